Background: an optimization exercise with open tools, aiming at small area. Do not read the settings as production practice. Function was checked by simulation only, so behaviour that the tests miss may differ from the original. Order is by start time. A run may have started before the one above it ended, and the first run may already hold edits. The series may have gaps, and a smaller design here may also do less where the tests do not look. Power and IR drop assume default switching activity. No driver is modelled on the clock port, so clocking that relies on it looks cheaper here than on a real chip.

$ cat flow/design.v
module fitness_collector #(
    parameter int SELF_FIT_LENGTH = 10,
    parameter int POP_SIZE        = 50,
    parameter int IDX_WIDTH       = 6
) (
    input  logic                       clk_i,
    input  logic                       rst_n,
    input  logic                       start_i,
    input  logic                       fit_valid_i,
    input  logic [SELF_FIT_LENGTH-1:0] fit_energy_i,
    input  logic                       fit_bank_i,
    input  logic                       fit_done_i,
    input  logic                       rd_bank_i,
    input  logic [IDX_WIDTH-1:0]       rd_addr_i,
    output logic [SELF_FIT_LENGTH-1:0] rd_data_ff_o,
    output logic [SELF_FIT_LENGTH-1:0] best_energy_ff_o,
    output logic [IDX_WIDTH-1:0]       best_idx_ff_o,
    output logic                       busy_ff_o,
    output logic                       gen_done_ff_o,
    output logic                       sync_err_ff_o
);
    localparam logic [IDX_WIDTH-1:0] LAST_IDX = IDX_WIDTH'(POP_SIZE - 1);
    typedef enum logic [1:0] {
        IDLE    = 2'd0,
        COLLECT = 2'd1,
        DONE    = 2'd2
    } state_t;
    state_t                     state_ff;
    state_t                     state_nxt;
    logic [IDX_WIDTH-1:0]       wr_ptr_ff;
    logic [SELF_FIT_LENGTH-1:0] mem_ff [2][POP_SIZE];
    logic [SELF_FIT_LENGTH-1:0] rd_word;
    logic accept_start;
    logic accept_valid;
    logic last_valid;
    logic new_best;
    always_comb begin
        accept_start = (state_ff == IDLE) && start_i;
        accept_valid = (state_ff == COLLECT) && fit_valid_i;
        last_valid   = accept_valid && (wr_ptr_ff == LAST_IDX);
        new_best     = fit_energy_i < best_energy_ff_o;
    end
    always_ff @(posedge clk_i or negedge rst_n) begin
        if (!rst_n) begin
            state_ff <= IDLE;
        end else begin
            state_ff <= state_nxt;
        end
    end
    always_comb begin
        state_nxt = state_ff;
        case (state_ff)
            IDLE: begin
                if (accept_start) begin
                    state_nxt = COLLECT;
                end
            end
            COLLECT: begin
                if (last_valid) begin
                    state_nxt = DONE;
                end
            end
            DONE: begin
                state_nxt = IDLE;
            end
            default: begin
                state_nxt = IDLE;
            end
        endcase
    end
    always_ff @(posedge clk_i or negedge rst_n) begin
        if (!rst_n) begin
            busy_ff_o     <= 1'b0;
            gen_done_ff_o <= 1'b0;
        end else begin
            busy_ff_o     <= (state_nxt == COLLECT);
            gen_done_ff_o <= (state_nxt == DONE);
        end
    end
    always_ff @(posedge clk_i or negedge rst_n) begin
        if (!rst_n) begin
            wr_ptr_ff <= '0;
        end else if (accept_start) begin
            wr_ptr_ff <= '0;
        end else if (accept_valid && !last_valid) begin
            wr_ptr_ff <= wr_ptr_ff + IDX_WIDTH'(1);
        end
    end
    always_ff @(posedge clk_i or negedge rst_n) begin
        if (!rst_n) begin
            best_energy_ff_o <= '0;
            best_idx_ff_o    <= '0;
        end else if (accept_start) begin
            best_energy_ff_o <= '1;
            best_idx_ff_o    <= '0;
        end else if (accept_valid && new_best) begin
            best_energy_ff_o <= fit_energy_i;
            best_idx_ff_o    <= wr_ptr_ff;
        end
    end
    always_ff @(posedge clk_i or negedge rst_n) begin
        if (!rst_n) begin
            for (int b = 0; b < 2; b++) begin
                for (int i = 0; i < POP_SIZE; i++) begin
                    mem_ff[b][i] <= '0;
                end
            end
        end else if (accept_valid) begin
            for (int i = 0; i < POP_SIZE; i++) begin
                if (wr_ptr_ff == IDX_WIDTH'(i)) begin
                    mem_ff[fit_bank_i][i] <= fit_energy_i;
                end
            end
        end
    end
    always_comb begin
        rd_word = '0;
        for (int i = 0; i < POP_SIZE; i++) begin
            if (rd_addr_i == IDX_WIDTH'(i)) begin
                rd_word = mem_ff[rd_bank_i][i];
            end
        end
    end
    always_ff @(posedge clk_i or negedge rst_n) begin
        if (!rst_n) begin
            rd_data_ff_o <= '0;
        end else begin
            rd_data_ff_o <= rd_word;
        end
    end
    logic sync_err_set;
    always_comb begin
        sync_err_set = (fit_valid_i && (state_ff != COLLECT))
                     || (accept_valid && fit_done_i && (wr_ptr_ff != LAST_IDX))
                     || (last_valid && !fit_done_i);
    end
    always_ff @(posedge clk_i or negedge rst_n) begin
        if (!rst_n) begin
            sync_err_ff_o <= 1'b0;
        end else if (sync_err_set) begin
            sync_err_ff_o <= 1'b1;
        end else if (accept_start) begin
            sync_err_ff_o <= 1'b0;
        end
    end
endmodule
$ cat flow/run.sh
#!/bin/bash
# synth_recipe.tcl (not shown) runs the flow's synth.tcl, then flattens the netlist and writes it again
# the make line also repeats each setting of config.mk as NAME=value (left out here)
make -C /OpenROAD-flow-scripts/flow DESIGN_CONFIG=/design/flow/config.mk WORK_HOME=/design/flow/orfs CLKGATE_MAP_FILE= SYNTH_SCRIPT=/design/flow/synth_recipe.tcl finish
$ cat flow/config.mk
export PLATFORM = sky130hd
export DESIGN_NAME = fitness_collector
export DESIGN_NICKNAME = fitness_collector
export VERILOG_FILES = /design/flow/design.v
export SDC_FILE = /design/flow/constraint.sdc
export NUM_CORES = 4
export LEC_CHECK = 0
export CAP_MARGIN = 20
export CORE_MARGIN = 2
export CORE_UTILIZATION = 40
export SLEW_MARGIN = 20
$ cat flow/constraint.sdc
create_clock -name core_clock -period 5.0 [get_ports {clk_i}]
set_input_delay 1.0000 -clock core_clock [delete_from_list [all_inputs] [get_ports {clk_i}]]
set_output_delay 1.0000 -clock core_clock [all_outputs]
set_load 0.01 [all_outputs]
==> results of run 1 <==
[cell type report]
class | instances | area (µm²)
inverters | 14 | 52.6
diodes | 1 | 2.50
fillers | 11400 | 69100
clock inverters | 29 | 357
multi-input cells | 2577 | 23100
clock buffers | 166 | 3220
flip-flops and latches | 1037 | 25900
repair buffers | 161 | 1550
well taps | 1650 | 2060
[through the flow]
step           util (%)  power [µW]  instance area, µm²  hold WS [ns]  setup slack [ns]
2_1_floorplan         -       15500               50500         0.471              2.15
3_3_place_gp       42.0       17700               52700         0.479             0.383
3_5_place_dp       42.0       17900               52700         0.484             0.340
4_1_cts            44.9       26100               56300         0.418              1.10
5_1_grt            44.9       27100               56300         0.429             0.921
6_report           44.9       25900               56300         0.388             0.886
[how the worst min path moves through the flow]
stage / start / end / slack, ns / depth (start not counted)
global placement: mem_ff[44][5] / mem_ff[44][5] / 0.48 / 1
detailed placement: mem_ff[36][0] / mem_ff[36][0] / 0.48 / 1
global route: rst_n / mem_ff[0][3] / 0.43 / 1
floorplan: flop / flop / 0.47 / 1
CTS: rst_n / mem_ff[50][0] / 0.42 / 1
finish: rst_n / mem_ff[50][3] / 0.39 / 1
[flip-flops by register name (all words and copies together) (netlist names), named ones only]
| name | cells |
|---|---|
| sync_err_ff_o | 1 |
| mem_ff | 937 |
| best_idx_ff_o | 6 |
| rd_data_ff_o | 10 |
| wr_ptr_ff | 6 |
| state_ff | 2 |
| busy_ff_o | 1 |
| best_energy_ff_o | 10 |
| gen_done_ff_o | 1 |
[cell families (layout without fill, tap and decap cells)]
group | after synthesis | after routing | synth area share (%)
muxes | 1480 | 1480 | 32.5
DFF | 1037 | 1037 | 51.4
buffers and inverters | 294 | 370 | 2.92
xor gates and xnor gates | 7 | 7 | 0.121
adders and majority gates | 13 | 13 | 0.322
and+or+nand+nor | 577 | 577 | 5.98
other | 0 | 1 | 0
AOI/OAI and AO/OA | 500 | 500 | 6.77
[report_power, final]
group	leakage, µW	switching [µW]	total, µW	internal [µW]
registers	0.0140	1270	12000	10700
clock network	0.00174	3470	8170	4700
logic	0.0110	2940	5790	2850
total	0.0267	7680	25900	18300
[per-layer routing]
| metal | vias to the layer above | global-route usage, % |
|---|---|---|
| met5 | - | 0 |
| met4 | 0 | 9.84 |
| met3 | 302 | 4.40 |
| met2 | 1143 | 38.0 |
| met1 | 17700 | 33.2 |
| li1 | 14400 | - |
[synthesized netlist by cell type (7+ instances only)]
cell and number:
mux2_2 1117, dfrtp_1 1037, mux2i_1 349, nand2_1 184
clkbuf_1 165, o21ai_0 131, a21oi_1 105, nor2_1 105
nand3_1 83, buf_2 46, buf_4 45, o22ai_1 32
nor2_2 28, a2111oi_0 27, a211oi_1 22, nor3_1 22
nor2b_1 21, o2111ai_1 21, a221oi_1 20, buf_6 19
and3_1 15, nand4_1 15, o211a_1 15, mux4_2 14
o22a_1 14, ha_1 13, inv_1 13, nand2b_1 12
o221ai_1 12, a221o_1 10, and2_1 10, or4_1 10
a211o_1 9, o211ai_1 8, o31ai_1 8, a22o_1 7
a31oi_1 7, nor3_2 7, nor4_1 7
==> flow_summary.json, run 1 <==
{
  "synthDistinctLibCells": 87,
  "synth_top_area_share_pct": 51.4,
  "grt_pass1_vias": 33400,
  "cpPeakStageDelay_ns": 0.83,
  "highest_layer": "met4",
  "grt_max_degree": 120,
  "syn-cell-area_mm2": 0.0505,
  "status": "timing/DRC/antenna clean",
  "worst_pin_slew_ns": 1.09,
  "wl_per_cell_um": 28.1,
  "reg2reg_depth": 4,
  "peakVddDrop_v": 0.000315,
  "synth_edf_count": 0,
  "cts_buffers": 110,
  "yosys-top-cells-area": "dfrtp_1, mux2_2, mux2i_1, nand2_1, o21ai_0",
  "end_kind": "flop",
  "critPathCapture": "rd_data_ff_o[6]",
  "mostFrequentLayoutCell": "mux2_2",
  "yosys_warnings": 2,
  "core_mm2": 0.125,
  "cts_max_path_buffers": 3,
  "path_cells": "clkdlybuf4s50_1 -> buf_4 -> and4b_1 -> nand2_1 -> nand2_1 -> a221oi_1 -> a2111oi_0 -> and3_1 -> a22oi_2",
  "grt_pass1_wl_um": 234000,
  "maxSlewHeadroom_pct": 27.2,
  "port_buffers": 51,
  "cp.required_ns": 5.61,
  "gr-total-overflow": 0,
  "r2r-end": "mem_ff[27][7]",
  "fmax_ghz": 0.243,
  "clock-root-buffer": "clkbuf_16",
  "antenna_found_initial": 5,
  "setup_tns_ns": 0,
  "rsz0062_at_grt": "false",
  "yosys.area.top_type": "dfrtp_1",
  "syn_area_per_cell_um2": 12.9,
  "cp-startpoint": "rd_addr_i[4]",
  "post-cts-setup-buffers": 0,
  "track_usage_pct": 24.3,
  "yosysSeqAreaShare_pct": 51.4,
  "initialDrtViolationCount": 2997,
  "crit_type": "primary input to flop",
  "layout.cells.non_filler": 5635,
  "dieArea_mm2": 0.129,
  "ys.flop_type": "dfrtp_1",
  "drt-total-wl_um": 158000,
  "critPathMaxFanout": 15,
  "min_period_over_period_pct": 82.3,
  "ctsHoldBuffers": 0,
  "nets": 3937,
  "critPathTopFamily": "simple AND/OR/NAND/NOR gates",
  "cap_violations": 0,
  "synth_nets": 3944,
  "slew_violations": 0,
  "syn_to_final_growth_pct": 11.5,
  "dp_hpwl_um": 111000,
  "drt-met1-wl_um": 68600,
  "worst-path-buf-inv": 2,
  "arrival_ns": 4.72,
  "setup_viol_count_final": 0,
  "start_util_pct": 40.2,
  "cts_max_level": 3,
  "num_vias": 33600,
  "placedCellCount": 5439,
  "drc_errors": 0,
  "row_count": 130,
  "slowest_stage": "clkdlybuf4s50_1",
  "fp.dieH_um": 359,
  "antenna_left": 0,
  "globalplace.congestion": 0.989,
  "finalCriticalPeriod_ns": 4.11,
  "synth-async-reset-ratio_pct": 100,
  "met2_length_um": 72500,
  "dr.pass1.iters": 8,
  "start_kind": "primary input",
  "clock_sinks": 1037,
  "final_cell_mix": "mux2_2, dfrtp_1, mux2i_1, nand2_1, o21ai_0",
  "fin_skew_ns": 0.0320,
  "pin_count": 52,
  "clk_pin_slew_worst_paths_ns": 0.07,
  "wl_met3_um": 10000,
  "die_x_um": 359,
  "cts_tree": "built",
  "cts_resized": 0,
  "drive_gt1_share_pct": 37.7,
  "ys_ff_latch": 1037,
  "rr_startpoint": "wr_ptr_ff[3]",
  "viasPerCell": 5.95,
  "rrSetupSlack_ns": 1.66,
  "worst_hold_path_type": "primary input to async pin",
  "cp.depth": 9,
  "p_per_area_mw_per_mm2": 461,
  "syn-instance-count": 3908,
  "finalHoldViolations": 0,
  "clock_latency_ns": 0.73,
  "p_leak_uw": 0.0267,
  "crit_top_cell": "nand2_1"
}
==> run 2: changes to the inputs <==
==> flow/design.v (replaced) <==
module fitness_collector #(
    parameter int SELF_FIT_LENGTH = 10,
    parameter int POP_SIZE        = 50,
    parameter int IDX_WIDTH       = 6
) (
    input  logic                       clk_i,
    input  logic                       rst_n,
    input  logic                       start_i,
    input  logic                       fit_valid_i,
    input  logic [SELF_FIT_LENGTH-1:0] fit_energy_i,
    input  logic                       fit_bank_i,
    input  logic                       fit_done_i,
    input  logic                       rd_bank_i,
    input  logic [IDX_WIDTH-1:0]       rd_addr_i,
    output logic [SELF_FIT_LENGTH-1:0] rd_data_ff_o,
    output logic [SELF_FIT_LENGTH-1:0] best_energy_ff_o,
    output logic [IDX_WIDTH-1:0]       best_idx_ff_o,
    output logic                       busy_ff_o,
    output logic                       gen_done_ff_o,
    output logic                       sync_err_ff_o
);
    localparam logic [IDX_WIDTH-1:0] LAST_IDX = IDX_WIDTH'(POP_SIZE - 1);
    logic [IDX_WIDTH-1:0]       wr_ptr_ff;
    logic [IDX_WIDTH-1:0]       hw_ff;
    logic [SELF_FIT_LENGTH-1:0] mem0_ff [POP_SIZE];
    logic [SELF_FIT_LENGTH-1:0] mem1_ff [POP_SIZE];
    logic [SELF_FIT_LENGTH-1:0] rd_word;
    logic idle;
    logic accept_start;
    logic accept_valid;
    logic at_last;
    logic last_valid;
    logic first_wr;
    logic wen0, wen1;
    logic [SELF_FIT_LENGTH-1:0] wdat0, wdat1;
    assign idle         = !busy_ff_o && !gen_done_ff_o;
    assign accept_start = idle && start_i;
    assign accept_valid = busy_ff_o && fit_valid_i;
    assign at_last      = (wr_ptr_ff == LAST_IDX);
    assign last_valid   = accept_valid && at_last;
    assign first_wr     = (wr_ptr_ff == hw_ff);
    always_ff @(posedge clk_i or negedge rst_n) begin
        if (!rst_n) begin
            busy_ff_o     <= 1'b0;
            gen_done_ff_o <= 1'b0;
        end else begin
            busy_ff_o     <= accept_start || (busy_ff_o && !last_valid);
            gen_done_ff_o <= last_valid;
        end
    end
    always_ff @(posedge clk_i or negedge rst_n) begin
        if (!rst_n) begin
            wr_ptr_ff <= '0;
        end else if (accept_start) begin
            wr_ptr_ff <= '0;
        end else if (accept_valid && !at_last) begin
            wr_ptr_ff <= wr_ptr_ff + IDX_WIDTH'(1);
        end
    end
    always_ff @(posedge clk_i or negedge rst_n) begin
        if (!rst_n) begin
            hw_ff <= '0;
        end else if (accept_valid && first_wr) begin
            hw_ff <= hw_ff + IDX_WIDTH'(1);
        end
    end
    always_ff @(posedge clk_i or negedge rst_n) begin
        if (!rst_n) begin
            best_energy_ff_o <= '0;
            best_idx_ff_o    <= '0;
        end else if (accept_start) begin
            best_energy_ff_o <= '1;
            best_idx_ff_o    <= '0;
        end else if (accept_valid && (fit_energy_i < best_energy_ff_o)) begin
            best_energy_ff_o <= fit_energy_i;
            best_idx_ff_o    <= wr_ptr_ff;
        end
    end
    assign wen0  = accept_valid && (!fit_bank_i || first_wr);
    assign wen1  = accept_valid && ( fit_bank_i || first_wr);
    assign wdat0 = fit_bank_i ? '0 : fit_energy_i;
    assign wdat1 = fit_bank_i ? fit_energy_i : '0;
    always_ff @(posedge clk_i) begin
        for (int i = 0; i < POP_SIZE; i++) begin
            if (wen0 && wr_ptr_ff == IDX_WIDTH'(i)) mem0_ff[i] <= wdat0;
            if (wen1 && wr_ptr_ff == IDX_WIDTH'(i)) mem1_ff[i] <= wdat1;
        end
    end
    always_comb begin
        rd_word = '0;
        for (int i = 0; i < POP_SIZE; i++) begin
            if (rd_addr_i == IDX_WIDTH'(i)) begin
                rd_word = rd_bank_i ? mem1_ff[i] : mem0_ff[i];
            end
        end
        if (!(rd_addr_i < hw_ff)) rd_word = '0;
    end
    always_ff @(posedge clk_i or negedge rst_n) begin
        if (!rst_n) begin
            rd_data_ff_o <= '0;
        end else begin
            rd_data_ff_o <= rd_word;
        end
    end
    logic sync_err_set;
    assign sync_err_set = (fit_valid_i && !busy_ff_o)
                        || (accept_valid && (fit_done_i != at_last));
    always_ff @(posedge clk_i or negedge rst_n) begin
        if (!rst_n) begin
            sync_err_ff_o <= 1'b0;
        end else if (sync_err_set) begin
            sync_err_ff_o <= 1'b1;
        end else if (accept_start) begin
            sync_err_ff_o <= 1'b0;
        end
    end
endmodule
==> flow_summary.json, run 2 <==
{
  "antenna_left": 0,
  "yosys_warnings": 3,
  "dp_slack_ns": 0.105,
  "port_buffers": 51,
  "setup_tns_ns": 0,
  "start_util_pct": 40.4,
  "synth-async-reset-ratio_pct": 3.94,
  "critPathMaxFanout": 26,
  "cp.depth": 13,
  "maxSlewHeadroom_pct": 24.2,
  "grt_max_degree": 79,
  "critPathCapture": "rd_data_ff_o[8]",
  "reg2reg_depth": 7,
  "yosysSeqAreaShare_pct": 70.4,
  "mostFrequentLayoutCell": "edfxtp_1",
  "fin_area_mm2": 0.0513,
  "critPathTopFamily": "compound AO/OA/AOI/OAI gates",
  "slew_violations": 0,
  "use_met1_pct": 36.1,
  "dr.pass1.iters": 6,
  "wl_per_cell_um": 31.4,
  "synthDistinctLibCells": 78,
  "slowest_stage": "a2111oi_0",
  "arrival_ns": 5.02,
  "yosys.area.top_type": "edfxtp_1",
  "cts_buffers": 108,
  "track_usage_pct": 25.8,
  "row_count": 121,
  "p_leak_uw": 0.0177,
  "clk_pin_slew_worst_paths_ns": 0.07,
  "p_per_area_mw_per_mm2": 399,
  "drc_errors": 0,
  "use_met2_pct": 41.2,
  "synth_edf_count": 1000,
  "cp.required_ns": 5.65,
  "rr_startpoint": "wr_ptr_ff[2]",
  "globalplace.congestion": 0.976,
  "antenna_found_initial": 5,
  "synth_xor_area_share_pct": 0.357,
  "clock_latency_ns": 0.71,
  "r2r-end": "mem0_ff[38][9]",
  "syn-instance-count": 2900,
  "dieArea_mm2": 0.113,
  "cts_resized": 0,
  "num_vias": 28200,
  "grt_pass1_wl_um": 207000,
  "dp_hpwl_um": 95300,
  "gr-total-overflow": 0,
  "grt-busiest-layer": "met2",
  "synth_top_area_share_pct": 68.1,
  "cts_max_path_buffers": 3,
  "min_period_over_period_pct": 87.4,
  "yosys-top-cells-count": "edfxtp_1, mux2i_1, nor2_1",
  "cap_violations": 0,
  "synth_most_common_cell": "edfxtp_1",
  "cpPeakStageDelay_ns": 0.83,
  "worst_pin_slew_ns": 1.11,
  "clock-root-buffer": "clkbuf_16",
  "pin_count": 52,
  "nets": 3173,
  "start_kind": "primary input",
  "clock_sinks": 1041,
  "path_cells": "clkdlybuf4s50_1 -> buf_12 -> nand4bb_1 -> a211oi_1 -> a211oi_1 -> a2111oi_0 -> buf_4 -> nand2_1 -> a31oi_1 -> buf_4 -> o2111ai_1 -> a21oi_1 -> buf_4",
  "synth-compound-area-share_pct": 9.86,
  "worst_hold_path_type": "primary input to async pin",
  "die_x_um": 336,
  "post-cts-setup-buffers": 0,
  "setup_viol_count_final": 0,
  "grt_pass1_vias": 27800,
  "antennaDiodeCount": 0,
  "end_kind": "flop",
  "ys_ff_latch": 1041,
  "viasPerCell": 6.01,
  "grt_use_met3_pct": 4.17,
  "synthAdderAreaFrac_pct": 0.539,
  "rrSetupSlack_ns": 1.74,
  "fmax_ghz": 0.229,
  "power_uw": 20500,
  "crit_type": "primary input to flop",
  "ctsHoldBuffers": 0,
  "synth_comb_area_leader": "multiplexers",
  "final_cell_mix": "edfxtp_1, mux2i_1, nor2_1, buf_4, o21ai_0",
  "largest_registers": "mem0_ff: 500 flops, mem1_ff: 500 flops",
  "finalCriticalPeriod_ns": 4.37,
  "crit_top_cell": "buf_4",
  "syn_area_per_cell_um2": 15.2,
  "synth_nets": 2942,
  "cp-startpoint": "rd_addr_i[4]",
  "drt-total-wl_um": 147000,
  "worst_slack_ns": 0.630,
  "ys.flop_type": "edfxtp_1",
  "syn-cell-area_mm2": 0.0441,
  "drive_gt1_share_pct": 19.2,
  "muxShareOfSynthArea_pct": 10.5,
  "post_dp_cell_area_mm2": 0.0476,
  "yosys-top-cells-area": "edfxtp_1, mux2i_1, mux2_2, dfrtp_1, o21ai_0",
  "synthSimpleGateAreaFrac_pct": 6.14,
  "syn_to_final_growth_pct": 16.3,
  "rsz0062_at_grt": "false",
  "cts_tree": "built",
  "worst-path-buf-inv": 5,
  "finalHoldViolations": 0,
  "fp.dieH_um": 336,
  "status": "timing/DRC/antenna clean",
  "initialDrtViolationCount": 3668,
  "fin_skew_ns": 0.0397,
  "peakVddDrop_v": 0.000286,
  "cts_max_level": 3,
  "core_mm2": 0.109
}
-- run 2: cell types whose count changed after synthesis, moves of 41 or more --
cell and change:
edfxtp_1 +1000, dfrtp_1 -996, mux2_2 -981, nor2_1 +114
clkbuf_1 -96, nand2_1 -78, o21ai_0 +62, nand3_1 -51
mux2i_1 -41
-- run 2: how the worst min path moves through the flow --
stage | to | from | cells past startpoint
6_report | rd_data_ff_o[2] | rst_n | 2
4_1_cts | rd_data_ff_o[2] | rst_n | 2
5_1_grt | rd_data_ff_o[2] | rst_n | 2
3_3_place_gp | sync_err_ff_o | sync_err_ff_o | 1
3_5_place_dp | sync_err_ff_o | sync_err_ff_o | 1
2_1_floorplan | hw_ff[5] | hw_ff[5] | 1
-- run 2: layout make-up --
| cell class | instances | area, µm² |
|---|---|---|
| flip-flops and latches | 1041 | 31100 |
| inverters | 27 | 101 |
| well taps | 1476 | 1850 |
| repair buffers | 278 | 2430 |
| clock buffers | 129 | 2880 |
| fillers | 9390 | 57800 |
| multi-input cells | 1675 | 12200 |
| clock inverters | 73 | 811 |
-- run 2: stage by stage --
step	hold slack, ns	util (%)	instances
floorplan	0.485	-	2900
global placement	0.467	43.6	4496
detailed placement	0.469	43.6	4496
CTS	0.401	47.0	4698
global route	0.444	47.0	4699
finish	0.419	47.0	4699
-- run 2: cell families (layout without fill, tap and decap cells) --
group | Yosys count | count (layout)
XOR/XNOR | 18 | 18
multiplexers | 445 | 445
flip-flops | 1041 | 1041
AND/OR/NAND/NOR | 546 | 546
AO/OA/AOI/OAI | 647 | 647
buffers and inverters | 184 | 507
adder cells (fa/ha/maj) | 19 | 19
-- run 2: layer usage --
metal	share of wire, %	up-vias	wire length (µm)
met1	42	14500	61300
met3	8.5	284	12500
met4	3.4	2	5070
li1	-	11900	-
met2	46	1545	68500
met5	0.0081	-	12
-- run 2: report_power, final --
| group | total (µW) | internal [µW] | switching, µW |
|---|---|---|---|
| clock | 8380 | 4900 | 3480 |
| combinational | 2120 | 699 | 1420 |
| sequential | 9990 | 9810 | 179 |
| total | 20500 | 15400 | 5080 |
==> run 3: changes to the inputs <==
--- a/flow/design.v
+++ b/flow/design.v
@@ -22,5 +22,5 @@
     localparam logic [IDX_WIDTH-1:0] LAST_IDX = IDX_WIDTH'(POP_SIZE - 1);
     logic [IDX_WIDTH-1:0]       wr_ptr_ff;
-    logic [IDX_WIDTH-1:0]       hw_ff;
+    logic                       full_ff;
     logic [SELF_FIT_LENGTH-1:0] mem0_ff [POP_SIZE];
     logic [SELF_FIT_LENGTH-1:0] mem1_ff [POP_SIZE];
@@ -39,5 +39,5 @@
     assign at_last      = (wr_ptr_ff == LAST_IDX);
     assign last_valid   = accept_valid && at_last;
-    assign first_wr     = (wr_ptr_ff == hw_ff);
+    assign first_wr     = !full_ff;
     always_ff @(posedge clk_i or negedge rst_n) begin
         if (!rst_n) begin
@@ -60,7 +60,7 @@
     always_ff @(posedge clk_i or negedge rst_n) begin
         if (!rst_n) begin
-            hw_ff <= '0;
-        end else if (accept_valid && first_wr) begin
-            hw_ff <= hw_ff + IDX_WIDTH'(1);
+            full_ff <= 1'b0;
+        end else if (last_valid) begin
+            full_ff <= 1'b1;
         end
     end
@@ -79,6 +79,6 @@
     assign wen0  = accept_valid && (!fit_bank_i || first_wr);
     assign wen1  = accept_valid && ( fit_bank_i || first_wr);
-    assign wdat0 = fit_bank_i ? '0 : fit_energy_i;
-    assign wdat1 = fit_bank_i ? fit_energy_i : '0;
+    assign wdat0 = fit_bank_i ? '1 : ~fit_energy_i;
+    assign wdat1 = fit_bank_i ? ~fit_energy_i : '1;
     always_ff @(posedge clk_i) begin
         for (int i = 0; i < POP_SIZE; i++) begin
@@ -87,12 +87,26 @@
         end
     end
+    logic [POP_SIZE-1:0]        sel0_n, sel1_n;
+    logic [SELF_FIT_LENGTH-1:0] pair [POP_SIZE];
+    logic [SELF_FIT_LENGTH-1:0] rd_or;
     always_comb begin
-        rd_word = '0;
         for (int i = 0; i < POP_SIZE; i++) begin
-            if (rd_addr_i == IDX_WIDTH'(i)) begin
-                rd_word = rd_bank_i ? mem1_ff[i] : mem0_ff[i];
-            end
+            sel0_n[i] = !(!rd_bank_i && (rd_addr_i == IDX_WIDTH'(i)));
+            sel1_n[i] = !( rd_bank_i && (rd_addr_i == IDX_WIDTH'(i)));
         end
-        if (!(rd_addr_i < hw_ff)) rd_word = '0;
+    end
+    for (genvar i = 0; i < POP_SIZE; i++) begin : g_pair
+        for (genvar k = 0; k < SELF_FIT_LENGTH; k++) begin : g_bit
+            fc_rd_pair u_pair (
+                .a_n_i(mem0_ff[i][k]), .sa_n_i(sel0_n[i]),
+                .b_n_i(mem1_ff[i][k]), .sb_n_i(sel1_n[i]),
+                .y_o(pair[i][k])
+            );
+        end
+    end
+    always_comb begin
+        rd_or = '0;
+        for (int i = 0; i < POP_SIZE; i++) rd_or = rd_or | pair[i];
+        rd_word = (full_ff || (rd_addr_i < wr_ptr_ff)) ? rd_or : '0;
     end
     always_ff @(posedge clk_i or negedge rst_n) begin
@@ -116,2 +130,11 @@
     end
 endmodule
+module fc_rd_pair (
+    input  logic a_n_i,
+    input  logic sa_n_i,
+    input  logic b_n_i,
+    input  logic sb_n_i,
+    output logic y_o
+);
+    assign y_o = ~((a_n_i | sa_n_i) & (b_n_i | sb_n_i));
+endmodule
--- a/flow/config.mk
+++ b/flow/config.mk
@@ -10,2 +10,4 @@
 export CORE_UTILIZATION = 40
 export SLEW_MARGIN = 20
+export SYNTH_HIERARCHICAL = 1
+export SYNTH_MINIMUM_KEEP_SIZE = 0
==> flow_summary.json, run 3 <==
{
  "fmax_ghz": 0.231,
  "port_buffers": 51,
  "clock_latency_ns": 0.69,
  "cts_buffers": 97,
  "maxSlewHeadroom_pct": 22.7,
  "wl_per_cell_um": 30.2,
  "slowest_stage": "nor4_1",
  "rsz0062_at_grt": "false",
  "yosys.area.top_type": "edfxtp_1",
  "antenna_found_initial": 2,
  "nFillCells": 7777,
  "fin_skew_ns": 0.0343,
  "cts_tree": "built",
  "finalHoldViolations": 0,
  "cts_max_path_buffers": 3,
  "gr-total-overflow": 0,
  "antenna_left": 0,
  "worst-path-buf-inv": 2,
  "clk_pin_slew_worst_paths_ns": 0.06,
  "critPathTopFamily": "simple AND/OR/NAND/NOR gates",
  "final_cell_mix": "edfxtp_1, o22ai_1, buf_4, nor2_1, nand2_1",
  "track_usage_pct": 23.7,
  "yosys_warnings": 12,
  "drive_gt1_share_pct": 13.3,
  "crit_type": "primary input to flop",
  "clock-root-buffer": "clkbuf_16",
  "grt_pass1_wl_um": 161000,
  "synth_edf_count": 1000,
  "row_count": 111,
  "pin_count": 52,
  "min_period_over_period_pct": 86.7,
  "yosys-top-cells-area": "edfxtp_1, o22ai_1, dfrtp_1, nor4_1, nand2_1",
  "cp.required_ns": 5.49,
  "ys_ff_latch": 1036,
  "worst_pin_slew_ns": 1.16,
  "slew_violations": 0,
  "peakVddDrop_v": 0.000309,
  "p_leak_uw": 0.0138,
  "ys.flop_type": "edfxtp_1",
  "critPathMaxFanout": 16,
  "cts_resized": 0,
  "viasPerCell": 6.08,
  "globalplace.congestion": 0.916,
  "synthSimpleGateAreaFrac_pct": 6.47,
  "initialDrtViolationCount": 3156,
  "path_cells": "clkdlybuf4s50_1 -> and3b_1 -> nand2_1 -> o22ai_1 -> nor4_1 -> buf_4 -> nand4_1 -> nor4_1 -> a21oi_1",
  "dp_hpwl_um": 72600,
  "power_uw": 19300,
  "grt_max_degree": 51,
  "dieArea_mm2": 0.0955,
  "core_mm2": 0.0919,
  "grt_pass1_vias": 22500,
  "drt-total-wl_um": 113000,
  "start_util_pct": 40.5,
  "nets": 2469,
  "muxShareOfSynthArea_pct": 0.0269,
  "largest_registers": "mem0_ff: 500 flops, mem1_ff: 500 flops",
  "post_dp_cell_area_mm2": 0.0405,
  "drc_errors": 0,
  "syn-cell-area_mm2": 0.0372,
  "syn_to_final_growth_pct": 17.6,
  "syn_area_per_cell_um2": 17.4,
  "crit_top_cell": "nor4_1",
  "setup_viol_count_final": 0,
  "worst_hold_path_type": "primary input to async pin",
  "synth-compound-area-share_pct": 9.18,
  "antennaDiodeCount": 0,
  "synth_most_common_cell": "edfxtp_1",
  "cpPeakStageDelay_ns": 0.86,
  "finalCriticalPeriod_ns": 4.33,
  "setup_tns_ns": 0,
  "die_x_um": 309,
  "end_kind": "flop",
  "ctsHoldBuffers": 0,
  "synthAdderAreaFrac_pct": 0.605,
  "fin_area_mm2": 0.0437,
  "synth_top_area_share_pct": 80.7,
  "cts_max_level": 3,
  "fp.dieH_um": 309,
  "mostFrequentLayoutCell": "edfxtp_1",
  "num_vias": 22800,
  "post-cts-setup-buffers": 0,
  "synth_xor_area_share_pct": 0.118,
  "p_per_area_mw_per_mm2": 440,
  "yosysSeqAreaShare_pct": 83.1,
  "whs_ns": 0.494,
  "cap_violations": 0,
  "arrival_ns": 4.83,
  "finish.utilization_pct": 47.6,
  "status": "timing/DRC/antenna clean",
  "clock_sinks": 1036,
  "dr.pass1.iters": 7,
  "syn-instance-count": 2142,
  "yosys-top-cells-count": "edfxtp_1, o22ai_1, nand2_1",
  "synth_comb_area_leader": "compound AO/OA/AOI/OAI gates",
  "start_kind": "primary input",
  "synth-async-reset-ratio_pct": 3.47,
  "synthDistinctLibCells": 37,
  "synth_nets": 2183
}
run 3: cell count changes after synthesis, sizes merged, moves of 40 or more:
cell and delta:
a2111oi -40, a211oi -45, a21oi -115, buf -85, clkbuf -46, mux2 -136, mux2i -307, nor2 -97
nor2b -49, nor4 +115, o211ai -40, o21ai -194, o22ai +477
run 3: report_power, final:
| part | leakage [µW] | total [µW] | switching (µW) | internal (µW) |
|---|---|---|---|---|
| registers | 0.00928 | 10100 | 175 | 9940 |
| logic | 0.00298 | 1650 | 1190 | 464 |
| clock network | 0.00157 | 7500 | 3210 | 4280 |
| total | 0.0138 | 19300 | 4570 | 14700 |
run 3: Yosys stat by module (local to each module, per instance):
module | flops+latches | area [µm²] | copies in the design
fitness_collector | 1036 | 34100 | 1
fc_rd_pair | 0 | 6.26 | 500
run 3: kinds of logic (layout without fill, tap and decap cells):
| family | count (synthesis) | in the layout |
|---|---|---|
| AO/OA/AOI/OAI | 545 | 545 |
| AND/OR/NAND/NOR | 494 | 494 |
| buffers and inverters | 43 | 412 |
| multiplexers | 1 | 1 |
| XOR/XNOR | 5 | 5 |
| flip-flops | 1036 | 1036 |
| adder cells (fa/ha/maj) | 18 | 18 |
run 3: path summary, 6_finish.rpt:
path,endpoint,cells after the start,from,slack [ns]
max,rd_data_ff_o[0],9,rd_addr_i[5],0.67
min,best_idx_ff_o[0],1,rst_n,0.49
max reg2reg,mem0_ff[27][4],5,busy_ff_o,1.86
min reg2reg,best_idx_ff_o[0],1,best_idx_ff_o[0],0.52
max in group asynchronous,rd_data_ff_o[2],1,rst_n,3.85
min in group core_clock,best_idx_ff_o[0],1,best_idx_ff_o[0],0.52
run 3: through the flow:
stage / std cells / setup slack [ns]
CTS: 3753 / 0.811
finish: 3754 / 0.665
floorplan: 2142 / 2.08
global placement: 3570 / 0.0305
global route: 3754 / 0.550
detailed placement: 3571 / 0.141
run 3: layer usage:
metal,track usage [%],part of all wire (%),vias up
li1,-,-,9568
met1,32.1,39,11600
met2,37.5,46,1404
met3,4.96,10,235
met4,9.67,4.5,2
met5,0,0.011,-
run 3: worst reg2reg max path, cell delays in order (launching register included):
cell and delay, ns:
dfrtp_1 0.50, nand2_1 0.30, a21oi_1 0.34, nand2_1 0.54, buf_4 0.39, nor2_1 0.71
run 3: cell type report:
cell class | count | area (µm²) | area share (%)
sequential | 1036 | 30900 | 70.7
clock buffer | 119 | 2550 | 5.83
timing repair buffer | 213 | 1740 | 3.98
tap | 1243 | 1560 | 3.55
multi-input combinational | 1063 | 6200 | 14.2
inverter | 17 | 63.8 | 0.146
clock inverter | 63 | 708 | 1.62
==> run 4: changes to the inputs <==
--- a/flow/config.mk
+++ b/flow/config.mk
@@ -6,8 +6,12 @@
 export NUM_CORES = 4
 export LEC_CHECK = 0
-export CAP_MARGIN = 20
+export CAP_MARGIN = 0
 export CORE_MARGIN = 2
-export CORE_UTILIZATION = 40
-export SLEW_MARGIN = 20
+export CORE_UTILIZATION = 65
+export CTS_BUF_LIST = sky130_fd_sc_hd__clkbuf_16 sky130_fd_sc_hd__clkbuf_8
+export CTS_CLUSTER_DIAMETER = 80
+export CTS_CLUSTER_SIZE = 30
+export GPL_TIMING_DRIVEN = 0
+export SLEW_MARGIN = 0
 export SYNTH_HIERARCHICAL = 1
 export SYNTH_MINIMUM_KEEP_SIZE = 0
==> flow_summary.json, run 4 <==
{
  "final_cell_mix": "edfxtp_1, o22ai_1, nor2_1, nand2_1, nor4_1",
  "ys_ff_latch": 1036,
  "fmax_ghz": 0.196,
  "cpPeakStageDelay_ns": 0.92,
  "critPathTopFamily": "simple AND/OR/NAND/NOR gates",
  "yosysSeqAreaShare_pct": 83.1,
  "worst_slack_ns": -0.101,
  "largest_registers": "mem0_ff: 500 flops, mem1_ff: 500 flops",
  "synth-async-reset-ratio_pct": 3.47,
  "setup_tns_ns": -0.251,
  "grt-busiest-layer": "met2",
  "clk_pin_slew_worst_paths_ns": 0.11,
  "synth_edf_count": 1000,
  "syn-instance-count": 2142,
  "dp_slack_ns": -0.502,
  "grt_max_degree": 51,
  "dp_hpwl_um": 63900,
  "cts_buffers": 41,
  "cts_max_level": 2,
  "yosys_warnings": 12,
  "grt_pass1_vias": 20900,
  "initialDrtViolationCount": 2985,
  "checkFailReasons": "max-capacitance violations, negative setup slack",
  "mostFrequentLayoutCell": "edfxtp_1",
  "drc_errors": 0,
  "track_usage_pct": 35.5,
  "pin_count": 52,
  "finalCriticalPeriod_ns": 5.10,
  "worst_pin_slew_ns": 1.48,
  "cap_violations": 1,
  "use_met1_pct": 52.2,
  "worst-path-buf-inv": 3,
  "antenna_left": 0,
  "maxSlewHeadroom_pct": 0.739,
  "dieArea_mm2": 0.0592,
  "critPathMaxFanout": 10,
  "drive_gt1_share_pct": 4.11,
  "clock_sinks": 1036,
  "nets": 2286,
  "fp.dieH_um": 243,
  "r2r-end": "mem0_ff[4][9]",
  "gr-total-overflow": 0,
  "cts_max_path_buffers": 3,
  "crit_type": "primary input to flop",
  "rr_startpoint": "busy_ff_o",
  "cts_tree": "built",
  "clock_latency_ns": 0.63,
  "viasPerCell": 7.25,
  "synthDistinctLibCells": 37,
  "worst_hold_path_type": "primary input to async pin",
  "fin_skew_ns": 0.0355,
  "path_cells": "clkdlybuf4s50_1 -> clkbuf_1 -> nor3_1 -> clkbuf_1 -> nand2_1 -> o22ai_1 -> nor4_1 -> nand4_1 -> nor4_1 -> a21oi_1",
  "slowest_stage": "nor4_1",
  "row_count": 87,
  "wl_per_cell_um": 34.6,
  "grt_use_met3_pct": 7.41,
  "synth_most_common_cell": "edfxtp_1",
  "core_mm2": 0.0565,
  "yosys.area.top_type": "edfxtp_1",
  "nFillCells": 3614,
  "syn-cell-area_mm2": 0.0372,
  "start_kind": "primary input",
  "ctsHoldBuffers": 0,
  "finalHoldViolations": 0,
  "drt-total-wl_um": 105000,
  "setup_viol_count_final": 4,
  "synth_nets": 2183,
  "cp.required_ns": 5.47,
  "ys.flop_type": "edfxtp_1",
  "end_kind": "flop",
  "reg2reg_depth": 5,
  "antenna_found_initial": 1,
  "yosys-top-cells-count": "edfxtp_1, o22ai_1, nand2_1",
  "synth_top_area_share_pct": 80.7,
  "port_buffers": 50,
  "num_vias": 21900,
  "rrSetupSlack_ns": 1.56,
  "syn_to_final_growth_pct": 7.81,
  "peakVddDrop_v": 0.000396,
  "p_per_area_mw_per_mm2": 391,
  "start_util_pct": 65.9,
  "arrival_ns": 5.57,
  "grt_pass1_wl_um": 147000,
  "yosys-top-cells-area": "edfxtp_1, o22ai_1, dfrtp_1, nor4_1, nand2_1",
  "min_period_over_period_pct": 102,
  "post-cts-setup-buffers": 0,
  "globalplace.congestion": 0.912,
  "dr.pass1.iters": 6,
  "use_met2_pct": 53.7,
  "p_leak_uw": 0.0123,
  "syn_area_per_cell_um2": 17.4,
  "die_x_um": 243,
  "slew_violations": 0,
  "status": "finished with violations",
  "cts_resized": 0,
  "rsz0062_at_grt": "false",
  "clock-root-buffer": "clkbuf_16",
  "cp.depth": 10
}
==> run 4: changes by cell type in the layout (fill, tap and decap cells not counted), sizes merged <==
| cell | change |
|---|---|
| clkdlybuf4s50 | -1 |
| clkbuf | -54 |
| bufinv | -12 |
| buf | -150 |
| clkinvlp | -4 |
| diode | +2 |
| inv | +17 |
| clkinv | -43 |
==> run 4: modules after synthesis, one instance, submodules excluded <==
module,area [µm²],flip-flops and latches,cells,copies in the design
fitness_collector,34100,1036,1642,1
fc_rd_pair,6.26,0,1,500
==> run 4: routing by layer <==
metal / up-vias / wire length (µm)
li1: 9138 / -
met3: 186 / 13300
met5: - / 10
met4: 2 / 4060
met1: 11100 / 39500
met2: 1510 / 47700
==> run 4: metrics by stage <==
step	hold WS (ns)	util, %	total power [µW]	area, µm²	cells
floorplan	0.526	-	11000	37200	2142
global placement	0.538	68.4	11800	38700	2948
detailed placement	0.536	68.9	11800	38900	2958
CTS	0.478	71.0	15600	40100	3020
global route	0.525	71.0	16000	40100	3020
finish	0.489	71.0	15700	40100	3022
==> run 4: layout make-up <==
| class | count | area, µm² | share of cell area, % |
|---|---|---|---|
| inverters | 17 | 63.8 | 0.159 |
| plain buffers | 26 | 113 | 0.281 |
| clock buffers | 41 | 1030 | 2.56 |
| multi-input cells | 1063 | 6270 | 15.6 |
| repair buffers | 60 | 638 | 1.59 |
| clock inverters | 21 | 123 | 0.306 |
| well taps | 756 | 946 | 2.36 |
| flip-flops and latches | 1036 | 30900 | 77.1 |
| diodes | 2 | 5.00 | 0.0125 |
==> run 4: logic make-up (layout without fill, tap and decap cells) <==
logic type      count (synthesis)  after routing  share of synthesized area [%]
mux                             1              1                         0.0269
simple gates                  494            494                           6.47
xor+xnor                        5              5                          0.118
compound gates                545            545                           9.18
fa+ha+maj                      18             18                          0.605
other cells                     0              2                              0
flops                        1036           1036                           83.1
buf+inv                        43            165                          0.474
==> run 4: how the worst max path moves through the flow <==
stage | from | endpoint | slack [ns]
2_1_floorplan | rd_addr_i[5] | rd_data_ff_o[0] | 2.08
3_3_place_gp | rd_addr_i[5] | rd_data_ff_o[1] | -0.68
3_5_place_dp | rd_addr_i[4] | rd_data_ff_o[8] | -0.50
4_1_cts | rd_addr_i[4] | rd_data_ff_o[8] | 0.14
5_1_grt | rd_addr_i[5] | rd_data_ff_o[4] | 0.03
6_report | rd_addr_i[5] | rd_data_ff_o[1] | -0.10
==> run 4: worst register-to-register path, stage by stage (launching register included) <==
cell	delay [ns]
dfrtp_1	0.57
nand2_1	0.36
a21oi_1	0.31
nand2_1	0.47
clkbuf_1	0.49
nor2_1	0.87
==> run 4: report_power, final <==
part	total, µW	internal (µW)	switching (µW)
registers	10100	9930	150
logic	1590	408	1180
clock network	4000	1530	2470
==> run 5: changes to the inputs <==
==> flow/flow/run.sh (new file) <==
#!/bin/bash
# Standard layout with two changes:
#  - clock tree: fewer, larger sink clusters on clkbuf_16/clkbuf_8 and no
#    dummy loads;
#  - port buffers: every input and output port still gets a buffer, but a
#    plain buf_1 instead of the delay cell buffer_ports picks by default.
set -euo pipefail
cat >> config.mk <<'EOF'
export CTS_ARGS = -sink_clustering_enable -repair_clock_nets -sink_clustering_size 30 -sink_clustering_max_diameter 80 -buf_list {sky130_fd_sc_hd__clkbuf_16 sky130_fd_sc_hd__clkbuf_8} -dont_use_dummy_load
export BUFFER_PORTS_ARGS = -buffer_cell sky130_fd_sc_hd__buf_1
EOF
bash standard.sh > standard.log 2>&1
==> flow/standard.sh (new file) <==
#!/bin/bash
# synth_recipe.tcl (not shown) runs the flow's synth.tcl, then flattens the netlist and writes it again
# the make line also repeats each setting of config.mk as NAME=value (left out here)
make -C /OpenROAD-flow-scripts/flow DESIGN_CONFIG=/design/flow/config.mk WORK_HOME=/design/flow/orfs CLKGATE_MAP_FILE= SYNTH_SCRIPT=/design/flow/synth_recipe.tcl "${@:-finish}"
==> flow/config.mk (replaced) <==
export PLATFORM = sky130hd
export DESIGN_NAME = fitness_collector
export DESIGN_NICKNAME = fitness_collector
export VERILOG_FILES = /design/flow/design.v
export SDC_FILE = /design/flow/constraint.sdc
export NUM_CORES = 4
export LEC_CHECK = 0
export CAP_MARGIN = 10
export CORE_MARGIN = 2
export CORE_UTILIZATION = 75
export GPL_TIMING_DRIVEN = 0
export SLEW_MARGIN = 10
export SYNTH_HIERARCHICAL = 1
export SYNTH_MINIMUM_KEEP_SIZE = 0
export CTS_ARGS = -sink_clustering_enable -repair_clock_nets -sink_clustering_size 30 -sink_clustering_max_diameter 80 -buf_list {sky130_fd_sc_hd__clkbuf_16 sky130_fd_sc_hd__clkbuf_8} -dont_use_dummy_load
export BUFFER_PORTS_ARGS = -buffer_cell sky130_fd_sc_hd__buf_1
removed: flow/run.sh
==> flow_summary.json, run 5 <==
{
  "clock-root-buffer": "clkbuf_16",
  "use_met2_pct": 59.7,
  "start_kind": "primary input",
  "cts_max_level": 2,
  "critPathTopFamily": "simple AND/OR/NAND/NOR gates",
  "clock_sinks": 1036,
  "maxSlewHeadroom_pct": 8.28,
  "cts_buffers": 40,
  "clk_pin_slew_worst_paths_ns": 0.11,
  "yosys-top-cells-count": "edfxtp_1, o22ai_1, nand2_1",
  "layout.cells.non_filler": 2905,
  "ys.flop_type": "edfxtp_1",
  "yosysSeqAreaShare_pct": 83.1,
  "setup_viol_count_final": 0,
  "worst_hold_path_type": "primary input to async pin",
  "dp_slack_ns": -0.0625,
  "end_kind": "flop",
  "grt-busiest-layer": "met2",
  "grt_pass1_vias": 21100,
  "grt_pass1_wl_um": 142000,
  "worst_pin_slew_ns": 1.37,
  "rsz0062_at_grt": "false",
  "yosys-top-cells-area": "edfxtp_1, o22ai_1, dfrtp_1, nor4_1, nand2_1",
  "slowest_stage": "nor4_1",
  "yosys_warnings": 12,
  "p_per_area_mw_per_mm2": 388,
  "clock_latency_ns": 0.62,
  "arrival_ns": 5.18,
  "num_vias": 22500,
  "cp.required_ns": 5.42,
  "syn_area_per_cell_um2": 17.4,
  "nFillCells": 2562,
  "synth_edf_count": 1000,
  "yosys.area.top_type": "edfxtp_1",
  "synth-async-reset-ratio_pct": 3.47,
  "ys_ff_latch": 1036,
  "start_util_pct": 76.0,
  "row_count": 81,
  "initialDrtViolationCount": 4084,
  "peakVddDrop_v": 0.000338,
  "drt-total-wl_um": 101000,
  "gr-total-overflow": 0,
  "syn-cell-area_mm2": 0.0372,
  "grt_use_met3_pct": 10.7,
  "syn-instance-count": 2142,
  "mostFrequentLayoutCell": "edfxtp_1",
  "crit_top_cell": "clkbuf_1",
  "whs_ns": 0.471,
  "status": "timing/DRC/antenna clean",
  "antenna_left": 0,
  "drc_errors": 0,
  "ctsHoldBuffers": 0,
  "dr.pass1.iters": 6,
  "cts_resized": 0,
  "synth_most_common_cell": "edfxtp_1",
  "grt_max_degree": 51,
  "dieArea_mm2": 0.0514,
  "viasPerCell": 7.73,
  "nets": 2281,
  "syn_to_final_growth_pct": 6.12,
  "path_cells": "buf_1 -> clkbuf_1 -> and3b_1 -> clkbuf_1 -> clkbuf_1 -> nand2_1 -> o22ai_1 -> nor4_1 -> nand4_1 -> nor2_1 -> a21oi_1",
  "synthDistinctLibCells": 37,
  "dp_hpwl_um": 61200,
  "track_usage_pct": 40.0,
  "finalHoldViolations": 0,
  "worst_slack_ns": 0.235,
  "post-cts-setup-buffers": 0,
  "placedCellCount": 2862,
  "min_period_over_period_pct": 95.3,
  "fin_skew_ns": 0.0501,
  "core_mm2": 0.0490,
  "wl_per_cell_um": 34.8,
  "antenna_found_initial": 5,
  "port_buffers": 50,
  "pin_count": 52,
  "finalCriticalPeriod_ns": 4.77,
  "cts_tree": "built",
  "cts_max_path_buffers": 3,
  "rrSetupSlack_ns": 1.45,
  "crit_type": "primary input to flop",
  "slew_violations": 0,
  "worst-path-buf-inv": 4,
  "critPathMaxFanout": 10,
  "fmax_ghz": 0.210,
  "globalplace.congestion": 0.953,
  "synth_nets": 2183,
  "largest_registers": "mem0_ff: 500 flops, mem1_ff: 500 flops",
  "p_leak_uw": 0.0120,
  "use_met1_pct": 58.0,
  "cap_violations": 0,
  "setup_tns_ns": 0,
  "die_x_um": 227,
  "cpPeakStageDelay_ns": 0.89,
  "final_cell_mix": "edfxtp_1, o22ai_1, nor2_1, nand2_1, nor4_1",
  "synth_top_area_share_pct": 80.7,
  "drive_gt1_share_pct": 3.62,
  "fp.dieH_um": 227
}
[run 5: worst paths after layout]
check,cells past startpoint,end,from
worst max-delay path,11,rd_data_ff_o[7],rd_addr_i[4]
worst min-delay path,1,best_idx_ff_o[1],rst_n
worst min register to register,1,best_idx_ff_o[4],best_idx_ff_o[4]
min in group core_clock,1,best_idx_ff_o[4],best_idx_ff_o[4]
worst max register to register,5,mem0_ff[9][2],busy_ff_o
max in group asynchronous,1,best_energy_ff_o[6],rst_n
[run 5: area by class of cell]
| cell class | instances | area, µm² | share of cell area [%] |
|---|---|---|---|
| Sequential cell | 1036 | 30900 | 78.3 |
| Multi-Input combinational cell | 1063 | 6300 | 16.0 |
| Clock buffer | 40 | 1000 | 2.54 |
| Tap cell | 664 | 831 | 2.10 |
| Timing Repair Buffer | 56 | 241 | 0.612 |
| Buffer | 26 | 113 | 0.285 |
| Inverter | 17 | 63.8 | 0.162 |
| Antenna cell | 3 | 7.51 | 0.0190 |
[run 5: layer usage]
layer,wire [µm],share of wire [%]
met1,34700,34
met2,45000,44
met5,26,0.026
met4,5130,5.1
met3,16400,16
[run 5: per-stage QoR]
step                util [%]  total power, µW  instance area, µm²
CTS                     80.6            15200               39500
detailed placement      78.6            11700               38500
global route            80.6            15700               39500
finish                  80.7            15300               39500
floorplan                  -            11000               37200
global placement        78.1            11600               38200
[run 5: per-module statistics from Yosys, one instance, submodules excluded]
module / copies in the design / flip-flops and latches / cells / cell area (µm²)
fitness_collector: 1 / 1036 / 1642 / 34100
fc_rd_pair: 500 / 0 / 1 / 6.26
[run 5: where the power goes]
group	internal [µW]	switching, µW
registers	9930	143
clock network	1450	2320
logic	293	1190
[run 5: logic make-up (layout without fill, tap and decap cells)]
| logic type | Yosys count | after routing | share of synthesized area [%] |
|---|---|---|---|
| DFF | 1036 | 1036 | 83.1 |
| and+or+nand+nor | 494 | 494 | 6.47 |
| xor gates and xnor gates | 5 | 5 | 0.118 |
| other | 0 | 3 | 0 |
| muxes | 1 | 1 | 0.0269 |
| buffers and inverters | 43 | 139 | 0.474 |
| AOI/OAI and AO/OA | 545 | 545 | 9.18 |
| adders and majority gates | 18 | 18 | 0.605 |
==> run 6: changes to the inputs <==
==> flow/run.sh (new file) <==
#!/bin/bash
# synth_recipe.tcl (not shown) runs the flow's synth.tcl, then flattens the netlist and writes it again
# the make line also repeats each setting of config.mk as NAME=value (left out here)
make -C /OpenROAD-flow-scripts/flow DESIGN_CONFIG=/design/flow/config.mk WORK_HOME=/design/flow/orfs CLKGATE_MAP_FILE= SYNTH_SCRIPT=/design/flow/synth_recipe.tcl finish
==> flow/config.mk (replaced) <==
export PLATFORM = sky130hd
export DESIGN_NAME = fitness_collector
export DESIGN_NICKNAME = fitness_collector
export VERILOG_FILES = /design/flow/design.v
export SDC_FILE = /design/flow/constraint.sdc
export NUM_CORES = 4
export LEC_CHECK = 0
export CAP_MARGIN = 20
export CORE_MARGIN = 2
export CORE_UTILIZATION = 65
export CTS_BUF_LIST = sky130_fd_sc_hd__clkbuf_16 sky130_fd_sc_hd__clkbuf_8
export CTS_CLUSTER_DIAMETER = 80
export CTS_CLUSTER_SIZE = 30
export SLEW_MARGIN = 20
export SYNTH_HIERARCHICAL = 1
export SYNTH_MINIMUM_KEEP_SIZE = 0
removed: flow/flow/run.sh
removed: flow/standard.sh
==> flow_summary.json, run 6 <==
{
  "globalplace.congestion": 0.992,
  "end_kind": "flop",
  "cts_max_path_buffers": 3,
  "grt_max_degree": 51,
  "dr.pass1.iters": 5,
  "yosysSeqAreaShare_pct": 83.1,
  "start_util_pct": 65.9,
  "synth_most_common_cell": "edfxtp_1",
  "drt-total-wl_um": 109000,
  "initialDrtViolationCount": 3914,
  "finish.utilization_pct": 72.9,
  "yosys-top-cells-area": "edfxtp_1, o22ai_1, dfrtp_1, nor4_1, nand2_1",
  "syn-cell-area_mm2": 0.0372,
  "row_count": 87,
  "pin_count": 52,
  "nets": 2415,
  "synth-async-reset-ratio_pct": 3.47,
  "synth_top_area_share_pct": 80.7,
  "fmax_ghz": 0.217,
  "clk_pin_slew_worst_paths_ns": 0.11,
  "r2r-end": "mem1_ff[28][0]",
  "wl_per_cell_um": 34.5,
  "gr-total-overflow": 0,
  "cts_tree": "built",
  "nFillCells": 3497,
  "die_x_um": 243,
  "worst_hold_path_type": "primary input to async pin",
  "syn_to_final_growth_pct": 10.7,
  "maxSlewHeadroom_pct": 20.4,
  "final_cell_mix": "edfxtp_1, o22ai_1, buf_4, nor2_1, nand2_1",
  "grt_pass1_vias": 21700,
  "dp_hpwl_um": 68900,
  "start_kind": "primary input",
  "slew_violations": 0,
  "cts_max_level": 2,
  "grt_pass1_wl_um": 154000,
  "yosys_warnings": 12,
  "dieArea_mm2": 0.0592,
  "viasPerCell": 7.22,
  "mostFrequentLayoutCell": "edfxtp_1",
  "yosys.area.top_type": "edfxtp_1",
  "ys.flop_type": "edfxtp_1",
  "finalHoldViolations": 0,
  "ys_ff_latch": 1036,
  "syn-instance-count": 2142,
  "core_mm2": 0.0565,
  "setup_viol_count_final": 0,
  "cp.required_ns": 5.44,
  "p_per_area_mw_per_mm2": 387,
  "min_period_over_period_pct": 92.3,
  "cts_buffers": 41,
  "fp.dieH_um": 243,
  "antenna_found_initial": 1,
  "drc_errors": 0,
  "synth_edf_count": 1000,
  "fin_skew_ns": 0.0500,
  "ctsHoldBuffers": 0,
  "rrSetupSlack_ns": 1.50,
  "track_usage_pct": 37.2,
  "peakVddDrop_v": 0.000442,
  "clock-root-buffer": "clkbuf_16",
  "status": "timing/DRC/antenna clean",
  "crit_type": "primary input to flop",
  "rr_startpoint": "busy_ff_o",
  "cap_violations": 0,
  "p_leak_uw": 0.0130,
  "rsz0062_at_grt": "false",
  "post-cts-setup-buffers": 0,
  "cts_resized": 0,
  "synth_nets": 2183,
  "syn_area_per_cell_um2": 17.4,
  "port_buffers": 51,
  "clock_latency_ns": 0.65,
  "synthDistinctLibCells": 37,
  "yosys-top-cells-count": "edfxtp_1, o22ai_1, nand2_1",
  "reg2reg_depth": 4,
  "antenna_left": 0,
  "largest_registers": "mem0_ff: 500 flops, mem1_ff: 500 flops",
  "setup_tns_ns": 0,
  "arrival_ns": 5.05,
  "critPathMaxFanout": 16,
  "drive_gt1_share_pct": 10.3,
  "num_vias": 22800,
  "clock_sinks": 1036,
  "finalCriticalPeriod_ns": 4.62,
  "worst_pin_slew_ns": 1.19
}
## run 6: cell types whose count changed in the layout (fill, tap and decap cells not counted), sizes merged
cell,delta
buf,+107
clkdlybuf4s50,+50
inv,+26
clkbuf,-18
clkinv,+4
## run 6: worst max-delay path, cell delays in order
cell and delay [ns]:
clkdlybuf4s50_1 0.56, buf_4 0.22, and3b_1 0.57, nand2_1 0.56
o22ai_1 0.16, nor4_1 0.59, nand4_1 0.38, nor4_1 0.70
a21oi_1 0.29
## run 6: per-stage QoR
| step | hold slack (ns) | instance area [µm²] | total power [µW] | worst slack [ns] | instances |
|---|---|---|---|---|---|
| 2_1_floorplan | 0.526 | 37200 | 11000 | 2.08 | 2142 |
| 3_3_place_gp | 0.493 | 39900 | 11900 | 0.0672 | 3084 |
| 3_5_place_dp | 0.512 | 39900 | 11900 | 0.0401 | 3087 |
| 4_1_cts | 0.516 | 41200 | 15900 | 0.715 | 3163 |
| 5_1_grt | 0.557 | 41200 | 16300 | 0.471 | 3163 |
| 6_report | 0.516 | 41200 | 16000 | 0.384 | 3166 |
## run 6: layer usage
layer,vias up,share of wire (%),track usage (%)
met1,11500,37,56.1
met2,1707,46,56.5
li1,9415,-,-
met5,-,0,0
met4,0,4.0,12.8
met3,246,13,6.25
## run 6: cell type report
type                            count  area, µm²  area share [%]
Antenna cell                        3       7.51          0.0182
Tap cell                          756        946            2.30
Clock buffer                       46       1120            2.71
Sequential cell                  1036      30900            75.1
Multi-Input combinational cell   1063       6220            15.1
Timing Repair Buffer              215       1780            4.31
Clock inverter                     30        146           0.355
Inverter                           17       63.8           0.155
## run 6: where the power goes
group	total (µW)	leakage, µW	internal [µW]	switching [µW]
registers	10100	0.00928	9920	186
clock network	4160	0.000707	1650	2510
logic	1690	0.00303	474	1210
total	16000	0.0130	12000	3910
## run 6: modules after synthesis (local to each module, per instance)
module / flip-flops and latches / area [µm²]
fc_rd_pair: 0 / 6.26
fitness_collector: 1036 / 34100
## run 6: how the worst max path moves through the flow
| stage | from | endpoint | slack (ns) | cells after the start |
|---|---|---|---|---|
| finish | rd_addr_i[5] | rd_data_ff_o[6] | 0.38 | 9 |
| CTS | rd_addr_i[5] | rd_data_ff_o[6] | 0.71 | 9 |
| detailed placement | rd_addr_i[5] | rd_data_ff_o[6] | 0.04 | 9 |
| floorplan | rd_addr_i[5] | rd_data_ff_o[0] | 2.08 | 9 |
| global route | rd_addr_i[5] | rd_data_ff_o[7] | 0.47 | 9 |
| global placement | rd_addr_i[5] | rd_data_ff_o[6] | 0.07 | 9 |
## run 6: logic make-up (layout without fill, tap and decap cells)
| group | count (synthesis) | in the layout | synth area share, % |
|---|---|---|---|
| muxes | 1 | 1 | 0.0269 |
| buffers and inverters | 43 | 308 | 0.474 |
| adders and majority gates | 18 | 18 | 0.605 |
| AOI/OAI and AO/OA | 545 | 545 | 9.18 |
| xor gates and xnor gates | 5 | 5 | 0.118 |
| DFF | 1036 | 1036 | 83.1 |
| and+or+nand+nor | 494 | 494 | 6.47 |
| other | 0 | 3 | 0 |
==> run 7: changes to the inputs <==
==> flow/flow/run.sh (new file) <==
#!/bin/bash
# Standard layout with two changes:
#  - clock tree: fewer, larger sink clusters on clkbuf_16/clkbuf_8 and no
#    dummy loads;
#  - port buffers: every input and output port still gets a buffer, but a
#    plain buf_1 instead of the delay cell buffer_ports picks by default.
set -euo pipefail
cat >> config.mk <<'EOF'
export CTS_ARGS = -sink_clustering_enable -repair_clock_nets -sink_clustering_size 30 -sink_clustering_max_diameter 80 -buf_list {sky130_fd_sc_hd__clkbuf_16 sky130_fd_sc_hd__clkbuf_8} -dont_use_dummy_load
export BUFFER_PORTS_ARGS = -buffer_cell sky130_fd_sc_hd__buf_1
EOF
bash standard.sh > standard.log 2>&1
==> flow/standard.sh (new file) <==
#!/bin/bash
# synth_recipe.tcl (not shown) runs the flow's synth.tcl, then flattens the netlist and writes it again
# the make line also repeats each setting of config.mk as NAME=value (left out here)
make -C /OpenROAD-flow-scripts/flow DESIGN_CONFIG=/design/flow/config.mk WORK_HOME=/design/flow/orfs CLKGATE_MAP_FILE= SYNTH_SCRIPT=/design/flow/synth_recipe.tcl "${@:-finish}"
==> flow/config.mk (replaced) <==
export PLATFORM = sky130hd
export DESIGN_NAME = fitness_collector
export DESIGN_NICKNAME = fitness_collector
export VERILOG_FILES = /design/flow/design.v
export SDC_FILE = /design/flow/constraint.sdc
export NUM_CORES = 4
export LEC_CHECK = 0
export CAP_MARGIN = 10
export CORE_MARGIN = 2
export CORE_UTILIZATION = 85
export GPL_TIMING_DRIVEN = 0
export SLEW_MARGIN = 10
export SYNTH_HIERARCHICAL = 1
export SYNTH_MINIMUM_KEEP_SIZE = 0
export CTS_ARGS = -sink_clustering_enable -repair_clock_nets -sink_clustering_size 30 -sink_clustering_max_diameter 80 -buf_list {sky130_fd_sc_hd__clkbuf_16 sky130_fd_sc_hd__clkbuf_8} -dont_use_dummy_load
export BUFFER_PORTS_ARGS = -buffer_cell sky130_fd_sc_hd__buf_1
removed: flow/run.sh
==> flow_summary.json, run 7 <==
{
  "status": "finished with violations",
  "checkFailReasons": "negative setup slack",
  "yosys-top-cells-area": "edfxtp_1, o22ai_1, dfrtp_1, nor4_1, nand2_1",
  "p_per_area_mw_per_mm2": 393,
  "dp_slack_ns": 0.0256,
  "die_x_um": 213,
  "fin_skew_ns": 0.0426,
  "worst_slack_ns": -0.187,
  "viasPerCell": 8.71,
  "rsz0062_at_grt": "false",
  "drive_gt1_share_pct": 4.05,
  "synth_top_area_share_pct": 80.7,
  "gr-total-overflow": 0,
  "p_int_uw": 11700,
  "clock-root-buffer": "clkbuf_16",
  "grt_max_degree": 51,
  "synth_edf_count": 1000,
  "cts_buffers": 40,
  "pin_count": 52,
  "cts_resized": 0,
  "ys.flop_type": "edfxtp_1",
  "syn_area_per_cell_um2": 17.4,
  "syn_to_final_growth_pct": 6.36,
  "drt-total-wl_um": 111000,
  "grt_pass1_vias": 23700,
  "wl_per_cell_um": 39.0,
  "worst_pin_slew_ns": 1.34,
  "p_leak_uw": 0.0121,
  "min_period_over_period_pct": 104,
  "grt_pass1_wl_um": 156000,
  "slew_violations": 0,
  "syn-cell-area_mm2": 0.0372,
  "row_count": 76,
  "clock_latency_ns": 0.65,
  "setup_tns_ns": -0.187,
  "synth_nets": 2183,
  "cp.required_ns": 5.44,
  "synth-async-reset-ratio_pct": 3.47,
  "core_mm2": 0.0432,
  "path_cells": "buf_1 -> clkbuf_1 -> nor3_2 -> clkbuf_1 -> nand2_1 -> o22ai_1 -> nor4_1 -> nand4_1 -> nor4_1 -> a21oi_1",
  "final_cell_mix": "edfxtp_1, o22ai_1, nor2_1, nand2_1, nor4_1",
  "largest_registers": "mem0_ff: 500 flops, mem1_ff: 500 flops",
  "cp-startpoint": "rd_addr_i[5]",
  "slowest_stage": "nor4_1",
  "end_kind": "flop",
  "nFillCells": 1339,
  "crit_type": "primary input to flop",
  "dr.pass1.iters": 14,
  "fp.dieH_um": 213,
  "synthDistinctLibCells": 37,
  "peakVddDrop_v": 0.000473,
  "track_usage_pct": 50.0,
  "fmax_ghz": 0.193,
  "rr_startpoint": "busy_ff_o",
  "clock_sinks": 1036,
  "cts_tree": "built",
  "yosys_warnings": 12,
  "start_util_pct": 86.2,
  "r2r-end": "mem0_ff[20][5]",
  "dp_hpwl_um": 65400,
  "synth_most_common_cell": "edfxtp_1",
  "setup_viol_count_final": 1,
  "ys_ff_latch": 1036,
  "clk_pin_slew_worst_paths_ns": 0.11,
  "arrival_ns": 5.63,
  "yosys.area.top_type": "edfxtp_1",
  "whs_ns": 0.290,
  "antenna_left": 0,
  "reg2reg_depth": 5,
  "post-cts-setup-buffers": 0,
  "p_sw_uw": 3840,
  "num_vias": 24700,
  "dieArea_mm2": 0.0455,
  "globalplace.congestion": 0.946,
  "initialDrtViolationCount": 5475,
  "cts_max_path_buffers": 3,
  "mostFrequentLayoutCell": "edfxtp_1",
  "yosys-top-cells-count": "edfxtp_1, o22ai_1, nand2_1",
  "nets": 2291,
  "rrSetupSlack_ns": 1.46,
  "syn-instance-count": 2142,
  "maxSlewHeadroom_pct": 10.0,
  "power.share.sequential_pct": 65.0,
  "critPathMaxFanout": 10,
  "finish.utilization_pct": 91.7,
  "ctsHoldBuffers": 0,
  "pwr-share-clk_pct": 24.7,
  "finalHoldViolations": 0,
  "yosysSeqAreaShare_pct": 83.1,
  "cpPeakStageDelay_ns": 1.11,
  "port_buffers": 50,
  "combPwrFrac_pct": 10.3,
  "cts_max_level": 2,
  "p_sw_share_pct": 24.7,
  "worst_hold_path_type": "primary input to async pin",
  "finalCriticalPeriod_ns": 5.19,
  "antenna_found_initial": 2,
  "drc_errors": 0,
  "cap_violations": 0,
  "start_kind": "primary input"
}
## run 7: final cells by class
type	instances	area (µm²)	share of cell area, %
inverters	17	63.8	0.161
flip-flops and latches	1036	30900	78.2
well taps	585	732	1.85
multi-input cells	1063	6260	15.8
repair buffers	66	473	1.20
diodes	3	7.51	0.0190
plain buffers	26	113	0.285
clock buffers	40	1000	2.53
## run 7: per-stage QoR
stage	power (µW)	cells	instance area, µm²
after global placement	11600	2777	38100
after floorplan	11000	2142	37200
after global routing	15700	2834	39600
final	15500	2836	39600
after detailed placement	11700	2793	38600
after CTS	15300	2833	39600
## run 7: how the worst max path moves through the flow
stage / cells after the start / slack (ns) / to
floorplan: 9 / 2.08 / rd_data_ff_o[0]
global placement: 8 / -0.38 / rd_data_ff_o[0]
detailed placement: 11 / 0.03 / rd_data_ff_o[9]
CTS: 11 / 0.61 / rd_data_ff_o[9]
global route: 11 / 0.08 / rd_data_ff_o[7]
finish: 10 / -0.19 / rd_data_ff_o[7]
## run 7: cells by family after synthesis
| group | count (synthesis) | share of synthesized area (%) |
|---|---|---|
| muxes | 1 | 0.0269 |
| DFF | 1036 | 83.1 |
| and+or+nand+nor | 494 | 6.47 |
| adders and majority gates | 18 | 0.605 |
| xor gates and xnor gates | 5 | 0.118 |
| AOI/OAI and AO/OA | 545 | 9.18 |
| buffers and inverters | 43 | 0.474 |
## run 7: power groups by stage
| stage | logic (µW) | clock network [µW] | registers (µW) |
|---|---|---|---|
| 2_1_floorplan | 717 | 0 | 10300 |
| 3_3_place_gp | 1310 | 0 | 10300 |
| 3_5_place_dp | 1420 | 0 | 10300 |
| 4_1_cts | 1470 | 3730 | 10100 |
| 5_1_grt | 1600 | 3970 | 10100 |
| 6_report | 1600 | 3840 | 10100 |
## run 7: layer usage
metal | vias up | GRT usage [%] | wire length [µm]
met3 | 834 | 17.0 | 20300
met2 | 3261 | 74.5 | 48900
met4 | 2 | 33.0 | 10200
met1 | 11500 | 64.1 | 31300
li1 | 9127 | - | -
met5 | - | 0 | 15
## run 7: critical path: cells and delay by family
family | cells | cell delay [ns]
and+or+nand+nor | 5 | 3.02
AOI/OAI and AO/OA | 2 | 0.44
buffers and inverters | 3 | 1.16
## run 7: modules after synthesis, one instance, submodules excluded
module             copies in the design  cells inside  flops+latches
fitness_collector                     1          1642           1036
fc_rd_pair                          500             1              0
==> run 8: changes to the inputs <==
--- a/flow/config.mk
+++ b/flow/config.mk
@@ -8,5 +8,5 @@
 export CAP_MARGIN = 10
 export CORE_MARGIN = 2
-export CORE_UTILIZATION = 85
+export CORE_UTILIZATION = 80
 export GPL_TIMING_DRIVEN = 0
 export SLEW_MARGIN = 10
==> flow_summary.json, run 8 <==
{
  "slew_violations": 0,
  "cts_resized": 0,
  "p_per_area_mw_per_mm2": 390,
  "cap_violations": 0,
  "synthDistinctLibCells": 37,
  "nets": 2281,
  "yosys_warnings": 12,
  "mostFrequentLayoutCell": "edfxtp_1",
  "start_util_pct": 80.4,
  "ys.flop_type": "edfxtp_1",
  "rsz0062_at_grt": "false",
  "wl_per_cell_um": 37.1,
  "clk_pin_slew_worst_paths_ns": 0.10,
  "grt_pass1_vias": 22400,
  "gr-total-overflow": 0,
  "yosysSeqAreaShare_pct": 83.1,
  "yosys.area.top_type": "edfxtp_1",
  "row_count": 79,
  "dr.pass1.iters": 8,
  "cts_max_path_buffers": 3,
  "synth-compound-area-share_pct": 9.18,
  "synth_top_area_share_pct": 80.7,
  "num_vias": 23400,
  "clock_sinks": 1036,
  "die_x_um": 220,
  "synth_edf_count": 1000,
  "worst_hold_path_type": "primary input to async pin",
  "fmax_ghz": 0.204,
  "end_kind": "flop",
  "drt-total-wl_um": 106000,
  "viasPerCell": 8.23,
  "yosys-top-cells-area": "edfxtp_1, o22ai_1, dfrtp_1, nor4_1, nand2_1",
  "initialDrtViolationCount": 4468,
  "synth_comb_area_leader": "compound AO/OA/AOI/OAI gates",
  "finalCriticalPeriod_ns": 4.91,
  "multiInputGateArea_mm2": 0.00629,
  "placedCellCount": 2805,
  "antenna_left": 0,
  "critPathMaxFanout": 10,
  "p_leak_uw": 0.0120,
  "cp.required_ns": 5.48,
  "finish.utilization_pct": 85.2,
  "core_mm2": 0.0463,
  "crit_type": "primary input to flop",
  "fp.dieH_um": 220,
  "synthSimpleGateAreaFrac_pct": 6.47,
  "nFillCells": 1926,
  "largest_registers": "mem0_ff: 500 flops, mem1_ff: 500 flops",
  "dieArea_mm2": 0.0483,
  "arrival_ns": 5.38,
  "finalHoldViolations": 0,
  "post-cts-setup-buffers": 0,
  "track_usage_pct": 45.0,
  "cts_tree": "built",
  "synth_xor_area_share_pct": 0.118,
  "synth-async-reset-ratio_pct": 3.47,
  "muxShareOfSynthArea_pct": 0.0269,
  "setup_viol_count_final": 0,
  "peakVddDrop_v": 0.000378,
  "setup_tns_ns": 0,
  "status": "timing/DRC/antenna clean",
  "dp_hpwl_um": 62100,
  "grt_pass1_wl_um": 150000,
  "ctsHoldBuffers": 0,
  "antenna_found_initial": 2,
  "globalplace.congestion": 0.976,
  "syn-cell-area_mm2": 0.0372,
  "drc_errors": 0,
  "pin_count": 52,
  "final_cell_mix": "edfxtp_1, o22ai_1, nor2_1, nand2_1, nor4_1",
  "worst_pin_slew_ns": 1.37,
  "start_kind": "primary input",
  "layout.cells.non_filler": 2846,
  "maxSlewHeadroom_pct": 7.90,
  "min_period_over_period_pct": 98.1,
  "fin_skew_ns": 0.0296,
  "syn-instance-count": 2142,
  "clock-root-buffer": "clkbuf_16",
  "synth_nets": 2183,
  "clock_latency_ns": 0.62,
  "syn_area_per_cell_um2": 17.4,
  "port_buffers": 50,
  "syn_to_final_growth_pct": 5.93,
  "ff_latch_area_mm2": 0.0309,
  "ys_ff_latch": 1036,
  "grt_max_degree": 51,
  "drive_gt1_share_pct": 3.57,
  "synth_most_common_cell": "edfxtp_1",
  "cts_buffers": 40,
  "yosys-top-cells-count": "edfxtp_1, o22ai_1, nand2_1",
  "cts_max_level": 2,
  "synthAdderAreaFrac_pct": 0.605
}
==> run 8: cell counts after synthesis <==
No cell type changed its count.
==> run 8: metal layers <==
| metal | GRT usage, % | wire, µm | vias to the layer above |
|---|---|---|---|
| li1 | - | - | 9091 |
| met1 | 62.0 | 33000 | 11200 |
| met2 | 67.0 | 47100 | 2636 |
| met3 | 14.3 | 18400 | 491 |
| met4 | 22.3 | 7000 | 2 |
| met5 | 0 | 7 | - |
==> run 8: worst max-delay path, cell delays in order <==
cell	delay (ns)
buf_1	0.33
clkbuf_1	0.38
nor3b_1	1.07
clkbuf_1	0.76
nand2_1	0.57
o22ai_1	0.32
nor4_1	0.12
nand3_1	0.29
nor2_1	0.18
a21oi_1	0.33
==> run 8: final timing paths <==
check                                       from                  end  slack, ns  depth (start not counted)
worst max-delay path                rd_addr_i[4]      rd_data_ff_o[0]       0.09                         10
worst min-delay path                       rst_n      rd_data_ff_o[2]       0.46                          1
worst max register to register         busy_ff_o       mem0_ff[25][1]       1.57                          5
worst min register to register  best_idx_ff_o[2]     best_idx_ff_o[2]       0.52                          1
max in group asynchronous                  rst_n  best_energy_ff_o[1]       4.01                          1
min in group core_clock         best_idx_ff_o[2]     best_idx_ff_o[2]       0.52                          1
==> run 8: cells by family after synthesis <==
kind of cell,count (synthesis)
AO/OA/AOI/OAI,545
XOR/XNOR,5
adder cells (fa/ha/maj),18
buffers and inverters,43
flip-flops,1036
multiplexers,1
AND/OR/NAND/NOR,494
==> run 8: modules after synthesis, one instance, submodules excluded <==
module             flip-flops and latches  cell area, µm²
fitness_collector                    1036           34100
fc_rd_pair                              0            6.26
==> run 8: final cells by class <==
| type | instances | area share (%) |
|---|---|---|
| plain buffers | 26 | 0.286 |
| clock buffers | 40 | 2.54 |
| repair buffers | 56 | 0.657 |
| multi-input cells | 1063 | 16.0 |
| well taps | 607 | 1.93 |
| flip-flops and latches | 1036 | 78.5 |
| inverters | 17 | 0.162 |
| diodes | 1 | 0.00635 |
==> run 8: per-stage QoR <==
stage / setup slack, ns / hold slack [ns] / instance area (µm²) / total power (µW)
6_report: 0.0949 / 0.463 / 39400 / 15400
5_1_grt: 0.206 / 0.513 / 39400 / 15600
4_1_cts: 0.479 / 0.468 / 39400 / 15200
3_5_place_dp: -0.116 / 0.494 / 38400 / 11700
3_3_place_gp: -0.537 / 0.496 / 38200 / 11600
2_1_floorplan: 2.08 / 0.526 / 37200 / 11000
==> run 8: power breakdown <==
part,switching (µW),total (µW),internal [µW]
sequential,160,10100,9940
clock,2350,3800,1450
combinational,1190,1480,295
total,3700,15400,11700

-- what the ideal ports hide --
Ports are ideal in the flow. The routed layouts listed here were re-timed in OpenROAD.
Step 1, drivers: a clkbuf_16 drives clk_i and a buf_2 each remaining input, both assumed.
Step 2, shift: input delay + t, output delay - t, t = (earliest + latest rising clock arrival at the registers) / 2. This alone moves slack from input paths to output paths.
Slacks: no drivers / after step 1 / after step 2; pairs: no drivers / after step 1.
run	t (ns)	slack for setup (ns)	slew at the worst register clock pin (ns)
run 1	0.794	0.886 / 0.940 / 0.146	0.07 / 0.07
run 2	0.772	0.630 / 0.676 / -0.095	0.07 / 0.07
run 3	0.742	0.665 / 0.680 / -0.062	0.07 / 0.07
run 4	0.680	-0.101 / -0.073 / -0.753	0.12 / 0.12
run 5	0.653	0.235 / 0.270 / -0.383	0.11 / 0.11
run 6	0.688	0.384 / 0.421 / -0.266	0.11 / 0.11
run 7	0.690	-0.187 / -0.147 / -0.837	0.12 / 0.12
run 8	0.667	0.095 / 0.124 / -0.543	0.12 / 0.12
With both steps, setup timing fails in 5 of these runs, where it was met with ideal ports. The setup slack of run 1, which loses most, moves by +0.054 ns with the drivers and by -0.740 ns with both steps.
